This design comes from an exercise in tuning for a short achievable clock period and few clock cycles per item on the open sky130 flow, not from production work.
At most, simulation tests tie the RTL to the original design; equivalence was not proved.
Runs are listed by start time; runs that overlapped did not see each other's results, and the first one shown may already differ from the original design.
Not every run is shown, and edits may drop behaviour that the tests do not exercise.
For run 1, only the layout was checked, not whether the RTL still works.
No activity file was given, so power comes from the tool's default toggle rates.

--- flow/design.v ---
`default_nettype none
package srcPkg;
    localparam int InstrWidth   = 32;   
    localparam int RegCount     = 16;
    localparam int RegAddrWidth = 4;    
    localparam int ImmWidth     = 19;   
    localparam int OpcodeWidth  = 5;
    localparam logic [OpcodeWidth-1:0] OpAdd  = 5'd3;
    localparam logic [OpcodeWidth-1:0] OpSub  = 5'd4;
    localparam logic [OpcodeWidth-1:0] OpAnd  = 5'd5;
    localparam logic [OpcodeWidth-1:0] OpOr   = 5'd6;
    localparam logic [OpcodeWidth-1:0] OpShr  = 5'd7;
    localparam logic [OpcodeWidth-1:0] OpShra = 5'd8;
    localparam logic [OpcodeWidth-1:0] OpShl  = 5'd9;
    localparam logic [OpcodeWidth-1:0] OpRor  = 5'd10;
    localparam logic [OpcodeWidth-1:0] OpRol  = 5'd11;
    localparam logic [OpcodeWidth-1:0] OpAddi = 5'd12;
    localparam logic [OpcodeWidth-1:0] OpAndi = 5'd13;
    localparam logic [OpcodeWidth-1:0] OpOri  = 5'd14;
    localparam logic [OpcodeWidth-1:0] OpNeg    = 5'd17;   
    localparam logic [OpcodeWidth-1:0] OpNot    = 5'd18;
    localparam logic [OpcodeWidth-1:0] OpBranch = 5'd19;   
    typedef struct packed {
        logic [InstrWidth-1:0]   x;         
        logic [InstrWidth-1:0]   y;         
        logic                    cin;       
        logic [InstrWidth-1:0]   shHi;      
        logic [InstrWidth-1:0]   shLo;      
        logic [4:0]              shAmt;     
        logic                    selAdd;
        logic                    selAnd;
        logic                    selOr;
        logic                    selShR;
        logic                    selShL;
        logic [RegAddrWidth-1:0] destReg;
        logic                    writes;
        logic                    branchTaken;
        logic                    illegal;
    } DecodedOp;
endpackage
`default_nettype wire
`default_nettype none
module regBank (
    input  logic                                     Clock,
    input  logic                                     rstN,
    input  logic                                     wrEn,
    input  logic [srcPkg::RegAddrWidth-1:0]          wrAddr,
    input  logic [srcPkg::InstrWidth-1:0]            wrData,
    output logic [srcPkg::RegCount*srcPkg::InstrWidth-1:0] regsFlat,
    output logic [srcPkg::RegCount-1:0]              regZero,
    output logic [srcPkg::RegCount-1:0]              regNeg
);
    for (genvar i = 0; i < srcPkg::RegCount; i++) begin : g_reg
        logic [srcPkg::InstrWidth-1:0] r;   
        always_ff @(posedge Clock) begin
            if (!rstN) r <= '0;
            else if (wrEn && wrAddr == i) r <= wrData;
        end
        assign regsFlat[i*srcPkg::InstrWidth +: srcPkg::InstrWidth] = r;
        assign regZero[i] = (r == '0);
        assign regNeg[i]  = r[srcPkg::InstrWidth-1];
    end
endmodule
`default_nettype wire
`default_nettype none
module instrDecode (
    input  logic [srcPkg::InstrWidth-1:0]            instr,
    input  logic [srcPkg::RegCount*srcPkg::InstrWidth-1:0] regsFlat,
    input  logic [srcPkg::RegCount-1:0]              regZero,
    input  logic [srcPkg::RegCount-1:0]              regNeg,
    output srcPkg::DecodedOp                         dec
);
    localparam int W = srcPkg::InstrWidth;
    logic [4:0]  op;
    logic [3:0]  ra, rb, rc;
    logic [1:0]  cond;
    logic [W-1:0] imm, bVal, cVal, bRev;
    logic [15:0] rbHot, rcHot, raHot;
    logic isAdd, isSub, isAnd, isOr, isShr, isShra, isShl, isRor, isRol;
    logic isAddi, isAndi, isOri, isNeg, isNot, isBr;
    logic zeroA, negA, condMet;
    assign op   = instr[31:27];
    assign ra   = instr[26:23];
    assign rb   = instr[22:19];
    assign rc   = instr[18:15];
    assign cond = instr[20:19];
    assign imm  = {{(W - srcPkg::ImmWidth){instr[18]}}, instr[18:0]};
    always_comb begin
        for (int i = 0; i < 16; i++) begin
            rbHot[i] = (rb == i);
            rcHot[i] = (rc == i);
            raHot[i] = (ra == i);
        end
    end
    always_comb begin
        bVal  = '0;
        cVal  = '0;
        zeroA = 1'b0;
        negA  = 1'b0;
        for (int i = 0; i < 16; i++) begin
            bVal  = bVal  | ({W{rbHot[i]}} & regsFlat[i*W +: W]);
            cVal  = cVal  | ({W{rcHot[i]}} & regsFlat[i*W +: W]);
            zeroA = zeroA | (raHot[i] & regZero[i]);
            negA  = negA  | (raHot[i] & regNeg[i]);
        end
    end
    always_comb begin
        for (int i = 0; i < W; i++) bRev[i] = bVal[W-1-i];
    end
    assign isAdd  = (op == srcPkg::OpAdd);
    assign isSub  = (op == srcPkg::OpSub);
    assign isAnd  = (op == srcPkg::OpAnd);
    assign isOr   = (op == srcPkg::OpOr);
    assign isShr  = (op == srcPkg::OpShr);
    assign isShra = (op == srcPkg::OpShra);
    assign isShl  = (op == srcPkg::OpShl);
    assign isRor  = (op == srcPkg::OpRor);
    assign isRol  = (op == srcPkg::OpRol);
    assign isAddi = (op == srcPkg::OpAddi);
    assign isAndi = (op == srcPkg::OpAndi);
    assign isOri  = (op == srcPkg::OpOri);
    assign isNeg  = (op == srcPkg::OpNeg);
    assign isNot  = (op == srcPkg::OpNot);
    assign isBr   = (op == srcPkg::OpBranch);
    always_comb begin
        case (cond)
            2'd0:    condMet = zeroA;
            2'd1:    condMet = !zeroA;
            2'd2:    condMet = negA;
            default: condMet = !negA;
        endcase
    end
    logic useImm, unary, leftSh;
    assign useImm = isAddi | isAndi | isOri;
    assign unary  = isNeg | isNot;
    assign leftSh = isShl | isRol;
    always_comb begin
        dec = '0;
        dec.x   = unary ? '0 : bVal;
        dec.y   = useImm ? imm : isSub ? ~cVal : unary ? ~bVal : cVal;
        dec.cin = isSub | isNeg;
        dec.shLo  = leftSh ? bRev : bVal;
        dec.shHi  = isRor ? bVal : isRol ? bRev : isShra ? {W{bVal[W-1]}} : '0;
        dec.shAmt = cVal[4:0];
        dec.selAdd = isAdd | isSub | isAddi | isNeg;
        dec.selAnd = isAnd | isAndi;
        dec.selOr  = isOr | isOri | isNot;
        dec.selShR = isShr | isShra | isRor;
        dec.selShL = leftSh;
        dec.destReg     = ra;
        dec.writes      = isAdd | isSub | isAnd | isOr | isShr | isShra | isShl | isRor |
                          isRol | isAddi | isAndi | isOri | isNeg | isNot;
        dec.branchTaken = isBr & condMet;
        dec.illegal     = !(dec.writes | isBr);
    end
endmodule
`default_nettype wire
`default_nettype none
module aluExecute (
    input  srcPkg::DecodedOp              dec,
    output logic [srcPkg::InstrWidth-1:0] value
);
    localparam int W = srcPkg::InstrWidth;
    logic [W-1:0] p, g, sum, sh, shRev;
    logic [2*W-1:0] funnel;
    assign p = dec.x ^ dec.y;
    assign g = dec.x & dec.y;
    logic [W-1:0] gk [6];
    logic [W-1:0] pk [6];
    always_comb begin
        gk[0] = g;
        pk[0] = p;
        gk[0][0] = g[0] | (p[0] & dec.cin);
        for (int k = 0; k < 5; k++) begin
            for (int i = 0; i < W; i++) begin
                if (i >= (1 << k)) begin
                    gk[k+1][i] = gk[k][i] | (pk[k][i] & gk[k][i - (1 << k)]);
                    pk[k+1][i] = pk[k][i] & pk[k][i - (1 << k)];
                end else begin
                    gk[k+1][i] = gk[k][i];
                    pk[k+1][i] = pk[k][i];
                end
            end
        end
        sum[0] = p[0] ^ dec.cin;
        for (int i = 1; i < W; i++) sum[i] = p[i] ^ gk[5][i-1];
    end
    assign funnel = {dec.shHi, dec.shLo} >> dec.shAmt;
    assign sh     = funnel[W-1:0];
    always_comb begin
        for (int i = 0; i < W; i++) shRev[i] = sh[W-1-i];
    end
    assign value = ({W{dec.selAdd}} & sum) |
                   ({W{dec.selAnd}} & g) |
                   ({W{dec.selOr}}  & (p | g)) |
                   ({W{dec.selShR}} & sh) |
                   ({W{dec.selShL}} & shRev);
endmodule
`default_nettype wire
`default_nettype none
module resultStage (
    input  logic                  Clock,
    input  logic                  rstN,
    input  logic                  req,
    input  srcPkg::DecodedOp      decNext,
    output srcPkg::DecodedOp      dec,
    output logic                  ack
);
    always_ff @(posedge Clock) begin
        if (!rstN) ack <= 1'b0;
        else       ack <= req;
    end
    always_ff @(posedge Clock) begin
        if (!ack) dec <= decNext;
    end
endmodule
`default_nettype wire
`default_nettype none
module srcCore (
    input  logic                            Clock,
    input  logic                            rstN,
    input  logic                            req,
    input  logic [srcPkg::InstrWidth-1:0]   instr,
    output logic                            ack,
    output logic [srcPkg::InstrWidth-1:0]   result,
    output logic [srcPkg::RegAddrWidth-1:0] resultReg,
    output logic                            wrote,
    output logic                            branchTaken,
    output logic                            illegal
);
    logic [srcPkg::RegCount*srcPkg::InstrWidth-1:0] regsFlat;
    logic [srcPkg::RegCount-1:0] regZero, regNeg;
    srcPkg::DecodedOp            decNext, dec;
    logic [srcPkg::InstrWidth-1:0] value;
    regBank regBank_inst (
        .Clock    (Clock),
        .rstN     (rstN),
        .wrEn     (ack && dec.writes),   
        .wrAddr   (dec.destReg),
        .wrData   (value),
        .regsFlat (regsFlat),
        .regZero  (regZero),
        .regNeg   (regNeg)
    );
    instrDecode instrDecode_inst (
        .instr    (instr),
        .regsFlat (regsFlat),
        .regZero  (regZero),
        .regNeg   (regNeg),
        .dec      (decNext)
    );
    resultStage resultStage_inst (
        .Clock   (Clock),
        .rstN    (rstN),
        .req     (req),
        .decNext (decNext),
        .dec     (dec),
        .ack     (ack)
    );
    aluExecute aluExecute_inst (
        .dec   (dec),
        .value (value)
    );
    assign result      = value;
    assign resultReg   = dec.destReg;
    assign wrote       = dec.writes;
    assign branchTaken = dec.branchTaken;
    assign illegal     = dec.illegal;
endmodule
`default_nettype wire
--- flow/run.sh ---
#!/bin/bash
# synth_recipe.tcl (not shown) runs the flow's synth.tcl, then flattens the netlist and writes it again
# the make line also repeats each setting of config.mk as NAME=value (left out here)
make -C /OpenROAD-flow-scripts/flow DESIGN_CONFIG=/design/flow/config.mk WORK_HOME=/design/flow/orfs CLKGATE_MAP_FILE= SYNTH_SCRIPT=/design/flow/synth_recipe.tcl finish
--- flow/config.mk ---
export PLATFORM = sky130hd
export DESIGN_NAME = srcCore
export DESIGN_NICKNAME = srcCore
export VERILOG_FILES = /design/flow/design.v
export SDC_FILE = /design/flow/constraint.sdc
export NUM_CORES = 4
export LEC_CHECK = 0
export ABC_CLOCK_PERIOD_IN_PS = 2000
export CAP_MARGIN = 20
export CORE_MARGIN = 2
export CORE_UTILIZATION = 40
export SETUP_SLACK_MARGIN = 4.4
export SLEW_MARGIN = 20
export TNS_END_PERCENT = 100
--- flow/constraint.sdc ---
create_clock -name core_clock -period 8.0 [get_ports {Clock}]
set_input_delay 1.6000 -clock core_clock [delete_from_list [all_inputs] [get_ports {Clock}]]
set_output_delay 1.6000 -clock core_clock [all_outputs]
set_load 0.01 [all_outputs]
==> results of run 1 <==
[path summary, 6_finish.rpt]
check        slack [ns]  depth (start not counted)                     endpoint
min reg2reg        0.54                          2   regBank_inst.g_reg[2].r[7]
max                2.47                         13                   result[27]
min                0.54                          2   regBank_inst.g_reg[2].r[7]
max reg2reg        4.35                         19  regBank_inst.g_reg[10].r[3]
[routing by layer]
layer  vias to the layer above  global-route usage, %
met3                      1184                   17.1
met5                         -                  0.840
met1                     19800                   51.7
met2                      3639                   59.2
li1                      17000                      -
met4                         4                   28.6
[cell type report]
type | count | area share (%)
Timing Repair Buffer | 453 | 10.1
Tap cell | 1254 | 3.37
Sequential cell | 658 | 31.4
Inverter | 123 | 1.10
Clock buffer | 106 | 4.70
Multi-Input combinational cell | 3112 | 48.5
Antenna cell | 7 | 0.0376
Clock inverter | 27 | 0.763
[power by group]
part / total (mW) / leakage (nW) / internal (mW) / switching [mW]
sequential: 3.55 / 5.75 / 3.46 / 0.0881
combinational: 1.40 / 10.1 / 0.508 / 0.895
clock: 3.62 / 1.25 / 2.06 / 1.56
total: 8.57 / 17.1 / 6.03 / 2.55
[critical path: cells and delay by family (launching register included)]
family / cells / cell delay, ns
compound gates: 3 / 0.74
mux: 2 / 0.78
simple gates: 2 / 0.45
buf+inv: 6 / 0.89
flops: 1 / 0.41
[cell families after synthesis]
kind of cell | after synthesis
compound gates | 1908
mux | 201
xor+xnor | 22
fa+ha+maj | 67
simple gates | 913
flops | 658
buf+inv | 559
[sequential cells by signal, indices dropped and copies added (netlist names)]
name / count
resultStage_inst.dec: 145
regBank_inst.g.r: 512
resultStage_inst.ack: 1
[timing repair]
item | in CTS | in global routing
endpoints found under the hold margin | 0 | 0
gates resized for setup | 461 | 74
pin swaps | 88 | 58
setup buffers | 184 | 44
cloned | 12 | 1
setup endpoints to repair | 678 | 114
[per-stage QoR]
step,utilization (%),setup WS (ns)
after global routing,49.8,2.43
after global placement,42.9,1.71
after CTS,49.1,2.50
final,49.8,2.47
after floorplan,-,3.75
after detailed placement,42.9,1.72
[cell usage in the layout, fill, tap and decap left out, types with 92 or more instances in the layout]
cell and count:
sky130_fd_sc_hd__buf_4 256, sky130_fd_sc_hd__a21oi_1 447, sky130_fd_sc_hd__a211oi_1 92, sky130_fd_sc_hd__nor4_1 128
sky130_fd_sc_hd__a221oi_1 166, sky130_fd_sc_hd__edfxtp_1 145, sky130_fd_sc_hd__a22oi_1 193, sky130_fd_sc_hd__nand2_1 172
sky130_fd_sc_hd__o21ai_0 522, sky130_fd_sc_hd__nor2_1 213, sky130_fd_sc_hd__mux2i_1 96, sky130_fd_sc_hd__dfxtp_1 513
sky130_fd_sc_hd__nand3_1 113, sky130_fd_sc_hd__a22o_1 164, sky130_fd_sc_hd__inv_1 93
[synth_stat cells (65+ instances only)]
master	n
sky130_fd_sc_hd__a22oi_1	200
sky130_fd_sc_hd__mux2i_1	105
sky130_fd_sc_hd__mux4_2	65
sky130_fd_sc_hd__a22o_1	166
sky130_fd_sc_hd__edfxtp_1	145
sky130_fd_sc_hd__a21oi_1	469
sky130_fd_sc_hd__clkbuf_1	343
sky130_fd_sc_hd__a31oi_1	67
sky130_fd_sc_hd__a221oi_1	173
sky130_fd_sc_hd__dfxtp_1	513
sky130_fd_sc_hd__nor4_1	134
sky130_fd_sc_hd__nand3_1	113
sky130_fd_sc_hd__nor2_1	254
sky130_fd_sc_hd__nand4_1	77
sky130_fd_sc_hd__o21ai_0	537
sky130_fd_sc_hd__a211oi_1	95
sky130_fd_sc_hd__inv_1	119
sky130_fd_sc_hd__nand2_1	189
==> impl_metrics.tcl, run 1 <==
set metrics [dict create \
    outcome "finished clean" \
    drt-total-wl_um 211000 \
    timing.final.crit_share_pct 69.1 \
    io_buffer_count 74 \
    whs_ns 0.544 \
    cts_h_tree_lvls 3 \
    maxClockFrequency_mhz 181 \
    instances_no_fill 5740 \
    timing.critical_path.from_type "flip-flop" \
    dpl.hpwl_um 132000 \
    synthDominantCellAreaShare_pct 27.1 \
    clock-skew-final_ns 0.0344 \
    design.die.area_mm2 0.0971 \
    yosys-mux-area-fraction_pct 7.58 \
    cell_types_with_the_largest_area_share_after_synthesis "sky130_fd_sc_hd__dfxtp_1, sky130_fd_sc_hd__edfxtp_1, sky130_fd_sc_hd__o21ai_0" \
    dpl.cell_count 5359 \
    worstSkewPairLatency_ns 0.69 \
    worstSetupPathType "reg -> out" \
    routed-via-count 41600 \
    floorplan.initialDensity_pct 40.5 \
    synth_compound_gate_area_share_pct 33.0 \
    num-fill-cells 8814 \
    dr.first_iter.drc_count 7253 \
    cp_cell_sequence "buf_6, buf_12, buf_16, mux4_2, mux2_4, a22oi_2, nor2_1, or3_4, a221oi_4, o21a_1, buf_8, clkinvlp_4, buf_6" \
    cell_row_count 112 \
    leakagePower_nw 17.1 \
    crit_start "resultStage_inst.dec[13]" \
    fin_crit_ns 5.53 \
    clkSlewWorstSetupHoldPaths_ns 0.07 \
    synthFlopType "sky130_fd_sc_hd__dfxtp_1" \
    avgViaCountPerCell 7.25 \
    largest_family_of_logic_cells_by_synthesized_area "compound AO/OA/AOI/OAI gates" \
    async_set_or_reset_register_ratio_after_synthesis_pct 0 \
    holdCritStartpoint "regBank_inst.g_reg[2].r[7]" \
    place.gp.congestion 1.05 \
    antenna_violating_nets_post_route 0 \
    topRoutingLayerUsed "met5" \
    synth_area_mm2 0.0378 \
    cts-hold-fix-buffers 0 \
    worst_path_most_repeated_cell "sky130_fd_sc_hd__buf_6" \
    area_occupied_by_multi_input_gates_mm2 0.0226 \
    area.sequential_mm2 0.0146 \
    synth_area_leader_cell "sky130_fd_sc_hd__dfxtp_1" \
    route.met2.wl_um 84000 \
    max_slew.worst_pin.slew_ns 1.36 \
    drt_pre_antenna_iters 9 \
    cts_buffer_depth 3 \
    slowest_delay_ns 0.49 \
    worst-path-max-fanout 7 \
    synth.lib_cells_used.distinct 83 \
    routed_wl_met3_um 31200 \
    layout.nets 4526 \
    die_x_extent_um 312 \
    initial_antenna_violation_count 5 \
    worstSetupEndpointType "output pin" \
    crit_path_top_delay_cell "sky130_fd_sc_hd__mux4_2" \
    globalRouteOverflowTotal 0 \
    clock_tree.root_cell "sky130_fd_sc_hd__clkbuf_16" \
    drive_above_1_share_pct 20.2 \
    total_power_mw 8.57 \
    grt_max_degree 190 \
    grt_setup_unrepaired "yes" \
    final-setup-viol-count 0 \
    irDropWorstVdd_mv 0.156 \
    routedWlPerCell_um 36.7 \
    synth.ff_latch_count 658 \
    post_synth_and_or_nand_nor_area_fraction_pct 11.9 \
    final_hold_viol_count 0 \
    worst_slew_margin_rel_pct 9.57 \
    fp.coreArea_mm2 0.0935 \
    grt_first_pass_wirelength_um 296000 \
    drt-met1-wl_um 75900 \
    number_of_warnings_reported_in_the_yosys_synthesis_log 6 \
    power.density_mw_per_mm2 184 \
    numCtsBuffers 77 \
    cts_num_sinks 658 \
    clock_tree_from_tritoncts "done" \
    grt.total_usage_pct 41.9 \
    die_h_um 312 \
    fin_tns_setup_ns 0 \
    fin_area_mm2 0.0465 \
    synth-edff-count 145 \
    hold_path_class "reg -> reg" \
    p_r_area_growth_vs_syn_pct 23.0 \
    maxCapViolations 0 \
    placement.cell_area_mm2 0.0401 \
    yosys.area_share.adder_pct 2.25 \
    critPathArrivalTime_ns 3.93 \
    syn_inst 4328 \
    avgSynthCellArea_um2 8.74 \
    vias_in_the_first_global_route 38300 \
    post-route-drc-count 0 \
    synth-xor-area-share_pct 0.509 \
    design.portCount 75 \
    reg_to_reg_start "resultStage_inst.dec[13]" \
    seq_area_frac_synth_pct 38.7 \
    wp_data_required_ns 6.40 \
    drv_slew 0 \
]
==> run 2, diff against run 1 <==
--- a/flow/design.v
+++ b/flow/design.v
@@ -23,11 +23,10 @@
     typedef struct packed {
-        logic [InstrWidth-1:0]   x;         
-        logic [InstrWidth-1:0]   y;         
+        logic [InstrWidth-1:0]   p;         
+        logic [InstrWidth-1:0]   gs;        
+        logic [InstrWidth-1:0]   ps;        
         logic                    cin;       
-        logic [InstrWidth-1:0]   shHi;      
-        logic [InstrWidth-1:0]   shLo;      
-        logic [4:0]              shAmt;     
+        logic [InstrWidth-1:0]   logicRes;  
+        logic [InstrWidth+6:0]   shMid;     
+        logic [2:0]              shFine;    
         logic                    selAdd;
-        logic                    selAnd;
-        logic                    selOr;
         logic                    selShR;
@@ -136,40 +135,16 @@
     assign leftSh = isShl | isRol;
-    always_comb begin
-        dec = '0;
-        dec.x   = unary ? '0 : bVal;
-        dec.y   = useImm ? imm : isSub ? ~cVal : unary ? ~bVal : cVal;
-        dec.cin = isSub | isNeg;
-        dec.shLo  = leftSh ? bRev : bVal;
-        dec.shHi  = isRor ? bVal : isRol ? bRev : isShra ? {W{bVal[W-1]}} : '0;
-        dec.shAmt = cVal[4:0];
-        dec.selAdd = isAdd | isSub | isAddi | isNeg;
-        dec.selAnd = isAnd | isAndi;
-        dec.selOr  = isOr | isOri | isNot;
-        dec.selShR = isShr | isShra | isRor;
-        dec.selShL = leftSh;
-        dec.destReg     = ra;
-        dec.writes      = isAdd | isSub | isAnd | isOr | isShr | isShra | isShl | isRor |
-                          isRol | isAddi | isAndi | isOri | isNeg | isNot;
-        dec.branchTaken = isBr & condMet;
-        dec.illegal     = !(dec.writes | isBr);
-    end
-endmodule
-`default_nettype wire
-`default_nettype none
-module aluExecute (
-    input  srcPkg::DecodedOp              dec,
-    output logic [srcPkg::InstrWidth-1:0] value
-);
-    localparam int W = srcPkg::InstrWidth;
-    logic [W-1:0] p, g, sum, sh, shRev;
+    logic [W-1:0]   x, y, p, g;
+    logic [W-1:0]   gk [3];
+    logic [W-1:0]   pk [3];
     logic [2*W-1:0] funnel;
-    assign p = dec.x ^ dec.y;
-    assign g = dec.x & dec.y;
-    logic [W-1:0] gk [6];
-    logic [W-1:0] pk [6];
-    always_comb begin
+    logic [W-1:0]   shLo, shHi;
+    always_comb begin
+        x = unary ? '0 : bVal;
+        y = useImm ? imm : isSub ? ~cVal : unary ? ~bVal : cVal;
+        p = x ^ y;
+        g = x & y;
         gk[0] = g;
         pk[0] = p;
-        gk[0][0] = g[0] | (p[0] & dec.cin);
-        for (int k = 0; k < 5; k++) begin
+        gk[0][0] = g[0] | (p[0] & (isSub | isNeg));
+        for (int k = 0; k < 2; k++) begin
             for (int i = 0; i < W; i++) begin
@@ -184,7 +159,53 @@
         end
-        sum[0] = p[0] ^ dec.cin;
-        for (int i = 1; i < W; i++) sum[i] = p[i] ^ gk[5][i-1];
-    end
-    assign funnel = {dec.shHi, dec.shLo} >> dec.shAmt;
-    assign sh     = funnel[W-1:0];
+        shLo   = leftSh ? bRev : bVal;
+        shHi   = isRor ? bVal : isRol ? bRev : isShra ? {W{bVal[W-1]}} : '0;
+        funnel = {shHi, shLo} >> {cVal[4:3], 3'b000};
+    end
+    always_comb begin
+        dec = '0;
+        dec.p        = p;
+        dec.gs       = gk[2];
+        dec.ps       = pk[2];
+        dec.cin      = isSub | isNeg;
+        dec.logicRes = ({W{isAnd | isAndi}} & g) | ({W{isOr | isOri | isNot}} & (x | y));
+        dec.shMid    = funnel[W+6:0];
+        dec.shFine   = cVal[2:0];
+        dec.selAdd = isAdd | isSub | isAddi | isNeg;
+        dec.selShR = isShr | isShra | isRor;
+        dec.selShL = leftSh;
+        dec.destReg     = ra;
+        dec.writes      = isAdd | isSub | isAnd | isOr | isShr | isShra | isShl | isRor |
+                          isRol | isAddi | isAndi | isOri | isNeg | isNot;
+        dec.branchTaken = isBr & condMet;
+        dec.illegal     = !(dec.writes | isBr);
+    end
+endmodule
+`default_nettype wire
+`default_nettype none
+module aluExecute (
+    input  srcPkg::DecodedOp              dec,
+    output logic [srcPkg::InstrWidth-1:0] value
+);
+    localparam int W = srcPkg::InstrWidth;
+    logic [W-1:0] sum, sh, shRev;
+    logic [W-1:0] gk [4];
+    logic [W-1:0] pk [4];
+    always_comb begin
+        gk[0] = dec.gs;
+        pk[0] = dec.ps;
+        for (int k = 0; k < 3; k++) begin
+            for (int i = 0; i < W; i++) begin
+                if (i >= (4 << k)) begin
+                    gk[k+1][i] = gk[k][i] | (pk[k][i] & gk[k][i - (4 << k)]);
+                    pk[k+1][i] = pk[k][i] & pk[k][i - (4 << k)];
+                end else begin
+                    gk[k+1][i] = gk[k][i];
+                    pk[k+1][i] = pk[k][i];
+                end
+            end
+        end
+        sum[0] = dec.p[0] ^ dec.cin;
+        for (int i = 1; i < W; i++) sum[i] = dec.p[i] ^ gk[3][i-1];
+    end
+    assign sh = W'(dec.shMid >> dec.shFine);
     always_comb begin
@@ -193,4 +214,3 @@
     assign value = ({W{dec.selAdd}} & sum) |
-                   ({W{dec.selAnd}} & g) |
-                   ({W{dec.selOr}}  & (p | g)) |
+                   dec.logicRes |
                    ({W{dec.selShR}} & sh) |
==> run 2 against run 1 <==
  * The layout now fails its checks (max-capacitance violations)
  * Die area up 3.8%
  * Via count up 7.9%
  * Utilization up 7.6 points
  * Synthesized cell count about the same
  * Global-route usage up 3.1 points
  * First-iteration DRC count up 9.1%
  * Critical path depth down 1
==> impl_metrics.tcl, run 2 <==
set metrics [dict create \
    outcome "finished with violations" \
    check-failures "max-capacitance violations" \
    dr.first_iter.drc_count 7914 \
    mostFrequentLayoutCell "sky130_fd_sc_hd__dfxtp_1" \
    hold_path_class "reg -> reg" \
    worstSetupEndpointType "output pin" \
    cell_types_with_the_largest_area_share_after_synthesis "sky130_fd_sc_hd__dfxtp_1, sky130_fd_sc_hd__edfxtp_1, sky130_fd_sc_hd__a211oi_1" \
    layout.nets 4889 \
    wp_data_required_ns 6.40 \
    most_repeated_cell_in_the_gate_level_netlist_after_synthesis "sky130_fd_sc_hd__dfxtp_1" \
    max_slew.worst_pin.slew_ns 1.45 \
    reg_to_reg_start "regBank_inst.g_reg[1].r[10]" \
    drt-total-wl_um 244000 \
    largest_registers "regBank_inst.g.r: 512 flops, resultStage_inst.dec: 175 flops, resultStage_inst.ack: 1 flops" \
    seq_area_frac_synth_pct 39.5 \
    place.gp.congestion 1.05 \
    io_buffer_count 74 \
    largest-register "regBank_inst.g.r" \
    irDropWorstVdd_mv 0.203 \
    fin_tns_setup_ns 0 \
    routed-via-count 44900 \
    synthFlopType "sky130_fd_sc_hd__dfxtp_1" \
    p_r_area_growth_vs_syn_pct 41.6 \
    numCtsBuffers 78 \
    avgSynthCellArea_um2 9.07 \
    power_switching_share_pct 30.5 \
    p_switching_mw 2.96 \
    clock_tree.root_cell "sky130_fd_sc_hd__clkbuf_16" \
    min_delay_path_depth 2 \
    synth_area_mm2 0.0393 \
    timing.final.crit_share_pct 61.5 \
    most_frequent_cells_in_the_layout "sky130_fd_sc_hd__dfxtp_1, sky130_fd_sc_hd__nor2_1, sky130_fd_sc_hd__buf_4" \
    sequentialPowerShare_pct 38.7 \
    post-route-drc-count 0 \
    cts_h_tree_lvls 3 \
    async_set_or_reset_register_ratio_after_synthesis_pct 0 \
    place_ws_ns 1.57 \
    cts_num_sinks 688 \
    syn_inst 4332 \
    gr-max-usage-layer "met2" \
    share_clk_of_total_power_pct 40.1 \
    crit_start "resultStage_inst.dec[11]" \
    initial_antenna_violation_count 16 \
    r2r-end "resultStage_inst.dec[1]" \
    maxClockFrequency_mhz 203 \
    synthDominantCellAreaShare_pct 26.1 \
    leakagePower_nw 20.4 \
    maxCapViolations 1 \
    design.die.area_mm2 0.101 \
    synth-edff-count 175 \
    worstSetupPathType "reg -> out" \
    floorplan.initialDensity_pct 40.5 \
    grt_max_degree 196 \
    die_h_um 317 \
    whs_ns 0.543 \
    final_hold_viol_count 0 \
    fin_crit_ns 4.92 \
    power.density_mw_per_mm2 175 \
    grt_setup_unrepaired "yes" \
    share_comb_of_total_power_pct 21.2 \
    clkSlewWorstSetupHoldPaths_ns 0.07 \
    globalRouteOverflowTotal 0 \
    critPathArrivalTime_ns 3.32 \
    worstSkewPairLatency_ns 0.70 \
    grt.total_usage_pct 45.0 \
    grt_first_pass_wirelength_um 324000 \
    setup_slack_ns 3.08 \
    synth.lib_cells_used.distinct 100 \
    cts_buffer_depth 3 \
    timing.critical_path.from_type "flip-flop" \
    worst_slew_margin_rel_pct 2.24 \
    final-setup-viol-count 0 \
    setup.reg_to_reg.worst_slack_ns 4.52 \
    dpl.hpwl_um 147000 \
    antenna_violating_nets_post_route 0 \
    avgViaCountPerCell 7.30 \
    drive_above_1_share_pct 35.9 \
    design.portCount 75 \
    clock_tree_from_tritoncts "done" \
    global_route_met3_utilization_pct 19.4 \
    number_of_warnings_reported_in_the_yosys_synthesis_log 8 \
    reg2regPathDepth 7 \
    holdCritStartpoint "regBank_inst.g_reg[14].r[7]" \
    synth_area_leader_cell "sky130_fd_sc_hd__dfxtp_1" \
    fp.coreArea_mm2 0.0970 \
    drt_pre_antenna_iters 15 \
    top_post_synthesis_cells_by_count "sky130_fd_sc_hd__dfxtp_1, sky130_fd_sc_hd__nor2_1, sky130_fd_sc_hd__a211oi_1" \
    met2_track_utilization_from_global_routing_pct 63.1 \
    die_x_extent_um 317 \
    cell_row_count 114 \
    holdPathEnd "regBank_inst.g_reg[14].r[7]" \
    drv_slew 0 \
    largest_register_ffs 512 \
    synth.ff_latch_count 688 \
    worst-path-max-fanout 6 \
    met1_routing_resource_usage_after_global_routing_pct 54.5 \
    routedWlPerCell_um 39.7 \
    power.internal_mw 6.76 \
    vias_in_the_first_global_route 40100 \
    clock-skew-final_ns 0.0472 \
]
run 2: metal layers:
layer	up-vias	share of wire, %
met5	-	0.13
met4	19	10
met3	1463	15
met2	4100	39
met1	21500	35
li1	17800	-
run 2: worst max-delay path by stage:
stage | to | depth (start not counted)
6_report | result[30] | 12
5_1_grt | result[30] | 12
4_1_cts | result[30] | 12
3_5_place_dp | resultStage_inst.dec[120] | 13
3_3_place_gp | resultStage_inst.dec[120] | 13
2_1_floorplan | resultStage_inst.dec[120] | 15
run 2: worst max-delay path: stages (launching register included):
cell	delay [ns]
sky130_fd_sc_hd__edfxtp_1	0.49
sky130_fd_sc_hd__buf_6	0.18
sky130_fd_sc_hd__buf_16	0.14
sky130_fd_sc_hd__mux2i_4	0.25
sky130_fd_sc_hd__mux2i_2	0.15
sky130_fd_sc_hd__buf_4	0.16
sky130_fd_sc_hd__mux2_4	0.28
sky130_fd_sc_hd__buf_12	0.14
sky130_fd_sc_hd__a221o_1	0.36
sky130_fd_sc_hd__a21oi_4	0.16
sky130_fd_sc_hd__buf_12	0.16
sky130_fd_sc_hd__inv_4	0.04
sky130_fd_sc_hd__buf_6	0.11
run 2: metrics by stage:
step / instances / instance area (um2) / util (%) / power (mW)
finish: 6147 / 55700 / 57.4 / 9.73
detailed placement: 5381 / 41900 / 43.2 / 5.08
floorplan: 4332 / 41000 / - / 4.56
CTS: 5967 / 52400 / 54.0 / 9.40
global placement: 5381 / 41900 / 43.2 / 5.08
global route: 6133 / 55600 / 57.3 / 9.86
run 2: power by group through the flow:
| stage | sequential [mW] | combinational, mW | clock, mW |
|---|---|---|---|
| floorplan | 3.79 | 0.775 | 0 |
| global route | 3.77 | 2.06 | 4.04 |
| detailed placement | 3.83 | 1.25 | 0 |
| global placement | 3.83 | 1.25 | 0 |
| finish | 3.76 | 2.07 | 3.90 |
| CTS | 3.75 | 1.76 | 3.88 |
run 2: area by class of cell:
type	count	area, um2
fillers	8245	41300
clock inverters	31	358
flip-flops and latches	688	15500
repair buffers	796	9210
well taps	1276	1600
multi-input cells	3148	26200
clock buffers	112	2350
diodes	18	45.0
inverters	78	405
run 2: repair_timing:
item / in CTS / in global routing
setup buffers: 402 / 148
hold buffers: 0 / 0
gates resized for setup: 931 / 400
cloned: 41 / 13
endpoints found under the setup margin: 414 / 183
pin swaps: 283 / 277
run 2: kinds of logic (layout without fill, tap and decap cells):
kind of cell / count (synthesis) / after routing / synth area share [%]
buffers and inverters: 504 / 1017 / 5.74
and+or+nand+nor: 1163 / 1171 / 14.6
xor gates and xnor gates: 30 / 30 / 0.669
adders and majority gates: 65 / 65 / 2.06
other: 0 / 18 / 0
muxes: 272 / 272 / 8.49
AOI/OAI and AO/OA: 1610 / 1610 / 28.9
DFF: 688 / 688 / 39.5
Testbench counts for the RTL of run 2, summed over its fixed seeds: cycles 6,400, items 3,200.
==> run 3, diff against run 2 <==
--- a/flow/config.mk
+++ b/flow/config.mk
@@ -10,3 +10,4 @@
 export CORE_MARGIN = 2
-export CORE_UTILIZATION = 40
+export CORE_UTILIZATION = 65
+export PLACE_DENSITY = 0.75
 export SETUP_SLACK_MARGIN = 4.4
==> run 3 against run 2 <==
  * The run now fails in global routing (5_1_grt)
  * Synthesized cell count unchanged
  * Area after synthesis did not move
==> impl_metrics.tcl, run 3 <==
set metrics [dict create \
    most_repeated_cell_in_the_gate_level_netlist_after_synthesis "sky130_fd_sc_hd__dfxtp_1" \
    numCtsBuffers 74 \
    synth_area_leader_cell "sky130_fd_sc_hd__dfxtp_1" \
    clock_tree.root_cell "sky130_fd_sc_hd__clkbuf_16" \
    design.portCount 75 \
    number_of_warnings_reported_in_the_yosys_synthesis_log 8 \
    avgSynthCellArea_um2 9.07 \
    cell_types_with_the_largest_area_share_after_synthesis "sky130_fd_sc_hd__dfxtp_1, sky130_fd_sc_hd__edfxtp_1, sky130_fd_sc_hd__a211oi_1" \
    seq_area_frac_synth_pct 39.5 \
    placement.cell_area_mm2 0.0412 \
    die_x_extent_um 250 \
    stop_stage "global routing (5_1_grt)" \
    globalRouteOverflowTotal 572 \
    synth_area_mm2 0.0393 \
    top_post_synthesis_cells_by_count "sky130_fd_sc_hd__dfxtp_1, sky130_fd_sc_hd__nor2_1, sky130_fd_sc_hd__a211oi_1" \
    async_set_or_reset_register_ratio_after_synthesis_pct 0 \
    grt_max_degree 141 \
    outcome "stopped before the end" \
    cell_row_count 90 \
    cts_buffer_depth 3 \
    synth.ff_latch_count 688 \
    place.gp.congestion 1.20 \
    syn_inst 4332 \
    synth.lib_cells_used.distinct 100 \
    cts_num_sinks 688 \
    synthDominantCellAreaShare_pct 26.1 \
    dpl.hpwl_um 133000 \
    grt.total_usage_pct 91.0 \
    cts_h_tree_lvls 3 \
    vias_in_the_first_global_route 54700 \
    synth-edff-count 175 \
    floorplan.initialDensity_pct 65.5 \
    grt_first_pass_wirelength_um 423000 \
    synthFlopType "sky130_fd_sc_hd__dfxtp_1" \
    place_ws_ns 1.89 \
    io_buffer_count 74 \
    die_h_um 250 \
    error_message "[ERROR GRT-0116] Global routing finished with congestion. Check the congestion regions in the DRC Viewer." \
]
run 3: cell counts after synthesis:
No cell type changed its count.
run 3: power by group through the flow:
stage / Clock [mW] / Sequential (mW) / Combinational [mW]
floorplan: 0 / 3.79 / 0.775
global placement: 0 / 3.83 / 1.15
detailed placement: 0 / 3.83 / 1.18
CTS: 3.62 / 3.76 / 1.72
run 3: how the worst max path moves through the flow:
stage / slack [ns] / cells past startpoint / endpoint
after global placement: 1.79 / 13 / resultStage_inst.dec[120]
after detailed placement: 1.89 / 13 / resultStage_inst.dec[121]
after CTS: 3.29 / 10 / result[27]
after floorplan: 3.81 / 15 / resultStage_inst.dec[120]
run 3: what timing repair did:
item / CTS
hold buffers: 0
resized for setup: 1019
setup buffers: 414
endpoints found under the setup margin: 202
gates cloned: 40
pin swaps: 326
run 3: per-layer routing:
layer | global-route usage, % | overflow
met5 | 67.2 | 8
met4 | 88.6 | 191
met3 | 84.6 | 82
met2 | 98.1 | 247
met1 | 91.9 | 44
run 3: logic make-up after synthesis:
family / share of synthesized area [%]
flip-flops: 39.5
buffers and inverters: 5.74
adder cells (fa/ha/maj): 2.06
AND/OR/NAND/NOR: 14.6
XOR/XNOR: 0.669
multiplexers: 8.49
AO/OA/AOI/OAI: 28.9
run 3: metrics by stage:
step	power [mW]	instances	hold slack [ns]
after floorplan	4.56	4332	0.494
after CTS	9.09	5466	0.527
after detailed placement	5.01	4874	0.519
after global placement	4.98	4873	0.516
==> run 4, diff against run 3 <==
--- a/flow/config.mk
+++ b/flow/config.mk
@@ -8,8 +8,7 @@
 export ABC_CLOCK_PERIOD_IN_PS = 2000
-export CAP_MARGIN = 20
+export CAP_MARGIN = 30
 export CORE_MARGIN = 2
-export CORE_UTILIZATION = 65
-export PLACE_DENSITY = 0.75
+export CORE_UTILIZATION = 40
 export SETUP_SLACK_MARGIN = 4.4
-export SLEW_MARGIN = 20
+export SLEW_MARGIN = 30
 export TNS_END_PERCENT = 100
==> run 4 against run 3 <==
  * The layout now fails its checks (max-capacitance violations, max-slew violations)
  * Synthesized cell count unchanged
  * Area after synthesis unchanged
==> impl_metrics.tcl, run 4 <==
set metrics [dict create \
    cts_num_sinks 688 \
    cts_buffer_depth 3 \
    design.portCount 75 \
    leakagePower_nw 20.1 \
    largest_register_ffs 512 \
    routed-via-count 44900 \
    synth_area_leader_cell "sky130_fd_sc_hd__dfxtp_1" \
    worstSetupEndpointType "output pin" \
    grt.total_usage_pct 45.1 \
    most_frequent_cells_in_the_layout "sky130_fd_sc_hd__dfxtp_1, sky130_fd_sc_hd__nor2_1, sky130_fd_sc_hd__a211oi_1" \
    cts-hold-fix-buffers 0 \
    synthFlopType "sky130_fd_sc_hd__dfxtp_1" \
    die_x_extent_um 317 \
    avgViaCountPerCell 7.38 \
    maxClockFrequency_mhz 203 \
    final-setup-viol-count 0 \
    reg_to_reg_start "regBank_inst.g_reg[4].r[10]" \
    worstSetupEndpoint "result[31]" \
    utilization_pct 57.1 \
    final_hold_viol_count 0 \
    drt_pre_antenna_iters 15 \
    fin_crit_ns 4.92 \
    numCtsBuffers 80 \
    drive_above_1_share_pct 35.6 \
    synthDominantCellAreaShare_pct 26.1 \
    grt_setup_unrepaired "yes" \
    power.density_mw_per_mm2 177 \
    largest-register "regBank_inst.g.r" \
    worstSkewPairLatency_ns 0.71 \
    number_of_warnings_reported_in_the_yosys_synthesis_log 8 \
    layout.nets 4819 \
    globalRouteOverflowTotal 0 \
    clock_tree_from_tritoncts "done" \
    avgSynthCellArea_um2 9.07 \
    cts_h_tree_lvls 3 \
    syn_inst 4332 \
    seq_area_frac_synth_pct 39.5 \
    largest_registers "regBank_inst.g.r: 512 flops, resultStage_inst.dec: 175 flops, resultStage_inst.ack: 1 flops" \
    check-failures "max-capacitance violations, max-slew violations" \
    place.gp.congestion 1.05 \
    synth_area_mm2 0.0393 \
    grt_max_degree 196 \
    cell_row_count 114 \
    worstSetupPathType "reg -> out" \
    dpl.hpwl_um 147000 \
    drv_slew 1 \
    vias_in_the_first_global_route 40000 \
    reg2regPathDepth 7 \
    hold_path_class "reg -> reg" \
    initial_antenna_violation_count 23 \
    fp.coreArea_mm2 0.0970 \
    floorplan.initialDensity_pct 40.5 \
    drt-total-wl_um 244000 \
    worst-path-max-fanout 3 \
    clock-skew-final_ns 0.0424 \
    async_set_or_reset_register_ratio_after_synthesis_pct 0 \
    irDropWorstVdd_mv 0.155 \
    outcome "finished with violations" \
    clkSlewWorstSetupHoldPaths_ns 0.06 \
    worst_slew_margin_rel_pct -0.422 \
    antenna_violating_nets_post_route 0 \
    synth-edff-count 175 \
    mostFrequentLayoutCell "sky130_fd_sc_hd__dfxtp_1" \
    routedWlPerCell_um 40.1 \
    grt_first_pass_wirelength_um 325000 \
    most_repeated_cell_in_the_gate_level_netlist_after_synthesis "sky130_fd_sc_hd__dfxtp_1" \
    area.sequential_mm2 0.0155 \
    clock_tree.root_cell "sky130_fd_sc_hd__clkbuf_16" \
    wp_data_required_ns 6.40 \
    critPathArrivalTime_ns 3.32 \
    top_post_synthesis_cells_by_count "sky130_fd_sc_hd__dfxtp_1, sky130_fd_sc_hd__nor2_1, sky130_fd_sc_hd__a211oi_1" \
    design.die.area_mm2 0.101 \
    cell_types_with_the_largest_area_share_after_synthesis "sky130_fd_sc_hd__dfxtp_1, sky130_fd_sc_hd__edfxtp_1, sky130_fd_sc_hd__a211oi_1" \
    synth.lib_cells_used.distinct 100 \
    max_slew.worst_pin.slew_ns 1.49 \
    timing.final.crit_share_pct 61.5 \
    die_h_um 317 \
    io_buffer_count 74 \
    fin_tns_setup_ns 0 \
    setup.reg_to_reg.worst_slack_ns 4.55 \
    synth.ff_latch_count 688 \
    r2r-end "resultStage_inst.dec[1]" \
    area_occupied_by_multi_input_gates_mm2 0.0262 \
    post-route-drc-count 0 \
    maxCapViolations 1 \
    crit_start "resultStage_inst.dec[119]" \
    place_ws_ns 1.75 \
    setup_slack_ns 3.08 \
    num-fill-cells 8231 \
    p_r_area_growth_vs_syn_pct 40.9 \
    dr.first_iter.drc_count 8076 \
    timing.critical_path.from_type "flip-flop" \
]
-- run 4: metal layers --
metal	routed length, um	up-vias	global-route usage [%]
met5	122	-	1.56
met4	25500	12	32.8
met3	36700	1549	21.3
met2	95800	4206	63.0
met1	85900	21500	53.8
li1	-	17700	-
-- run 4: how the worst min path moves through the flow --
stage,from,endpoint,cells after the start
2_1_floorplan,regBank_inst.g_reg[0].r[3],regBank_inst.g_reg[0].r[3],2
4_1_cts,regBank_inst.g_reg[2].r[13],regBank_inst.g_reg[2].r[13],2
5_1_grt,regBank_inst.g_reg[8].r[30],regBank_inst.g_reg[8].r[30],2
3_3_place_gp,regBank_inst.g_reg[14].r[13],regBank_inst.g_reg[14].r[13],2
3_5_place_dp,regBank_inst.g_reg[2].r[13],regBank_inst.g_reg[2].r[13],2
6_report,regBank_inst.g_reg[2].r[13],regBank_inst.g_reg[2].r[13],2
-- run 4: power breakdown --
group          switching (mW)  internal [mW]
Combinational            1.24          0.804
Sequential              0.100           3.67
Clock                    1.67           2.33
Total                    3.00           6.80
-- run 4: per-stage QoR --
| stage | total power [mW] | instances | cell area (um2) | hold slack [ns] |
|---|---|---|---|---|
| global placement | 5.08 | 5381 | 41900 | 0.517 |
| global route | 9.95 | 6068 | 55300 | 0.558 |
| CTS | 9.47 | 5935 | 51800 | 0.533 |
| floorplan | 4.56 | 4332 | 41000 | 0.494 |
| detailed placement | 5.08 | 5382 | 42000 | 0.524 |
| finish | 9.81 | 6089 | 55400 | 0.541 |
-- run 4: area by class of cell --
class / count / area share [%]
clock inverters: 28 / 0.610
well taps: 1276 / 2.88
repair buffers: 722 / 15.7
multi-input cells: 3150 / 47.4
diodes: 26 / 0.118
flip-flops and latches: 688 / 28.0
clock buffers: 121 / 4.45
inverters: 78 / 0.782
-- run 4: repair_timing --
item                       4_1_cts  5_1_grt
pin swaps                      232      262
setup buffers                  365      113
gates cloned                    39       14
resized for setup              858      469
setup endpoints to repair      416      189
-- run 4: logic make-up after synthesis --
group | count (synthesis) | share of synthesized area, %
and+or+nand+nor | 1163 | 14.6
muxes | 272 | 8.49
DFF | 688 | 39.5
xor gates and xnor gates | 30 | 0.669
AOI/OAI and AO/OA | 1610 | 28.9
buffers and inverters | 504 | 5.74
adders and majority gates | 65 | 2.06
-- run 4: critical path, stage by stage, from the launching register on --
cell                       delay [ns]
sky130_fd_sc_hd__edfxtp_1        0.41
sky130_fd_sc_hd__a21o_1          0.27
sky130_fd_sc_hd__a21o_4          0.26
sky130_fd_sc_hd__a2111o_1        0.51
sky130_fd_sc_hd__buf_6           0.16
sky130_fd_sc_hd__a41oi_4         0.38
sky130_fd_sc_hd__xnor2_2         0.14
sky130_fd_sc_hd__a21oi_4         0.16
sky130_fd_sc_hd__buf_12          0.17
sky130_fd_sc_hd__inv_8           0.05
sky130_fd_sc_hd__buf_6           0.11
==> run 5, diff against run 4 <==
==> flow/design.v (replaced) <==
`default_nettype none
package srcPkg;
    localparam int InstrWidth   = 32;   
    localparam int RegCount     = 16;
    localparam int RegAddrWidth = 4;    
    localparam int ImmWidth     = 19;   
    localparam int OpcodeWidth  = 5;
    localparam logic [OpcodeWidth-1:0] OpAdd  = 5'd3;
    localparam logic [OpcodeWidth-1:0] OpSub  = 5'd4;
    localparam logic [OpcodeWidth-1:0] OpAnd  = 5'd5;
    localparam logic [OpcodeWidth-1:0] OpOr   = 5'd6;
    localparam logic [OpcodeWidth-1:0] OpShr  = 5'd7;
    localparam logic [OpcodeWidth-1:0] OpShra = 5'd8;
    localparam logic [OpcodeWidth-1:0] OpShl  = 5'd9;
    localparam logic [OpcodeWidth-1:0] OpRor  = 5'd10;
    localparam logic [OpcodeWidth-1:0] OpRol  = 5'd11;
    localparam logic [OpcodeWidth-1:0] OpAddi = 5'd12;
    localparam logic [OpcodeWidth-1:0] OpAndi = 5'd13;
    localparam logic [OpcodeWidth-1:0] OpOri  = 5'd14;
    localparam logic [OpcodeWidth-1:0] OpNeg    = 5'd17;   
    localparam logic [OpcodeWidth-1:0] OpNot    = 5'd18;
    localparam logic [OpcodeWidth-1:0] OpBranch = 5'd19;   
    localparam int BlockBits = 4;                       
    localparam int Blocks    = InstrWidth / BlockBits;
    typedef struct packed {
        logic [InstrWidth-1:0]   sum0;      
        logic [InstrWidth-1:0]   sum1;      
        logic [Blocks-1:0]       blkG;      
        logic [Blocks-1:0]       blkP;      
        logic                    cin;       
        logic [Blocks/2-1:0]     pairG;     
        logic [Blocks/2-1:0]     pairP;     
        logic                    carryMid;  
        logic [InstrWidth-1:0]   sh0;       
        logic [InstrWidth-1:0]   sh1;       
        logic [InstrWidth-1:0]   logicRes;  
        logic [RegAddrWidth-1:0] destReg;
        logic                    writes;
        logic                    branchTaken;
        logic                    illegal;
    } DecodedOp;
endpackage
`default_nettype wire
`default_nettype none
module regBank (
    input  logic                                     Clock,
    input  logic                                     rstN,
    input  logic                                     wrEn,
    input  logic [srcPkg::RegAddrWidth-1:0]          wrAddr,
    input  logic [srcPkg::InstrWidth-1:0]            wrData,
    output logic [srcPkg::RegCount*srcPkg::InstrWidth-1:0] regsFlat,
    output logic [srcPkg::RegCount-1:0]              regZero,
    output logic [srcPkg::RegCount-1:0]              regNeg,
    output logic [srcPkg::RegCount*8-1:0]            regAmtHot   
);
    for (genvar i = 0; i < srcPkg::RegCount; i++) begin : g_reg
        logic [srcPkg::InstrWidth-1:0] r;   
        always_ff @(posedge Clock) begin
            if (!rstN) r <= '0;
            else if (wrEn && wrAddr == i) r <= wrData;
        end
        assign regsFlat[i*srcPkg::InstrWidth +: srcPkg::InstrWidth] = r;
        assign regZero[i] = (r == '0);
        assign regNeg[i]  = r[srcPkg::InstrWidth-1];
        for (genvar k = 0; k < 4; k++) begin : g_hot
            assign regAmtHot[i*8 + 4 + k] = (r[4:3] == k);
            assign regAmtHot[i*8 + k]     = (r[2:1] == k);
        end
    end
endmodule
`default_nettype wire
`default_nettype none
module instrDecode (
    input  logic [srcPkg::InstrWidth-1:0]            instr,
    input  logic [srcPkg::RegCount*srcPkg::InstrWidth-1:0] regsFlat,
    input  logic [srcPkg::RegCount-1:0]              regZero,
    input  logic [srcPkg::RegCount-1:0]              regNeg,
    input  logic [srcPkg::RegCount*8-1:0]            regAmtHot,
    output srcPkg::DecodedOp                         dec
);
    localparam int W  = srcPkg::InstrWidth;
    localparam int BB = srcPkg::BlockBits;
    localparam int NB = srcPkg::Blocks;
    logic [4:0]   op;
    logic [1:0]   cond;
    logic [W-1:0] imm;
    logic isAdd, isSub, isAnd, isOr, isShr, isShra, isShl, isRor, isRol;
    logic isAddi, isAndi, isOri, isNeg, isNot, isBr;
    assign op   = instr[31:27];
    assign cond = instr[20:19];
    assign imm  = {{(W - srcPkg::ImmWidth){instr[18]}}, instr[18:0]};
    assign isAdd  = (op == srcPkg::OpAdd);
    assign isSub  = (op == srcPkg::OpSub);
    assign isAnd  = (op == srcPkg::OpAnd);
    assign isOr   = (op == srcPkg::OpOr);
    assign isShr  = (op == srcPkg::OpShr);
    assign isShra = (op == srcPkg::OpShra);
    assign isShl  = (op == srcPkg::OpShl);
    assign isRor  = (op == srcPkg::OpRor);
    assign isRol  = (op == srcPkg::OpRol);
    assign isAddi = (op == srcPkg::OpAddi);
    assign isAndi = (op == srcPkg::OpAndi);
    assign isOri  = (op == srcPkg::OpOri);
    assign isNeg  = (op == srcPkg::OpNeg);
    assign isNot  = (op == srcPkg::OpNot);
    assign isBr   = (op == srcPkg::OpBranch);
    function automatic logic [15:0] selHot(input logic [3:0] a);
        logic [3:0] lo, hi;
        for (int k = 0; k < 4; k++) begin
            lo[k] = (a[1:0] == k);
            hi[k] = (a[3:2] == k);
        end
        for (int i = 0; i < 16; i++) selHot[i] = lo[i % 4] & hi[i / 4];
    endfunction
    logic [15:0] raHot, rbHot, rcHot;
    assign raHot = selHot(instr[26:23]);
    assign rbHot = selHot(instr[22:19]);
    assign rcHot = selHot(instr[18:15]);
    function automatic logic [W-1:0] readPort(input logic [15:0] hot, input logic [16*W-1:0] regs);
        readPort = '0;
        for (int i = 0; i < 16; i++) readPort = readPort | ({W{hot[i]}} & regs[i*W +: W]);
    endfunction
    function automatic logic [W-1:0] rev(input logic [W-1:0] v);
        for (int i = 0; i < W; i++) rev[i] = v[W-1-i];
    endfunction
    logic shRight, shLeft, shAny, shOdd;
    assign shOdd = shAny & cVal[0];
    assign shRight = isShr | isShra | isRor;
    assign shLeft  = isShl | isRol;
    assign shAny   = shRight | shLeft;
    logic [W-1:0] bVal, cVal;
    logic [7:0]   cHot;
    logic         zeroA, negA, condMet;
    assign bVal = readPort(rbHot, regsFlat);
    assign cVal = readPort(rcHot, regsFlat);
    always_comb begin
        cHot  = '0;
        zeroA = 1'b0;
        negA  = 1'b0;
        for (int i = 0; i < 16; i++) begin
            cHot  = cHot  | ({8{rcHot[i] & shAny}} & regAmtHot[i*8 +: 8]);
            zeroA = zeroA | (raHot[i] & regZero[i]);
            negA  = negA  | (raHot[i] & regNeg[i]);
        end
    end
    always_comb begin
        case (cond)
            2'd0:    condMet = zeroA;
            2'd1:    condMet = !zeroA;
            2'd2:    condMet = negA;
            default: condMet = !negA;
        endcase
    end
    logic [W-1:0] x, yPlain, yInv, y;
    logic         cin, yInvOn, addOn;
    assign addOn  = isAdd | isSub | isAddi | isNeg;
    assign cin    = isSub | isNeg;
    assign yInvOn = isSub | isNeg;
    assign x      = readPort(rbHot & {16{isAdd | isSub | isAddi}}, regsFlat);
    assign yPlain = readPort(rcHot & {16{isAdd}}, regsFlat);
    assign yInv   = readPort((rcHot & {16{isSub}}) | (rbHot & {16{isNeg}}), regsFlat);
    assign y      = yPlain | ({W{yInvOn}} & ~yInv) | ({W{isAddi}} & imm);
    logic [W-1:0]  p, g, t, sum0, sum1;
    logic [NB-1:0] blkG, blkP;
    always_comb begin
        p = x ^ y;
        g = x & y;
        t = x | y;
        for (int b = 0; b < NB; b++) begin
            for (int j = 0; j <= BB; j++) begin
                logic c0, all;
                c0  = 1'b0;
                all = addOn;   
                for (int k = 0; k < j; k++) begin
                    logic term;
                    term = g[b*BB + k];
                    for (int m = k + 1; m < j; m++) term = term & t[b*BB + m];
                    c0  = c0 | term;
                    all = all & t[b*BB + k];
                end
                if (j < BB) begin
                    sum0[b*BB + j] = p[b*BB + j] ^ c0;
                    sum1[b*BB + j] = p[b*BB + j] ^ (c0 | all);
                end else begin
                    blkG[b] = c0;
                    blkP[b] = all;
                end
            end
        end
    end
    logic [W-1:0] rLo, rHi, lLo, lHi;
    assign rLo = readPort(rbHot & {16{shRight}}, regsFlat);
    assign rHi = readPort(rbHot & {16{isRor}}, regsFlat) | {W{isShra & bVal[W-1]}};
    assign lLo = readPort(rbHot & {16{shLeft}}, regsFlat);
    assign lHi = readPort(rbHot & {16{isRol}}, regsFlat);
    function automatic logic [W:0] funnel(input logic [2*W-1:0] v, input logic [7:0] amtHot);
        logic [W+6:0] stageA;
        for (int i = 0; i < W + 7; i++) begin
            stageA[i] = 1'b0;
            for (int m = 0; m < 4; m++) stageA[i] = stageA[i] | (amtHot[4 + m] & v[i + 8*m]);
        end
        for (int i = 0; i < W + 1; i++) begin
            funnel[i] = 1'b0;
            for (int n = 0; n < 4; n++) funnel[i] = funnel[i] | (amtHot[n] & stageA[i + 2*n]);
        end
    endfunction
    logic [W:0] rOut, lOut;
    assign rOut = funnel({rHi, rLo}, cHot);
    assign lOut = funnel({rev(lHi), rev(lLo)}, cHot);
    logic [NB-1:0]   blkGc;
    logic [NB/2-1:0] pairGc;
    logic            midC;
    always_comb begin
        dec = '0;
        dec.sum0 = sum0;
        dec.sum1 = sum1;
        blkGc    = blkG;
        blkGc[0] = blkG[0] | (blkP[0] & cin);
        for (int k = 0; k < NB / 2; k++) begin
            pairGc[k]    = blkGc[2*k+1] | (blkP[2*k+1] & blkGc[2*k]);
            dec.pairP[k] = blkP[2*k+1] & blkP[2*k];
        end
        midC = 1'b0;
        for (int k = 0; k < NB / 4; k++) begin
            logic term;
            term = pairGc[k];
            for (int m = k + 1; m < NB / 4; m++) term = term & dec.pairP[m];
            midC = midC | term;
        end
        dec.blkG     = blkGc | {NB{shOdd}};
        dec.blkP     = blkP;
        dec.cin      = cin | shOdd;
        dec.pairG    = pairGc | {(NB/2){shOdd}};
        dec.carryMid = midC | shOdd;
        for (int i = 0; i < W; i++) begin
            dec.sh0[i] = rOut[i]     | lOut[W-1-i];
            dec.sh1[i] = rOut[i + 1] | lOut[W-i];
        end
        dec.logicRes = ({W{isAnd}}  & bVal & cVal) | ({W{isAndi}} & bVal & imm) |
                       ({W{isOr}}   & (bVal | cVal)) | ({W{isOri}} & (bVal | imm)) |
                       ({W{isNot}}  & ~bVal);
        dec.destReg     = instr[26:23];
        dec.writes      = isAdd | isSub | isAnd | isOr | isShr | isShra | isShl | isRor |
                          isRol | isAddi | isAndi | isOri | isNeg | isNot;
        dec.branchTaken = isBr & condMet;
        dec.illegal     = !(dec.writes | isBr);
    end
endmodule
`default_nettype wire
`default_nettype none
module aluExecute (
    input  srcPkg::DecodedOp              dec,
    output logic [srcPkg::InstrWidth-1:0] value
);
    localparam int W  = srcPkg::InstrWidth;
    localparam int BB = srcPkg::BlockBits;
    localparam int NB = srcPkg::Blocks;
    logic [NB-1:0] carry;
    always_comb begin
        for (int j = 0; j < NB; j++) begin
            logic c;
            if (j == 0) begin
                c = dec.cin;
            end else begin
                c = (j > NB / 2) ? dec.carryMid : 1'b0;
                for (int k = (j > NB / 2) ? NB / 2 : 0; k + 1 < j; k += 2)
                    c = dec.pairG[k / 2] | (dec.pairP[k / 2] & c);
                if (j == NB / 2) c = dec.carryMid;
                else if (j % 2 == 1) c = dec.blkG[j - 1] | (dec.blkP[j - 1] & c);
            end
            carry[j] = c;
        end
        for (int i = 0; i < W; i++) begin
            value[i] = (carry[i / BB] ? (dec.sum1[i] | dec.sh1[i]) : (dec.sum0[i] | dec.sh0[i])) |
                       dec.logicRes[i];
        end
    end
endmodule
`default_nettype wire
`default_nettype none
module resultStage (
    input  logic                            Clock,
    input  logic                            rstN,
    input  logic                            req,
    input  srcPkg::DecodedOp                decNext,
    output srcPkg::DecodedOp                dec,
    output logic                            ack
);
    always_ff @(posedge Clock) begin
        if (!rstN) ack <= 1'b0;
        else       ack <= req;
    end
    always_ff @(posedge Clock) begin
        if (!ack) dec <= decNext;
    end
endmodule
`default_nettype wire
`default_nettype none
module srcCore (
    input  logic                            Clock,
    input  logic                            rstN,
    input  logic                            req,
    input  logic [srcPkg::InstrWidth-1:0]   instr,
    output logic                            ack,
    output logic [srcPkg::InstrWidth-1:0]   result,
    output logic [srcPkg::RegAddrWidth-1:0] resultReg,
    output logic                            wrote,
    output logic                            branchTaken,
    output logic                            illegal
);
    logic [srcPkg::RegCount*srcPkg::InstrWidth-1:0] regsFlat;
    logic [srcPkg::RegCount-1:0]   regZero, regNeg;
    logic [srcPkg::RegCount*8-1:0] regAmtHot;
    srcPkg::DecodedOp              decNext, dec;
    logic [srcPkg::InstrWidth-1:0] value;
    regBank regBank_inst (
        .Clock     (Clock),
        .rstN      (rstN),
        .wrEn      (ack && dec.writes),
        .wrAddr    (dec.destReg),
        .wrData    (value),
        .regsFlat  (regsFlat),
        .regZero   (regZero),
        .regNeg    (regNeg),
        .regAmtHot (regAmtHot)
    );
    instrDecode instrDecode_inst (
        .instr     (instr),
        .regsFlat  (regsFlat),
        .regZero   (regZero),
        .regNeg    (regNeg),
        .regAmtHot (regAmtHot),
        .dec       (decNext)
    );
    resultStage resultStage_inst (
        .Clock     (Clock),
        .rstN      (rstN),
        .req       (req),
        .decNext   (decNext),
        .dec       (dec),
        .ack       (ack)
    );
    aluExecute aluExecute_inst (
        .dec   (dec),
        .value (value)
    );
    assign result      = value;
    assign resultReg   = dec.destReg;
    assign wrote       = dec.writes;
    assign branchTaken = dec.branchTaken;
    assign illegal     = dec.illegal;
endmodule
`default_nettype wire
--- a/flow/config.mk
+++ b/flow/config.mk
@@ -8,3 +8,3 @@
 export ABC_CLOCK_PERIOD_IN_PS = 2000
-export CAP_MARGIN = 30
+export CAP_MARGIN = 50
 export CORE_MARGIN = 2
@@ -12,3 +12,4 @@
 export SETUP_SLACK_MARGIN = 4.4
-export SLEW_MARGIN = 30
+export SLEW_MARGIN = 50
+export SYNTH_HIERARCHICAL = 1
 export TNS_END_PERCENT = 100
==> run 5 against run 4 <==
  * Now clean on timing, DRC and antenna
  * Final area rose by 21%
  * First-iteration DRC count rose by 66%
  * Sequential cell count rose by 4
  * Worst setup slack improved by 0.58 ns
  * Critical path type is now in -> reg
==> impl_metrics.tcl, run 5 <==
set metrics [dict create \
    drt-total-wl_um 338000 \
    critPathArrivalTime_ns 4.79 \
    drive_above_1_share_pct 34.1 \
    mostFrequentLayoutCell "sky130_fd_sc_hd__nand2_1" \
    avgSynthCellArea_um2 8.73 \
    worst_slew_margin_rel_pct 39.1 \
    final-setup-viol-count 0 \
    dpl.hpwl_um 216000 \
    dr.first_iter.drc_count 13400 \
    number_of_warnings_reported_in_the_yosys_synthesis_log 10 \
    setup_slack_ns 3.66 \
    layout.nets 6073 \
    design.die.area_mm2 0.119 \
    clock-skew-final_ns 0.0531 \
    cts_buffer_depth 3 \
    grt_first_pass_wirelength_um 443000 \
    irDropWorstVdd_mv 0.144 \
    numCtsBuffers 79 \
    fp.coreArea_mm2 0.116 \
    cts_h_tree_lvls 3 \
    vias_in_the_first_global_route 51900 \
    worstSetupPathType "in -> reg" \
    utilization_pct 57.6 \
    cell_row_count 125 \
    power.density_mw_per_mm2 137 \
    cts_num_sinks 692 \
    fin_area_mm2 0.0667 \
    maxCapViolations 0 \
    hold_path_class "reg -> reg" \
    initial_antenna_violation_count 29 \
    routedWlPerCell_um 44.6 \
    avgViaCountPerCell 7.67 \
    place_ws_ns 1.34 \
    clock_tree_from_tritoncts "done" \
    worstSetupEndpointType "flip-flop" \
    synth_area_mm2 0.0465 \
    most_frequent_cells_in_the_layout "sky130_fd_sc_hd__nand2_1, sky130_fd_sc_hd__mux2i_1, sky130_fd_sc_hd__buf_4" \
    timing.critical_path.from_type "input pin" \
    worst-path-max-fanout 6 \
    p_r_area_growth_vs_syn_pct 43.6 \
    area.sequential_mm2 0.0157 \
    design.portCount 75 \
    leakagePower_nw 25.7 \
    drt_pre_antenna_iters 28 \
    place.gp.congestion 1.13 \
    syn_inst 5325 \
    die_h_um 345 \
    post-route-drc-count 0 \
    drv_slew 0 \
    grt_max_degree 98 \
    timing.final.crit_share_pct 54.3 \
    final_hold_viol_count 0 \
    largest-register "regBank_inst.g.r" \
    fin_crit_ns 4.34 \
    area_occupied_by_multi_input_gates_mm2 0.0340 \
    wp_data_required_ns 8.45 \
    placement.cell_area_mm2 0.0504 \
    worstSkewPairLatency_ns 0.75 \
    total_power_mw 9.17 \
    largest_register_ffs 512 \
    clock_tree.root_cell "sky130_fd_sc_hd__clkbuf_16" \
    io_buffer_count 74 \
    grt_setup_unrepaired "yes" \
    fin_tns_setup_ns 0 \
    maxClockFrequency_mhz 230 \
    largest_registers "regBank_inst.g.r: 512 flops, resultStage_inst.dec: 179 flops, resultStage_inst.ack: 1 flops" \
    max_slew.worst_pin.slew_ns 0.906 \
    grt.total_usage_pct 53.9 \
    num-fill-cells 9900 \
    floorplan.initialDensity_pct 40.2 \
    routed-via-count 58100 \
    globalRouteOverflowTotal 0 \
    die_x_extent_um 345 \
    outcome "finished clean" \
    antenna_violating_nets_post_route 0 \
    clkSlewWorstSetupHoldPaths_ns 0.07 \
]
==> run 5: final cells by class <==
cell class	count	area share, %
Tap cell	1524	2.86
Multi-Input combinational cell	4055	50.9
Antenna cell	25	0.0938
Sequential cell	692	23.5
Clock buffer	108	3.33
Clock inverter	36	0.632
Inverter	91	0.553
Timing Repair Buffer	1040	18.2
==> run 5: final timing paths <==
| path | slack [ns] | cells past startpoint | endpoint | from |
|---|---|---|---|---|
| max | 3.66 | 21 | resultStage_inst.dec[103] | instr[29] |
| min | 0.54 | 2 | regBank_inst.g_reg[11].r[15] | regBank_inst.g_reg[11].r[15] |
| max reg2reg | 4.03 | 9 | resultStage_inst.dec[1] | regBank_inst.g_reg[3].r[1] |
| min reg2reg | 0.54 | 2 | regBank_inst.g_reg[11].r[15] | regBank_inst.g_reg[11].r[15] |
==> run 5: timing repair <==
action | in CTS | in global routing
resized for setup | 1096 | 428
gates cloned | 48 | 9
setup endpoints to repair | 205 | 176
pin swaps | 284 | 288
setup buffers | 485 | 173
hold buffers | 0 | 0
==> run 5: critical path, stage by stage <==
cell and delay [ns]:
sky130_fd_sc_hd__buf_12 0.11, sky130_fd_sc_hd__nand2b_4 0.15, sky130_fd_sc_hd__nor3_4 0.21, sky130_fd_sc_hd__buf_12 0.20
sky130_fd_sc_hd__nand2_8 0.10, sky130_fd_sc_hd__o22ai_4 0.21, sky130_fd_sc_hd__buf_8 0.21, sky130_fd_sc_hd__a22oi_1 0.11
sky130_fd_sc_hd__and3_1 0.26, sky130_fd_sc_hd__a31o_4 0.28, sky130_fd_sc_hd__inv_4 0.07, sky130_fd_sc_hd__ha_4 0.15
sky130_fd_sc_hd__inv_2 0.04, sky130_fd_sc_hd__a21oi_2 0.14, sky130_fd_sc_hd__nor2_2 0.06, sky130_fd_sc_hd__nor2_2 0.14
sky130_fd_sc_hd__o21ai_2 0.08, sky130_fd_sc_hd__a21oi_2 0.22, sky130_fd_sc_hd__nand2b_4 0.17, sky130_fd_sc_hd__nand2_1 0.09
sky130_fd_sc_hd__a21o_1 0.18
==> run 5: metal layers <==
| layer | vias up | global-route usage, % | part of all wire (%) |
|---|---|---|---|
| met5 | - | 7.53 | 0.47 |
| met4 | 56 | 42.7 | 11 |
| met3 | 2455 | 32.3 | 17 |
| met2 | 6082 | 70.6 | 37 |
| met1 | 27800 | 61.9 | 34 |
| li1 | 21600 | - | - |
==> run 5: power breakdown <==
part,leakage (nW),internal [mW],switching [mW]
Combinational,18.3,0.597,1.02
Clock,1.30,2.16,1.67
Sequential,6.13,3.65,0.0695
Total,25.7,6.41,2.76
==> run 5: per-stage QoR <==
stage,std cells,hold WS [ns]
3_5_place_dp,6672,0.512
6_report,7571,0.540
5_1_grt,7555,0.558
3_3_place_gp,6653,0.510
2_1_floorplan,5325,0.458
4_1_cts,7349,0.529
Testbench counts for the RTL of run 5, summed over its fixed seeds: cycles 6,400, items 3,200.
==> run 6, diff against run 5 <==
--- a/flow/config.mk
+++ b/flow/config.mk
@@ -10,3 +10,3 @@
 export CORE_MARGIN = 2
-export CORE_UTILIZATION = 40
+export CORE_UTILIZATION = 30
 export SETUP_SLACK_MARGIN = 4.4
==> run 6 against run 5 <==
  * Global-route usage shrank 11 points
  * Utilization decreased by 14 points
  * Count of clock-buffer cells in the layout is 10 higher
  * Synthesized cell count did not move
  * Die area rose by 33%
  * Critical path type unchanged
  * Critical endpoint unchanged
==> impl_metrics.tcl, run 6 <==
set metrics [dict create \
    outcome "finished clean" \
    design.die.area_mm2 0.158 \
    avgViaCountPerCell 7.04 \
    irDropWorstVdd_mv 0.176 \
    layout.nets 6085 \
    avgSynthCellArea_um2 8.73 \
    post-route-drc-count 0 \
    total_power_mw 9.55 \
    fin_tns_setup_ns 0 \
    worst-path-max-fanout 10 \
    mostFrequentLayoutCell "sky130_fd_sc_hd__nand2_1" \
    largest-register "regBank_inst.g.r" \
    setup.reg_to_reg.worst_slack_ns 4.16 \
    grt_setup_unrepaired "yes" \
    dpl.cell_count 7237 \
    antenna_violating_nets_post_route 0 \
    most_frequent_cells_in_the_layout "sky130_fd_sc_hd__nand2_1, sky130_fd_sc_hd__mux2i_1, sky130_fd_sc_hd__buf_4" \
    floorplan.initialDensity_pct 30.2 \
    largest_register_ffs 512 \
    setup_slack_ns 3.67 \
    drt-total-wl_um 358000 \
    syn_inst 5325 \
    worst_slew_margin_rel_pct 40.5 \
    num-fill-cells 14500 \
    numCtsBuffers 83 \
    maxClockFrequency_mhz 231 \
    vias_in_the_first_global_route 52000 \
    cts_h_tree_lvls 3 \
    dr.first_iter.drc_count 10700 \
    die_h_um 398 \
    clock_tree_from_tritoncts "done" \
    largest_registers "regBank_inst.g.r: 512 flops, resultStage_inst.dec: 179 flops, resultStage_inst.ack: 1 flops" \
    die_x_extent_um 398 \
    globalRouteOverflowTotal 0 \
    utilization_pct 43.9 \
    fin_crit_ns 4.33 \
    initial_antenna_violation_count 35 \
    area.sequential_mm2 0.0156 \
    drv_slew 0 \
    area_occupied_by_multi_input_gates_mm2 0.0337 \
    routedWlPerCell_um 44.1 \
    clock-skew-final_ns 0.0516 \
    maxCapViolations 0 \
    timing.critical_path.from_type "input pin" \
    cell_row_count 144 \
    worstSetupPathType "in -> reg" \
    leakagePower_nw 25.8 \
    max_slew.worst_pin.slew_ns 0.885 \
    drt_pre_antenna_iters 11 \
    synth_area_mm2 0.0465 \
    critPathArrivalTime_ns 4.98 \
    instances_no_fill 8108 \
    fp.coreArea_mm2 0.154 \
    final_hold_viol_count 0 \
    drive_above_1_share_pct 34.1 \
    grt.total_usage_pct 43.2 \
    design.portCount 75 \
    final-setup-viol-count 0 \
    clkSlewWorstSetupHoldPaths_ns 0.07 \
    number_of_warnings_reported_in_the_yosys_synthesis_log 10 \
    dpl.hpwl_um 234000 \
    grt_max_degree 152 \
    cts_buffer_depth 3 \
    clock_tree.root_cell "sky130_fd_sc_hd__clkbuf_16" \
    cts_num_sinks 692 \
    wp_data_required_ns 8.64 \
    hold_path_class "reg -> reg" \
    worstSkewPairLatency_ns 0.76 \
    place_ws_ns 1.22 \
    power.density_mw_per_mm2 141 \
    timing.final.crit_share_pct 54.2 \
    grt_first_pass_wirelength_um 470000 \
    place.gp.congestion 1.09 \
    io_buffer_count 74 \
    worstSetupEndpointType "flip-flop" \
    p_r_area_growth_vs_syn_pct 45.5 \
    routed-via-count 57100 \
]
-- run 6: worst max-delay path, cell delays in order --
cell and delay [ns]:
sky130_fd_sc_hd__buf_16 0.15, sky130_fd_sc_hd__buf_12 0.15, sky130_fd_sc_hd__nor2_4 0.46, sky130_fd_sc_hd__clkbuf_16 0.30
sky130_fd_sc_hd__a22oi_1 0.14, sky130_fd_sc_hd__o22ai_1 0.29, sky130_fd_sc_hd__or3_4 0.33, sky130_fd_sc_hd__nand2_1 0.11
sky130_fd_sc_hd__ha_1 0.23, sky130_fd_sc_hd__or4_4 0.53, sky130_fd_sc_hd__o21ai_2 0.17, sky130_fd_sc_hd__a21oi_2 0.11
sky130_fd_sc_hd__nand2b_4 0.16, sky130_fd_sc_hd__nand2_2 0.08, sky130_fd_sc_hd__a21o_1 0.11
-- run 6: area by class of cell --
type	instances	share of cell area, %
clock buffer	118	3.69
inverter	91	0.551
sequential	692	23.1
tap	2044	3.78
antenna	26	0.0962
timing repair buffer	1047	18.1
clock inverter	34	0.725
multi-input combinational	4056	49.9
-- run 6: metal layers --
layer,share of wire [%],GRT usage [%]
met5,0.26,1.39
met4,10,32.2
met3,15,21.4
met2,38,59.3
met1,36,51.2
-- run 6: stage by stage --
step                      hold slack [ns]  area [um2]
after floorplan                     0.458       47800
after global placement              0.503       50600
after detailed placement            0.506       51600
after CTS                           0.515       64000
after global routing                0.546       67600
final                               0.527       67600
-- run 6: final timing paths --
| path | start | end | depth (start not counted) |
|---|---|---|---|
| worst max-delay path | instr[20] | resultStage_inst.dec[103] | 15 |
| worst min-delay path | regBank_inst.g_reg[6].r[15] | regBank_inst.g_reg[6].r[15] | 2 |
| worst max register to register | regBank_inst.g_reg[11].r[3] | resultStage_inst.dec[102] | 13 |
| worst min register to register | regBank_inst.g_reg[6].r[15] | regBank_inst.g_reg[6].r[15] | 2 |
-- run 6: what timing repair did --
item | 4_1_cts | 5_1_grt
gates resized for setup | 1079 | 349
pin swaps | 306 | 266
hold buffers | 0 | 0
setup buffers | 477 | 159
setup endpoints to repair | 204 | 179
gates cloned | 42 | 10
hold endpoints to repair | 0 | 0
-- run 6: report_power, final --
part / internal [mW] / total (mW) / leakage, nW / switching (mW)
Combinational: 0.580 / 1.60 / 18.3 / 1.02
Sequential: 3.65 / 3.73 / 6.13 / 0.0776
Clock: 2.46 / 4.22 / 1.46 / 1.76
==> run 7, diff against run 6 <==
--- a/flow/design.v
+++ b/flow/design.v
@@ -153,11 +153,9 @@
     end
-    logic [W-1:0] x, yPlain, yInv, y;
-    logic         cin, yInvOn, addOn;
+    logic [W-1:0] x, y;
+    logic         cin, addOn;
     assign addOn  = isAdd | isSub | isAddi | isNeg;
     assign cin    = isSub | isNeg;
-    assign yInvOn = isSub | isNeg;
-    assign x      = readPort(rbHot & {16{isAdd | isSub | isAddi}}, regsFlat);
-    assign yPlain = readPort(rcHot & {16{isAdd}}, regsFlat);
-    assign yInv   = readPort((rcHot & {16{isSub}}) | (rbHot & {16{isNeg}}), regsFlat);
-    assign y      = yPlain | ({W{yInvOn}} & ~yInv) | ({W{isAddi}} & imm);
+    assign x      = {W{isAdd | isSub | isAddi}} & bVal;
+    assign y      = ({W{isAdd}} & cVal) | ({W{isSub}} & ~cVal) | ({W{isNeg}} & ~bVal) |
+                    ({W{isAddi}} & imm);
     logic [W-1:0]  p, g, t, sum0, sum1;
@@ -191,6 +189,6 @@
     logic [W-1:0] rLo, rHi, lLo, lHi;
-    assign rLo = readPort(rbHot & {16{shRight}}, regsFlat);
-    assign rHi = readPort(rbHot & {16{isRor}}, regsFlat) | {W{isShra & bVal[W-1]}};
-    assign lLo = readPort(rbHot & {16{shLeft}}, regsFlat);
-    assign lHi = readPort(rbHot & {16{isRol}}, regsFlat);
+    assign rLo = {W{shRight}} & bVal;
+    assign rHi = ({W{isRor}} & bVal) | {W{isShra & bVal[W-1]}};
+    assign lLo = {W{shLeft}} & bVal;
+    assign lHi = {W{isRol}} & bVal;
     function automatic logic [W:0] funnel(input logic [2*W-1:0] v, input logic [7:0] amtHot);
--- a/flow/config.mk
+++ b/flow/config.mk
@@ -10,3 +10,3 @@
 export CORE_MARGIN = 2
-export CORE_UTILIZATION = 30
+export CORE_UTILIZATION = 40
 export SETUP_SLACK_MARGIN = 4.4
==> run 7 against run 6 <==
  * Utilization rose by 12 points
  * First-iteration DRC count shrank 27%
  * Critical path depth did not move
  * Area after synthesis is 5.9% lower
  * Clock power fell by 8.5%
  * Combinational power is 14% lower
  * Maximum frequency fell by 2.0%
  * Routed wire length fell by 24%
  * Clock skew down 0.017 ns
  * Still clean on timing, DRC and antenna
==> impl_metrics.tcl, run 7 <==
set metrics [dict create \
    numCtsBuffers 77 \
    grt_setup_unrepaired "yes" \
    floorplan.initialDensity_pct 40.2 \
    dpl.hpwl_um 181000 \
    vias_in_the_first_global_route 45700 \
    p_r_area_growth_vs_syn_pct 38.7 \
    min_delay_path_depth 2 \
    drt-total-wl_um 272000 \
    largest_register_ffs 512 \
    routedWlPerCell_um 38.9 \
    clkSlewWorstSetupHoldPaths_ns 0.06 \
    holdPathEnd "regBank_inst.g_reg[5].r[30]" \
    critPathArrivalTime_ns 4.80 \
    largest_registers "regBank_inst.g.r: 512 flops, resultStage_inst.dec: 179 flops, resultStage_inst.ack: 1 flops" \
    dr.first_iter.drc_count 7744 \
    maxCapViolations 0 \
    cp_cell_sequence "buf_16, buf_4, bufbuf_16, nand3b_1, a21oi_2, a2111o_1, buf_4, o31ai_4, buf_6, buf_12, o22ai_1, nor3_2, o22ai_1, a222oi_1, nand2_1" \
    final-setup-viol-count 0 \
    timing.critical_path.from_type "input pin" \
    clock_tree.root_cell "sky130_fd_sc_hd__clkbuf_16" \
    hold_path_class "reg -> reg" \
    drt_pre_antenna_iters 10 \
    post-route-drc-count 0 \
    antenna_violating_nets_post_route 0 \
    power.density_mw_per_mm2 148 \
    design.die.area_mm2 0.112 \
    wp_data_required_ns 8.38 \
    clock_tree_from_tritoncts "done" \
    initial_antenna_violation_count 16 \
    worstSetupPathType "in -> reg" \
    slowest_delay_ns 0.53 \
    reg_to_reg_start "regBank_inst.g_reg[7].r[3]" \
    reg2regPathDepth 13 \
    worst-path-max-fanout 4 \
    drive_above_1_share_pct 33.6 \
    die_h_um 335 \
    design.portCount 75 \
    die_x_extent_um 335 \
    layout.nets 5614 \
    total_power_mw 8.97 \
    outcome "finished clean" \
    worstSkewPairLatency_ns 0.70 \
    instances_no_fill 6985 \
    leakagePower_nw 24.0 \
    crit_path_top_delay_cell "sky130_fd_sc_hd__a2111o_1" \
    avgViaCountPerCell 7.08 \
    holdCritStartpoint "regBank_inst.g_reg[5].r[30]" \
    dpl.cell_count 6236 \
    cts_num_sinks 692 \
    cts_buffer_depth 3 \
    grt_first_pass_wirelength_um 367000 \
    fin_tns_setup_ns 0 \
    worstSetupEndpointType "flip-flop" \
    grt.total_usage_pct 46.3 \
    maxClockFrequency_mhz 226 \
    io_buffer_count 74 \
    fin_crit_ns 4.42 \
    final_hold_viol_count 0 \
    irDropWorstVdd_mv 0.202 \
    place.gp.congestion 1.08 \
    drv_slew 0 \
    whs_ns 0.503 \
    max_slew.worst_pin.slew_ns 0.887 \
    timing.final.crit_share_pct 55.3 \
    globalRouteOverflowTotal 0 \
    syn_inst 5014 \
    clock-skew-final_ns 0.0350 \
    most_frequent_cells_in_the_layout "sky130_fd_sc_hd__nand2_1, sky130_fd_sc_hd__mux2i_1, sky130_fd_sc_hd__dfxtp_1" \
    cts-hold-fix-buffers 0 \
    setup.reg_to_reg.worst_slack_ns 4.09 \
    grt_max_degree 132 \
    r2r-end "resultStage_inst.dec[73]" \
    worst_slew_margin_rel_pct 40.3 \
    largest-register "regBank_inst.g.r" \
    avgSynthCellArea_um2 8.72 \
    number_of_warnings_reported_in_the_yosys_synthesis_log 10 \
    routed-via-count 49500 \
    synth_area_mm2 0.0437 \
    mostFrequentLayoutCell "sky130_fd_sc_hd__nand2_1" \
    fp.coreArea_mm2 0.109 \
    cts_h_tree_lvls 3 \
    cell_row_count 121 \
]
[run 7: final cells by class]
cell class | instances | area, um2
diodes | 10 | 25.0
inverters | 95 | 383
flip-flops and latches | 692 | 15600
clock buffers | 107 | 2240
repair buffers | 863 | 9550
clock inverters | 33 | 447
well taps | 1414 | 1770
fillers | 9591 | 48100
multi-input cells | 3771 | 30600
[run 7: per-layer routing]
| layer | track usage, % | vias up | part of all wire (%) | routed length (um) |
|---|---|---|---|---|
| met5 | 0.261 | - | 0.060 | 162 |
| met4 | 34.8 | 14 | 10 | 27100 |
| met3 | 18.1 | 1492 | 13 | 36100 |
| met2 | 67.5 | 4161 | 41 | 110000 |
| met1 | 54.8 | 24100 | 36 | 97900 |
| li1 | - | 19700 | - | - |
[run 7: repair_timing]
item / CTS / global route
setup buffers: 421 / 133
gates resized for setup: 879 / 276
gates cloned: 38 / 6
pin swaps: 300 / 214
setup endpoints to repair: 205 / 179
[run 7: how the worst max path moves through the flow]
stage | from | endpoint | slack (ns) | cells after the start
detailed placement | instr[19] | resultStage_inst.dec[58] | 1.80 | 11
finish | instr[18] | resultStage_inst.dec[73] | 3.58 | 15
CTS | instr[18] | resultStage_inst.dec[103] | 3.80 | 23
global route | instr[18] | resultStage_inst.dec[96] | 3.55 | 15
global placement | instr[19] | resultStage_inst.dec[91] | 1.53 | 11
floorplan | instr[18] | resultStage_inst.dec[103] | 3.41 | 21
[run 7: power by group]
part           internal (mW)  switching [mW]
Sequential              3.66          0.0685
Combinational          0.513           0.869
Clock                   2.26            1.60
[run 7: metrics by stage]
| stage | cell area [um2] | utilization, % | worst slack (ns) |
|---|---|---|---|
| final | 60600 | 55.8 | 3.58 |
| after global routing | 60600 | 55.8 | 3.55 |
| after CTS | 58100 | 53.5 | 3.80 |
| after detailed placement | 47700 | 43.9 | 1.80 |
| after global placement | 46900 | 43.2 | 1.53 |
| after floorplan | 45700 | - | 3.41 |
[run 7: worst max-delay path: cells and delay by family]
kind                   cells  cell delay, ns
AO/OA/AOI/OAI              6            1.54
AND/OR/NAND/NOR            3            0.72
buffers and inverters      6            0.92
Testbench counts for the RTL of run 7, summed over its fixed seeds: cycles 6,400, items 3,200.
==> run 8, diff against run 7 <==
--- a/flow/design.v
+++ b/flow/design.v
@@ -25,4 +25,5 @@
     typedef struct packed {
-        logic [InstrWidth-1:0]   sum0;      
-        logic [InstrWidth-1:0]   sum1;      
+        logic [InstrWidth-1:0]   p;         
+        logic [InstrWidth-1:0]   c0;        
+        logic [InstrWidth-1:0]   c1;        
         logic [Blocks-1:0]       blkG;      
@@ -32,5 +33,6 @@
         logic [Blocks/2-1:0]     pairP;     
-        logic                    carryMid;  
-        logic [InstrWidth-1:0]   sh0;       
-        logic [InstrWidth-1:0]   sh1;       
+        logic [InstrWidth-1:0]   shR0;      
+        logic [InstrWidth-1:0]   shR1;      
+        logic [InstrWidth-1:0]   shL0;      
+        logic [InstrWidth-1:0]   shL1;      
         logic [InstrWidth-1:0]   logicRes;  
@@ -160,3 +162,3 @@
                     ({W{isAddi}} & imm);
-    logic [W-1:0]  p, g, t, sum0, sum1;
+    logic [W-1:0]  p, g, t, cIn0, cIn1;
     logic [NB-1:0] blkG, blkP;
@@ -179,4 +181,4 @@
                 if (j < BB) begin
-                    sum0[b*BB + j] = p[b*BB + j] ^ c0;
-                    sum1[b*BB + j] = p[b*BB + j] ^ (c0 | all);
+                    cIn0[b*BB + j] = c0;
+                    cIn1[b*BB + j] = c0 | all;
                 end else begin
@@ -209,7 +211,7 @@
     logic [NB/2-1:0] pairGc;
-    logic            midC;
     always_comb begin
         dec = '0;
-        dec.sum0 = sum0;
-        dec.sum1 = sum1;
+        dec.p    = p;
+        dec.c0   = cIn0;
+        dec.c1   = cIn1;
         blkGc    = blkG;
@@ -220,9 +222,2 @@
         end
-        midC = 1'b0;
-        for (int k = 0; k < NB / 4; k++) begin
-            logic term;
-            term = pairGc[k];
-            for (int m = k + 1; m < NB / 4; m++) term = term & dec.pairP[m];
-            midC = midC | term;
-        end
         dec.blkG     = blkGc | {NB{shOdd}};
@@ -231,6 +226,7 @@
         dec.pairG    = pairGc | {(NB/2){shOdd}};
-        dec.carryMid = midC | shOdd;
         for (int i = 0; i < W; i++) begin
-            dec.sh0[i] = rOut[i]     | lOut[W-1-i];
-            dec.sh1[i] = rOut[i + 1] | lOut[W-i];
+            dec.shR0[i] = rOut[i];
+            dec.shR1[i] = rOut[i + 1];
+            dec.shL0[i] = lOut[W-1-i];
+            dec.shL1[i] = lOut[W-i];
         end
@@ -256,2 +252,12 @@
     logic [NB-1:0] carry;
+    logic carryMid;
+    always_comb begin
+        carryMid = 1'b0;
+        for (int k = 0; k < NB / 4; k++) begin
+            logic term;
+            term = dec.pairG[k];
+            for (int m = k + 1; m < NB / 4; m++) term = term & dec.pairP[m];
+            carryMid = carryMid | term;
+        end
+    end
     always_comb begin
@@ -262,6 +268,6 @@
             end else begin
-                c = (j > NB / 2) ? dec.carryMid : 1'b0;
+                c = (j > NB / 2) ? carryMid : 1'b0;
                 for (int k = (j > NB / 2) ? NB / 2 : 0; k + 1 < j; k += 2)
                     c = dec.pairG[k / 2] | (dec.pairP[k / 2] & c);
-                if (j == NB / 2) c = dec.carryMid;
+                if (j == NB / 2) c = carryMid;
                 else if (j % 2 == 1) c = dec.blkG[j - 1] | (dec.blkP[j - 1] & c);
@@ -271,3 +277,4 @@
         for (int i = 0; i < W; i++) begin
-            value[i] = (carry[i / BB] ? (dec.sum1[i] | dec.sh1[i]) : (dec.sum0[i] | dec.sh0[i])) |
+            value[i] = (carry[i / BB] ? ((dec.p[i] ^ dec.c1[i]) | dec.shR1[i] | dec.shL1[i])
+                                       : ((dec.p[i] ^ dec.c0[i]) | dec.shR0[i] | dec.shL0[i])) |
                        dec.logicRes[i];
==> run 8 against run 7 <==
  * Sequential cell count grew 97
  * Register-to-register slack gained 0.14 ns
  * Utilization grew 0.56 points
==> impl_metrics.tcl, run 8 <==
set metrics [dict create \
    wp_data_required_ns 8.49 \
    leakagePower_nw 25.9 \
    cts-hold-fix-buffers 0 \
    cell_row_count 126 \
    final_hold_viol_count 0 \
    irDropWorstVdd_mv 0.160 \
    reg2regPathDepth 10 \
    cts_num_sinks 789 \
    drive_above_1_share_pct 34.0 \
    cts_h_tree_lvls 3 \
    hold_path_class "reg -> reg" \
    dpl.hpwl_um 183000 \
    die_x_extent_um 348 \
    grt_setup_unrepaired "yes" \
    io_buffer_count 74 \
    die_h_um 348 \
    max_slew.worst_pin.slew_ns 0.953 \
    worst_slew_margin_rel_pct 35.9 \
    clkSlewWorstSetupHoldPaths_ns 0.06 \
    sequentialPowerShare_pct 42.0 \
    fin_crit_ns 4.34 \
    fp.coreArea_mm2 0.118 \
    grt.total_usage_pct 45.9 \
    r2r-end "resultStage_inst.dec[1]" \
    fin_area_mm2 0.0665 \
    critPathArrivalTime_ns 4.83 \
    num-fill-cells 9898 \
    clock_tree.root_cell "sky130_fd_sc_hd__clkbuf_16" \
    power.internal_mw 7.29 \
    clock_tree_from_tritoncts "done" \
    share_clk_of_total_power_pct 41.7 \
    grt_first_pass_wirelength_um 390000 \
    worstSkewPairLatency_ns 0.75 \
    place.gp.congestion 1.10 \
    total_power_mw 10.3 \
    numCtsBuffers 89 \
    holdCritStartpoint "regBank_inst.g_reg[3].r[28]" \
    worst-path-max-fanout 6 \
    worstSetupPathType "in -> reg" \
    avgSynthCellArea_um2 9.13 \
    power.density_mw_per_mm2 155 \
    number_of_warnings_reported_in_the_yosys_synthesis_log 10 \
    timing.final.crit_share_pct 54.2 \
    cts_buffer_depth 3 \
    design.die.area_mm2 0.121 \
    p_switching_mw 2.98 \
    final-setup-viol-count 0 \
    placement.cell_area_mm2 0.0507 \
    setup.reg_to_reg.worst_slack_ns 4.23 \
    drv_slew 0 \
    min_delay_path_depth 2 \
    vias_in_the_first_global_route 47700 \
    utilization_pct 56.4 \
    worstSetupEndpointType "flip-flop" \
    globalRouteOverflowTotal 0 \
    grt_max_degree 94 \
    place_ws_ns 1.41 \
    mostFrequentLayoutCell "sky130_fd_sc_hd__nand2_1" \
    initial_antenna_violation_count 27 \
    syn_inst 5195 \
    p_r_area_growth_vs_syn_pct 40.0 \
    drt-total-wl_um 293000 \
    fin_tns_setup_ns 0 \
    setup_slack_ns 3.66 \
    routed-via-count 53000 \
    reg_to_reg_start "regBank_inst.g_reg[5].r[18]" \
    largest_registers "regBank_inst.g.r: 512 flops, resultStage_inst.dec: 276 flops, resultStage_inst.ack: 1 flops" \
    dr.first_iter.drc_count 9804 \
    power_switching_share_pct 29.0 \
    avgViaCountPerCell 7.25 \
    post-route-drc-count 0 \
    drt_pre_antenna_iters 17 \
    share_comb_of_total_power_pct 16.3 \
    largest-register "regBank_inst.g.r" \
    routedWlPerCell_um 40.0 \
    outcome "finished clean" \
    clock-skew-final_ns 0.0452 \
    most_frequent_cells_in_the_layout "sky130_fd_sc_hd__nand2_1, sky130_fd_sc_hd__mux2i_1, sky130_fd_sc_hd__dfxtp_1" \
    antenna_violating_nets_post_route 0 \
    layout.nets 5797 \
    timing.critical_path.from_type "input pin" \
    floorplan.initialDensity_pct 40.2 \
    synth_area_mm2 0.0474 \
    maxClockFrequency_mhz 231 \
    design.portCount 75 \
    largest_register_ffs 512 \
    holdPathEnd "regBank_inst.g_reg[3].r[28]" \
    maxCapViolations 0 \
]
## run 8: timing repair
item / in CTS / in global routing
setup buffers: 461 / 173
endpoints found under the setup margin: 293 / 235
gates resized for setup: 1040 / 320
gates cloned: 57 / 4
pin swaps: 391 / 303
## run 8: worst max-delay path, cell delays in order
cell and delay, ns:
sky130_fd_sc_hd__buf_16 0.13, sky130_fd_sc_hd__buf_12 0.13, sky130_fd_sc_hd__buf_4 0.14, sky130_fd_sc_hd__nor4b_4 0.36, sky130_fd_sc_hd__buf_12 0.19, sky130_fd_sc_hd__buf_4 0.13
sky130_fd_sc_hd__buf_12 0.11, sky130_fd_sc_hd__buf_4 0.11, sky130_fd_sc_hd__a22oi_1 0.06, sky130_fd_sc_hd__nand3_1 0.16, sky130_fd_sc_hd__nor2_4 0.09, sky130_fd_sc_hd__mux2i_1 0.15
sky130_fd_sc_hd__a21oi_2 0.22, sky130_fd_sc_hd__o21ai_1 0.12, sky130_fd_sc_hd__ha_2 0.22, sky130_fd_sc_hd__a21oi_2 0.19, sky130_fd_sc_hd__nor2_2 0.06, sky130_fd_sc_hd__nor2_2 0.12
sky130_fd_sc_hd__nor2_1 0.05, sky130_fd_sc_hd__or3_1 0.30, sky130_fd_sc_hd__a21o_1 0.15
## run 8: metal layers
metal	vias to the layer above	share of wire (%)	GRT usage, %
met3	1923	15	23.0
met2	5132	38	62.6
met4	40	11	36.5
met1	25400	35	53.6
li1	20500	-	-
met5	-	0.32	2.00
## run 8: worst max-delay path by stage
stage | start | to | slack [ns] | depth (start not counted)
global placement | instr[19] | resultStage_inst.dec[188] | 1.43 | 19
global route | instr[18] | resultStage_inst.dec[42] | 3.58 | 17
detailed placement | instr[19] | resultStage_inst.dec[188] | 1.41 | 19
floorplan | resultStage_inst.ack | resultStage_inst.dec[0] | 3.13 | 1
CTS | resultStage_inst.dec[171] | result[16] | 3.77 | 6
finish | instr[15] | resultStage_inst.dec[171] | 3.66 | 21
## run 8: cell type report
class / instances / area (um2) / share of cell area (%)
repair buffers: 951 / 11200 / 16.9
clock buffers: 114 / 2480 / 3.73
flip-flops and latches: 789 / 18600 / 27.9
diodes: 14 / 35.0 / 0.0527
well taps: 1536 / 1920 / 2.89
clock inverters: 46 / 518 / 0.780
inverters: 106 / 449 / 0.676
multi-input cells: 3762 / 31200 / 47.0
## run 8: through the flow
| step | hold slack, ns | cells |
|---|---|---|
| after floorplan | 0.456 | 5202 |
| after global placement | 0.487 | 6415 |
| after detailed placement | 0.493 | 6442 |
| after CTS | 0.504 | 7120 |
| after global routing | 0.522 | 7307 |
| final | 0.506 | 7318 |
## run 8: power by group through the flow
stage               Combinational [mW]  Clock, mW  Sequential [mW]
floorplan                        0.605          0             4.36
global placement                  1.03          0             4.38
detailed placement                1.05          0             4.38
CTS                               1.45       4.29             4.30
global route                      1.66       4.45             4.31
finish                            1.68       4.28             4.31
Testbench counts for the RTL of run 8, summed over its fixed seeds: cycles 6,400, items 3,200.

-- static timing again, ports no longer ideal --
How much do the figures lean on ideal ports? The routed layouts below were timed once more, with nothing changed but the port constraints.
Step 1: set_driving_cell puts a clkbuf_16 on Clock and a buf_2 on each other input, an assumption about the parent block.
Step 2 moves the port delays by t, midway between the first and last clock arrival at a register: inputs arrive t later, outputs are due t later. That takes back most of the time a late clock gives input paths.
Slacks: no drivers / after step 1 / after step 2; pairs: no drivers / after step 1.
run	t (ns)	setup slack, ns	worst hold slack (ns)	latest minus earliest clock arrival (ns)
run 1	0.746	2.469 / 2.393 / 3.139	0.544 / 0.544 / 0.544	0.034 / 0.035
run 2	0.750	3.083 / 3.013 / 2.918	0.543 / 0.543 / 0.543	0.050 / 0.049
run 4	0.759	3.083 / 3.013 / 2.808	0.541 / 0.541 / 0.541	0.043 / 0.042
run 5	0.794	3.658 / 3.402 / 2.608	0.540 / 0.540 / 0.540	0.053 / 0.054
run 6	0.829	3.667 / 3.456 / 2.627	0.527 / 0.527 / 0.527	0.068 / 0.068
run 7	0.758	3.578 / 3.269 / 2.511	0.503 / 0.503 / 0.503	0.036 / 0.035
run 8	0.804	3.663 / 3.383 / 2.579	0.506 / 0.506 / 0.506	0.046 / 0.046
The setup slack of run 8, which loses most, moves by -0.280 ns with the drivers and by -1.084 ns with both steps.
